Context: an optimization exercise on an open-source flow, tuned for small area, a short achievable clock period and few clock cycles per item. The choices shown serve that exercise and are no tape-out recipe. RTL that was checked went through simulation tests only; none was proved equivalent to the original. Order is by start time. A run may have started before the one above it ended, and the first run may already hold edits. Some runs may be left out. An edit can pass the tests and still lose a function that they never use. The RTL of runs 3 to 5 was laid out without a check of its function. Power and IR drop assume default switching activity.

[flow/config.mk]
export PLATFORM = sky130hd
export DESIGN_NAME = counter_priority_task_scheduler_core
export DESIGN_NICKNAME = counter_priority_task_scheduler_core
export VERILOG_FILES = /design/flow/design.v
export SDC_FILE = /design/flow/constraint.sdc
export NUM_CORES = 4
export LEC_CHECK = 0
export CAP_MARGIN = 20
export CORE_MARGIN = 2
export CORE_UTILIZATION = 40
export SLEW_MARGIN = 20
[flow/run.sh]
#!/bin/bash
# synth_recipe.tcl (not shown) runs the flow's synth.tcl, then flattens the netlist and writes it again
# the make line also repeats each setting of config.mk as NAME=value (left out here)
make -C /OpenROAD-flow-scripts/flow DESIGN_CONFIG=/design/flow/config.mk WORK_HOME=/design/flow/orfs CLKGATE_MAP_FILE= SYNTH_SCRIPT=/design/flow/synth_recipe.tcl finish
[flow/design.v]
package cpts_pkg;
   localparam int unsigned TASK_SLOTS_DEFAULT = 64;
   localparam int unsigned TASK_W  = 6;
   localparam int unsigned COUNT_W = 16;
   localparam int unsigned PRIO_W  = 8;
   localparam int unsigned NOPRE_W = 8;
   localparam int unsigned FUNC_W  = 3;
   localparam logic [FUNC_W-1:0] FUNC_TICK  = 3'd0;
   localparam logic [FUNC_W-1:0] FUNC_YIELD = 3'd1;
   localparam logic [FUNC_W-1:0] FUNC_PDIS  = 3'd2;
   localparam logic [FUNC_W-1:0] FUNC_PEN   = 3'd3;
   localparam logic [FUNC_W-1:0] FUNC_SET   = 3'd4;
   typedef logic signed [COUNT_W-1:0] count_type;
   localparam count_type COUNT_MIN  = 16'sh8000;
   localparam count_type COUNT_NONE = -16'sd1;
   localparam logic [NOPRE_W-1:0] NOPRE_MAX = 8'hFF;
   typedef struct packed {
      logic [FUNC_W-1:0]  func;
      logic [TASK_W-1:0]  slot;
      logic               present;
      logic               ready_req;
      logic [PRIO_W-1:0]  prio;
      logic [7:0]         start_count;
   } req_payload_type;
   typedef struct packed {
      logic [TASK_W-1:0]  current_task;
      logic               switched;
      logic               rescheduled;
      count_type          current_count;
   } rsp_payload_type;
   typedef struct packed {
      logic               present;
      logic               ready;
      count_type          count;
      logic [PRIO_W-1:0]  prio;
      logic [NOPRE_W-1:0] nopre;
   } entry_type;
   localparam int unsigned ENTRY_W = 1 + 1 + COUNT_W + PRIO_W + NOPRE_W;
   typedef struct packed {
      logic clear;
      logic sample;
   } scan_ctrl_type;
   typedef struct packed {
      count_type best;
      count_type zero_count;
   } scan_result_type;
   function automatic entry_type reset_entry(input logic is_slot0);
      reset_entry = {is_slot0, is_slot0, COUNT_W'(0), is_slot0 ? PRIO_W'(1) : PRIO_W'(0), NOPRE_W'(0)};
   endfunction
endpackage
module cpts_ram #(
   parameter int unsigned WIDTH = 8,
   parameter int unsigned DEPTH = 64
) (
   input  logic                     clock,
   input  logic                     wr_en,
   input  logic [$clog2(DEPTH)-1:0] wr_addr,
   input  logic [WIDTH-1:0]         wr_data,
   input  logic [$clog2(DEPTH)-1:0] rd_addr,
   output logic [WIDTH-1:0]         rd_data
);
   logic [WIDTH-1:0] mem_ff [DEPTH];
   logic [WIDTH-1:0] rd_data_ff;
   always_ff @(posedge clock) begin
      if (wr_en) begin
         mem_ff[wr_addr] <= wr_data;
      end
      rd_data_ff <= mem_ff[rd_addr];
   end
   assign rd_data = rd_data_ff;
endmodule
module cpts_scan #(
   parameter int unsigned TASK_SLOTS = cpts_pkg::TASK_SLOTS_DEFAULT
) (
   input  logic                          clock,
   input  cpts_pkg::scan_ctrl_type       ctrl,
   input  logic [$clog2(TASK_SLOTS)-1:0] idx,
   input  cpts_pkg::entry_type           entry,
   output cpts_pkg::scan_result_type     result,
   output logic [$clog2(TASK_SLOTS)-1:0] win
);
   localparam int unsigned IDX_W = $clog2(TASK_SLOTS);
   cpts_pkg::count_type          best_ff,  best_in;
   cpts_pkg::count_type          zero_ff,  zero_in;
   logic [IDX_W-1:0]   win_ff,   win_in;
   always_comb begin
      best_in = best_ff;
      zero_in = zero_ff;
      win_in  = win_ff;
      priority if (ctrl.clear) begin
         best_in = cpts_pkg::COUNT_NONE;
         win_in  = '0;
      end else if (ctrl.sample) begin
         if (idx == '0) begin
            zero_in = entry.count;
         end
         if (entry.present && entry.ready && (entry.count > best_ff)) begin
            best_in = entry.count;
            win_in  = idx;
         end
      end
   end
   always_ff @(posedge clock) begin
      best_ff <= best_in;
      zero_ff <= zero_in;
      win_ff  <= win_in;
   end
   assign result.best       = best_ff;
   assign result.zero_count = zero_ff;
   assign win               = win_ff;
endmodule
module counter_priority_task_scheduler_core #(
   parameter int unsigned TASK_SLOTS = cpts_pkg::TASK_SLOTS_DEFAULT
) (
   input  logic          clock,
   input  logic          reset,
   input  logic          req_valid,
   output logic          req_ready,
   input  logic [2:0]    req_func,
   input  logic [5:0]    req_slot,
   input  logic          req_present,
   input  logic          req_ready_req,
   input  logic [7:0]    req_prio,
   input  logic [7:0]    req_start_count,
   output logic          rsp_valid,
   input  logic          rsp_ready,
   output logic [5:0]    rsp_current_task,
   output logic          rsp_switched,
   output logic          rsp_rescheduled,
   output logic [15:0]   rsp_current_count
);
   cpts_pkg::req_payload_type req_payload;
   assign req_payload = {req_func, req_slot, req_present, req_ready_req, req_prio,
                         req_start_count};
   localparam int unsigned IDX_W = $clog2(TASK_SLOTS);
   localparam logic [IDX_W-1:0] LAST_IDX = IDX_W'(TASK_SLOTS - 1);
   typedef enum logic [9:0] {
      ST_CLEAR       = 10'b00_0000_0001,
      ST_IDLE        = 10'b00_0000_0010,
      ST_MODIFY      = 10'b00_0000_0100,
      ST_SCAN        = 10'b00_0000_1000,
      ST_SCAN_WAIT   = 10'b00_0001_0000,
      ST_DECIDE      = 10'b00_0010_0000,
      ST_REFILL      = 10'b00_0100_0000,
      ST_REFILL_WAIT = 10'b00_1000_0000,
      ST_DONE        = 10'b01_0000_0000,
      ST_SPARE       = 10'b10_0000_0000
   } state_type;
   state_type         state_ff,     state_in;
   logic [IDX_W-1:0]  addr_ff,      addr_in;
   logic              pending_ff,   pending_in;
   logic [IDX_W-1:0]  pend_idx_ff;
   cpts_pkg::req_payload_type   req_ff,       req_in;
   logic [IDX_W-1:0]  run_ff,       run_in;
   logic [IDX_W-1:0]  prev_ff,      prev_in;
   logic              sched_ff,     sched_in;
   cpts_pkg::count_type         res_count_ff, res_count_in;
   logic              rsp_valid_ff, rsp_valid_in;
   cpts_pkg::rsp_payload_type   rsp_data_ff,  rsp_data_in;
   logic              wr_en;
   logic [IDX_W-1:0]  wr_addr;
   cpts_pkg::entry_type         wr_data;
   logic [IDX_W-1:0]  rd_addr;
   logic [cpts_pkg::ENTRY_W-1:0] rd_raw;
   cpts_pkg::entry_type         cur;
   cpts_pkg::entry_type         upd;
   cpts_pkg::count_type         tick_count;
   logic              slot_ok;
   cpts_pkg::scan_ctrl_type     scan_ctrl;
   cpts_pkg::scan_result_type   scan_res;
   logic [IDX_W-1:0]  scan_win;
   cpts_ram #(
      .WIDTH (cpts_pkg::ENTRY_W),
      .DEPTH (TASK_SLOTS)
   ) u_table (
      .clock   (clock),
      .wr_en   (wr_en),
      .wr_addr (wr_addr),
      .wr_data (wr_data),
      .rd_addr (rd_addr),
      .rd_data (rd_raw)
   );
   assign cur = cpts_pkg::entry_type'(rd_raw);
   cpts_scan #(
      .TASK_SLOTS (TASK_SLOTS)
   ) u_scan (
      .clock  (clock),
      .ctrl   (scan_ctrl),
      .idx    (pend_idx_ff),
      .entry  (cur),
      .result (scan_res),
      .win    (scan_win)
   );
   assign req_ready         = (state_ff == ST_IDLE);
   assign rsp_valid         = rsp_valid_ff;
   assign rsp_current_task  = rsp_data_ff.current_task;
   assign rsp_switched      = rsp_data_ff.switched;
   assign rsp_rescheduled   = rsp_data_ff.rescheduled;
   assign rsp_current_count = rsp_data_ff.current_count;
   assign slot_ok    = (32'(req_ff.slot) < TASK_SLOTS);
   assign tick_count = (cur.count == cpts_pkg::COUNT_MIN) ? cur.count : cur.count - 16'sd1;
   assign pending_in = (state_ff == ST_SCAN) || (state_ff == ST_REFILL);
   always_comb begin
      state_in     = state_ff;
      addr_in      = addr_ff;
      req_in       = req_ff;
      run_in       = run_ff;
      prev_in      = prev_ff;
      sched_in     = sched_ff;
      res_count_in = res_count_ff;
      rsp_valid_in = rsp_valid_ff && !rsp_ready;
      rsp_data_in  = rsp_data_ff;
      wr_en        = 1'b0;
      wr_addr      = addr_ff;
      wr_data      = cur;
      rd_addr      = addr_ff;
      upd          = cur;
      scan_ctrl    = '0;
      unique case (state_ff)
         ST_CLEAR: begin
            wr_en   = 1'b1;
            wr_data = cpts_pkg::reset_entry(addr_ff == '0);
            if (addr_ff == LAST_IDX) begin
               state_in = ST_IDLE;
               addr_in  = '0;
            end else begin
               addr_in = addr_ff + IDX_W'(1);
            end
         end
         ST_IDLE: begin
            rd_addr = run_ff;
            if (req_valid) begin
               req_in   = req_payload;
               prev_in  = run_ff;
               state_in = ST_MODIFY;
            end
         end
         ST_MODIFY: begin
            wr_addr      = run_ff;
            sched_in     = 1'b0;
            res_count_in = cur.count;
            unique case (req_ff.func)
               cpts_pkg::FUNC_TICK: begin
                  wr_en = 1'b1;
                  if ((tick_count > 16'sd0) || (cur.nopre != '0)) begin
                     upd.count = tick_count;
                  end else begin
                     upd.count = '0;
                     sched_in  = 1'b1;
                  end
                  wr_data      = upd;
                  res_count_in = upd.count;
               end
               cpts_pkg::FUNC_YIELD: begin
                  wr_en        = 1'b1;
                  upd.count    = '0;
                  sched_in     = 1'b1;
                  wr_data      = upd;
                  res_count_in = upd.count;
               end
               cpts_pkg::FUNC_PDIS: begin
                  wr_en = 1'b1;
                  if (cur.nopre != cpts_pkg::NOPRE_MAX) begin
                     upd.nopre = cur.nopre + cpts_pkg::NOPRE_W'(1);
                  end
                  wr_data = upd;
               end
               cpts_pkg::FUNC_PEN: begin
                  wr_en = 1'b1;
                  if (cur.nopre != '0) begin
                     upd.nopre = cur.nopre - cpts_pkg::NOPRE_W'(1);
                  end
                  wr_data = upd;
               end
               cpts_pkg::FUNC_SET: begin
                  if (slot_ok) begin
                     wr_en           = 1'b1;
                     wr_addr         = IDX_W'(req_ff.slot);
                     wr_data.present = req_ff.present;
                     wr_data.ready   = req_ff.ready_req;
                     wr_data.prio    = (req_ff.prio == '0) ? cpts_pkg::PRIO_W'(1) : req_ff.prio;
                     wr_data.count   = cpts_pkg::count_type'({8'd0, req_ff.start_count});
                     wr_data.nopre   = '0;
                     if (IDX_W'(req_ff.slot) == run_ff) begin
                        res_count_in = wr_data.count;
                     end
                  end
               end
               default: begin
               end
            endcase
            addr_in  = '0;
            state_in = sched_in ? ST_SCAN : ST_DONE;
         end
         ST_SCAN: begin
            scan_ctrl.clear  = (addr_ff == '0);
            scan_ctrl.sample = pending_ff;
            if (addr_ff == LAST_IDX) begin
               state_in = ST_SCAN_WAIT;
            end else begin
               addr_in = addr_ff + IDX_W'(1);
            end
         end
         ST_SCAN_WAIT: begin
            scan_ctrl.sample = pending_ff;
            state_in         = ST_DECIDE;
         end
         ST_DECIDE: begin
            if (scan_res.best == '0) begin
               addr_in  = '0;
               state_in = ST_REFILL;
            end else begin
               run_in       = scan_win;
               res_count_in = (scan_res.best == cpts_pkg::COUNT_NONE) ? scan_res.zero_count
                                                            : scan_res.best;
               state_in     = ST_DONE;
            end
         end
         ST_REFILL, ST_REFILL_WAIT: begin
            wr_en         = pending_ff && cur.present;
            wr_addr       = pend_idx_ff;
            upd.count     = (cur.count >>> 1) + cpts_pkg::count_type'({8'd0, cur.prio});
            wr_data       = upd;
            if (state_ff == ST_REFILL_WAIT) begin
               addr_in  = '0;
               state_in = ST_SCAN;
            end else if (addr_ff == LAST_IDX) begin
               state_in = ST_REFILL_WAIT;
            end else begin
               addr_in = addr_ff + IDX_W'(1);
            end
         end
         ST_DONE: begin
            if (!rsp_valid_ff || rsp_ready) begin
               rsp_valid_in              = 1'b1;
               rsp_data_in.current_task  = cpts_pkg::TASK_W'(run_ff);
               rsp_data_in.switched      = (run_ff != prev_ff);
               rsp_data_in.rescheduled   = sched_ff;
               rsp_data_in.current_count = res_count_ff;
               state_in                  = ST_IDLE;
            end
         end
         default: begin
            state_in = ST_IDLE;
         end
      endcase
   end
   always_ff @(posedge clock) begin
      if (reset) begin
         state_ff     <= ST_CLEAR;
         addr_ff      <= '0;
         pending_ff   <= 1'b0;
         run_ff       <= '0;
         rsp_valid_ff <= 1'b0;
      end else begin
         state_ff     <= state_in;
         addr_ff      <= addr_in;
         pending_ff   <= pending_in;
         run_ff       <= run_in;
         rsp_valid_ff <= rsp_valid_in;
      end
   end
   always_ff @(posedge clock) begin
      pend_idx_ff  <= addr_ff;
      req_ff       <= req_in;
      prev_ff      <= prev_in;
      sched_ff     <= sched_in;
      res_count_ff <= res_count_in;
      rsp_data_ff  <= rsp_data_in;
   end
endmodule
[flow/constraint.sdc]
create_clock -name core_clock -period 6.0 [get_ports {clock}]
set_input_delay 1.2000 -clock core_clock [delete_from_list [all_inputs] [get_ports {clock}]]
set_output_delay 1.2000 -clock core_clock [all_outputs]
set_load 0.01 [all_outputs]
==> results.yml, run 1 <==
clock_network:
  cts_max_level: 4
  post_cts_resize_count: 0
  clock_sinks: 2351
  path_clk_slew_ps: 60
  clk_path_buf_depth: 3
  cts_tree: "built"
  post-cts-setup-buffers: 0
  clockRootBuffer: "clkbuf_16"
  ctsHoldBuffers: 0
  numCtsBuffers: 225
  insertion_delay_ps: 890
sta:
  final-setup-viol-count: 0
  holdWs_ps: 420
  worst_pin_slew_ps: 1230
  min_period_over_period: 0.848
  tns_ps: 0
  finalMaxSlewViolations: 0
  grt_setup_unrepaired: "no"
  fin_crit_ps: 5090
  skew_ps: 48.5
  max_freq_mhz: 197
  maxSlewHeadroom: 0.179
  hold_viol_final: 0
power_and_ir_drop:
  p_sw_frac: 0.288
  pwr-share-seq: 0.488
  p_clk_frac: 0.340
  power_density_nw_per_um2: 390
  power_switching_mw: 12.0
  p_int_mw: 29.6
  vdd_drop_max_uv: 277
  power_frac_comb: 0.172
  leakage_nw: 34.9
die:
  coreArea_um2: 230000
  rows: 176
  die-area_um2: 236000
  die_w_um: 486
  fp.dieH_um: 486
  io_pins: 57
  start_util: 0.403
setup_path:
  worstSetupPathType: "flip-flop to flip-flop"
  cp-end-kind: "flip-flop"
  critPathCapture: "u_table.rd_data_ff[13]"
  cp_max_fo: 72
  regToRegEndpoint: "u_table.rd_data_ff[13]"
  worstReg2RegStart: "state_ff[8]"
  rrSetupSlack_ps: 910
  cp-start-kind: "flip-flop"
  rr_worst_depth: 8
  cp.required_ps: 6770
  arrival_ps: 5860
  critPathLaunch: "state_ff[8]"
drt:
  wl_per_cell_um: 30.2
  detail_route.vias_per_cell: 6.05
  finalWirelength_mm: 289
  drt_first_pass_iters: 7
  drt_iter0_markers: 8518
  antenna_left: 0
  drc: 0
  vias: 57775
global_route:
  grt_pass1_wl_mm: 410
  grt-ovfl-total: 0
  antenna_found_initial: 14
  first_global_vias: 54673
  track_usage: 0.241
  grt_max_degree: 131
finish:
  drive_gt1_frac: 0.146
  final_nets: 6391
  area_delta_synth_final_pct: 14.9
synth:
  synth.most_common_cell: "edfxtp_1"
  ys_top_cells_by_count: "2266 x edfxtp_1, 1215 x nand2_1, 561 x nand3_1"
  synthesis.nets: 6205
  yosysTopAreaCellShare: 0.733
  ys_seq_area_frac: 0.751
  synth_comb_area_leader: "simple AND/OR/NAND/NOR gates"
  syn_avg_cell_area_um2: 15.1
  synthMuxAreaShare: 0.0612
  async_flop_share: 0
  synthCells: 6141
  synth.distinct_cells: 77
  syn_area_um2: 92800
  synth_compound_area_frac: 0.0551
  synthAdderAreaFrac: 0.00453
  synth_largest_area_cell: "edfxtp_1"
  synth_edf_count: 2266
  ys_top_cells_by_area: "edfxtp_1 73%, mux4_2 5.4%, nand2_1 4.9%"
  ys_ff_latch: 2351
  synthXorXnorAreaFrac: 0.00217
  yosysWarnings: 3
  synth-simple-area-share: 0.107
  synth_ff_type: "edfxtp_1"
placed_design:
  portBuffers: 56
  routabilityCongestion: 0.888
  dp_hpwl_mm: 166
flow_run:
  cap_violations: 0
outcome:
  status: "timing/DRC/antenna clean"
min_path:
  hold_class: "flip-flop to flip-flop"
[worst min-delay path by stage]
stage / cells after the start / endpoint / startpoint / slack (ps)
after floorplan: 0 / pend_idx_ff[4] / addr_ff[4] / 330
after global placement: 0 / rsp_data_ff[2] / res_count_ff[2] / 400
after detailed placement: 0 / rsp_data_ff[10] / res_count_ff[10] / 400
after CTS: 0 / rsp_data_ff[10] / res_count_ff[10] / 420
after global routing: 0 / rsp_data_ff[3] / res_count_ff[3] / 430
final: 0 / rsp_data_ff[6] / res_count_ff[6] / 420
[critical path, stage by stage, from the launching register on]
cell and delay (ps):
dfxtp_1 350, or4_1 710, or3_1 730, mux2_8 850
buf_4 490, mux4_2 370, a22oi_1 280, nand4_1 480
or3_1 490
[per-layer routing]
metal  global-route usage  part of all wire  up-vias
met1                0.338              0.40    29750
met5                    0          0.000093        -
met2                0.378              0.46     3449
li1                     -                 -    24041
met3               0.0479              0.10      531
met4               0.0774             0.032        4
[cell type report]
class	instances	area (um^2)
Fill cell	19652	124000
Sequential cell	2351	69700
Tap cell	3026	3790
Antenna cell	3	7.51
Timing Repair Buffer	325	3340
Inverter	40	150
Multi-Input combinational cell	3384	22300
Clock inverter	118	1200
Clock buffer	308	6120
[layout by cell type, fill, tap and decap left out, drive strengths merged, types with 16 or more instances in the layout]
cell type      synthesis  final
and3                  50     50
clkbuf               221    308
mux4                 222    222
nand4                 56     56
o21ai                133    133
nor4                  22     22
a31oi                 92     92
a221oi                16     16
bufinv                 0     17
a22oi                 64     64
a311oi                20     20
o2111ai               49     49
nor2b                 16     16
nor2                 225    225
o22ai                 26     26
buf                  145    269
nor3                  40     40
a32oi                 22     22
a211oi                43     43
a21oi                164    164
dfxtp                 85     85
inv                   39     48
or4                   25     25
ha                    32     32
nand3                561    561
nand2               1215   1215
clkdlybuf4s50          0     56
o211ai                29     29
edfxtp              2266   2266
clkinv                 1     85
mux2i                 63     63
[sequential cells by signal (all words and copies together), names as in the netlist, 6 cells and up]
name / cells
addr_ff: 6
pend_idx_ff: 6
prev_ff: 6
req_ff: 27
res_count_ff: 16
rsp_data_ff: 24
run_ff: 6
state_ff: 9
u_scan.best_ff: 16
u_scan.win_ff: 6
u_scan.zero_ff: 16
u_table.mem_ff: 2176
u_table.rd_data_ff: 34
[metrics by stage]
stage	worst slack, ps	instance area, um^2	utilization	cells	total power [mW]
after floorplan	103	92900	-	6141	24.6
after global placement	892	99300	0.431	9124	27.6
after detailed placement	829	99400	0.431	9126	27.7
after CTS	791	107000	0.463	9552	41.6
after global routing	634	107000	0.463	9553	42.9
final	912	107000	0.463	9555	41.6
[cells by family after synthesis]
logic type	Yosys count
adder cells (fa/ha/maj)	33
AND/OR/NAND/NOR	2273
XOR/XNOR	23
flip-flops	2351
multiplexers	290
AO/OA/AOI/OAI	765
buffers and inverters	406
[power by group through the flow]
stage | Combinational (mW) | Clock (mW) | Sequential (mW)
after CTS | 7.09 | 14.3 | 20.3
after floorplan | 4.37 | 0 | 20.2
after global placement | 6.96 | 0 | 20.6
after global routing | 7.65 | 14.9 | 20.3
after detailed placement | 7.07 | 0 | 20.6
final | 7.15 | 14.1 | 20.3
Testbench counts, summed over its fixed seeds: cycles 225,981, items 24,192.
==> run 2, diff against run 1 <==
==> flow/design.v (replaced) <==
package cpts_pkg;
   localparam int unsigned TASK_SLOTS_DEFAULT = 64;
   localparam int unsigned TASK_W  = 6;
   localparam int unsigned COUNT_W = 16;
   localparam int unsigned PRIO_W  = 8;
   localparam int unsigned NOPRE_W = 8;
   localparam int unsigned FUNC_W  = 3;
   localparam int unsigned CNT_W   = 9;
   localparam logic [FUNC_W-1:0] FUNC_TICK  = 3'd0;
   localparam logic [FUNC_W-1:0] FUNC_YIELD = 3'd1;
   localparam logic [FUNC_W-1:0] FUNC_PDIS  = 3'd2;
   localparam logic [FUNC_W-1:0] FUNC_PEN   = 3'd3;
   localparam logic [FUNC_W-1:0] FUNC_SET   = 3'd4;
endpackage
module cpts_scan #(
   parameter int unsigned N    = 64,
   parameter int unsigned KW   = 10,
   parameter int unsigned IW   = 6,
   parameter int unsigned CUT  = 32'b1001000
) (
   input  logic              clock,
   input  logic [N*KW-1:0]   keys,
   output logic [KW-1:0]     best,
   output logic [IW-1:0]     win
);
   localparam int unsigned W = KW + IW;
   logic [2*N*W-1:0] nodes;
   genvar j;
   generate
      for (j = 0; j < N; j++) begin : g_leaf
         assign nodes[(N+j)*W +: W] = {keys[j*KW +: KW], IW'(j)};
      end
      for (j = 1; j < N; j++) begin : g_node
         localparam int unsigned LVL = IW - $clog2(j + 1) + 1;
         logic [W-1:0] lc, rc, nc;
         logic         take_r;
         assign lc     = nodes[(2*j)*W +: W];
         assign rc     = nodes[(2*j+1)*W +: W];
         assign take_r = rc[W-1:IW] > lc[W-1:IW];
         assign nc     = take_r ? rc : lc;
         if ((CUT >> LVL) & 1) begin : g_reg
            logic [W-1:0] nr;
            always_ff @(posedge clock) nr <= nc;
            assign nodes[j*W +: W] = nr;
         end else begin : g_comb
            assign nodes[j*W +: W] = nc;
         end
      end
   endgenerate
   assign best = nodes[W+IW +: KW];
   assign win  = nodes[W +: IW];
endmodule
module counter_priority_task_scheduler_core #(
   parameter int unsigned TASK_SLOTS = cpts_pkg::TASK_SLOTS_DEFAULT
) (
   input  logic          clock,
   input  logic          reset,
   input  logic          req_valid,
   output logic          req_ready,
   input  logic [2:0]    req_func,
   input  logic [5:0]    req_slot,
   input  logic          req_present,
   input  logic          req_ready_req,
   input  logic [7:0]    req_prio,
   input  logic [7:0]    req_start_count,
   output logic          rsp_valid,
   input  logic          rsp_ready,
   output logic [5:0]    rsp_current_task,
   output logic          rsp_switched,
   output logic          rsp_rescheduled,
   output logic [15:0]   rsp_current_count
);
   localparam int unsigned N    = 64;
   localparam int unsigned IW   = 6;
   localparam int unsigned CW   = cpts_pkg::CNT_W;
   localparam int unsigned PW   = cpts_pkg::PRIO_W;
   localparam int unsigned NW   = cpts_pkg::NOPRE_W;
   localparam int unsigned KW   = CW + 1;
   localparam int unsigned TREE_CUT = 32'b1001000;
   localparam int unsigned TREE_LAT = 3;
   localparam int unsigned RSP_W    = 6 + 1 + 1 + 16;
   logic          r_valid;
   logic          r_tick, r_yield, r_pdis, r_pen, r_set;
   logic [IW-1:0] r_slot;
   logic          r_present, r_rdy;
   logic [PW-1:0] r_prio;
   logic [7:0]    r_start;
   logic          r_start_le1;
   logic [N-1:0]    t_v;             
   logic            p0, r0;
   logic [N*CW-1:0] t_cnt;
   logic [N*PW-1:0] t_prio;
   logic [N*NW-1:0] t_nopre;
   logic [IW-1:0]   run;
   logic [15:0]     run_cnt;
   logic [NW-1:0]   run_nopre;
   logic            run_le1;         
   logic            run_nz;          
   logic            refill_mode;     
   logic [1:0]      stale;           
   logic            stale_any;
   logic [N-1:0]    run_oh;
   logic [N*KW-1:0] keys;
   logic [KW-1:0]   tr_best;
   logic [IW-1:0]   tr_win;
   logic            s_any, s_zero, s_le1, s_nz;
   logic [CW-1:0]   s_best;
   logic [IW-1:0]   s_win;
   logic [NW-1:0]   s_nopre;
   always_comb begin
      for (int i = 0; i < N; i++) begin
         run_oh[i] = (run == IW'(i));
         keys[i*KW +: KW] = {t_v[i], (run_oh[i] && !refill_mode) ? CW'(0) : t_cnt[i*CW +: CW]};
      end
   end
   cpts_scan #(
      .N   (N),
      .KW  (KW),
      .IW  (IW),
      .CUT (TREE_CUT)
   ) u_scan (
      .clock (clock),
      .keys  (keys),
      .best  (tr_best),
      .win   (tr_win)
   );
   always_ff @(posedge clock) begin
      s_any   <= tr_best[CW];
      s_best  <= tr_best[CW-1:0];
      s_zero  <= (tr_best[CW-1:0] == '0);
      s_le1   <= (tr_best[CW-1:0] <= CW'(1));
      s_win   <= tr_win;
      s_nopre <= t_nopre[tr_win*NW +: NW];
      s_nz    <= (t_nopre[tr_win*NW +: NW] == '0);
   end
   logic             o0_valid, o1_valid;
   logic [RSP_W-1:0] o0_data, o1_data;
   logic [RSP_W-1:0] push_data;
   logic             pop;
   logic resched_op, go, do_simple, do_resch, do_none, do_refill, do_sw, do_post;
   logic consume, set_en, set_run, retire;
   logic [15:0] dec_cnt;
   logic [CW-1:0] c0e, c0_refill;
   assign resched_op = r_yield || (r_tick && run_le1 && run_nz);
   assign go         = r_valid && !o1_valid && !refill_mode;
   assign do_simple  = go && !resched_op;
   assign do_resch   = go && resched_op && !stale_any;
   assign do_none    = do_resch && !s_any;
   assign do_refill  = do_resch && s_any && s_zero;
   assign do_sw      = do_resch && s_any && !s_zero;
   assign do_post    = r_valid && !o1_valid && refill_mode && !stale_any;
   assign consume    = do_simple || do_none || do_sw || do_post;
   assign req_ready  = !r_valid || consume;
   assign set_en  = do_simple && r_set;
   assign set_run = (r_slot == run);
   assign retire  = do_none || do_sw || do_refill;
   assign dec_cnt = (run_cnt == 16'h8000) ? run_cnt : run_cnt - 16'd1;
   assign c0e       = (run == '0) ? CW'(0) : t_cnt[0 +: CW];
   assign c0_refill = p0 ? CW'(c0e >> 1) + CW'(t_prio[0 +: PW]) : c0e;
   always_ff @(posedge clock) begin
      if (reset) begin
         r_valid <= 1'b0;
      end else if (req_ready) begin
         r_valid <= req_valid;
      end
      if (req_ready) begin
         r_tick      <= (req_func == cpts_pkg::FUNC_TICK);
         r_yield     <= (req_func == cpts_pkg::FUNC_YIELD);
         r_pdis      <= (req_func == cpts_pkg::FUNC_PDIS);
         r_pen       <= (req_func == cpts_pkg::FUNC_PEN);
         r_set       <= (req_func == cpts_pkg::FUNC_SET);
         r_slot      <= req_slot;
         r_present   <= req_present;
         r_rdy       <= req_ready_req;
         r_prio      <= (req_prio == '0) ? PW'(1) : req_prio;
         r_start     <= req_start_count;
         r_start_le1 <= (req_start_count <= 8'd1);
      end
   end
   always_ff @(posedge clock) begin
      for (int i = 0; i < N; i++) begin
         if (set_en && (r_slot == IW'(i))) begin
            t_cnt[i*CW +: CW]   <= CW'(r_start);
            t_prio[i*PW +: PW]  <= r_prio;
            t_nopre[i*NW +: NW] <= '0;
         end else begin
            if (do_refill) begin
               t_cnt[i*CW +: CW] <= (i == 0) ? c0_refill : CW'(t_prio[i*PW +: PW]);
            end else if ((do_none || do_sw) && run_oh[i]) begin
               t_cnt[i*CW +: CW] <= '0;
            end
            if (retire && run_oh[i]) begin
               t_nopre[i*NW +: NW] <= run_nopre;
            end
         end
      end
      if (reset) begin
         t_cnt[0 +: CW]   <= '0;
         t_prio[0 +: PW]  <= PW'(1);
         t_nopre[0 +: NW] <= '0;
      end
   end
   always_ff @(posedge clock) begin
      if (reset) begin
         t_v <= N'(1);
         p0  <= 1'b1;
         r0  <= 1'b1;
      end else if (set_en) begin
         for (int i = 0; i < N; i++) begin
            if (r_slot == IW'(i)) t_v[i] <= r_present && r_rdy;
         end
         if (r_slot == '0) begin
            p0 <= r_present;
            r0 <= r_rdy;
         end
      end
   end
   always_ff @(posedge clock) begin
      if (reset) begin
         run         <= '0;
         run_cnt     <= '0;
         run_nopre   <= '0;
         run_le1     <= 1'b1;
         run_nz      <= 1'b1;
         refill_mode <= 1'b0;
      end else begin
         if (do_simple) begin
            if (r_tick) begin
               run_cnt <= dec_cnt;
               run_le1 <= run_cnt[15] || (run_cnt <= 16'd2);
            end
            if (r_pdis) begin
               if (run_nopre != '1) run_nopre <= run_nopre + NW'(1);
               run_nz <= 1'b0;
            end
            if (r_pen) begin
               if (run_nopre != '0) run_nopre <= run_nopre - NW'(1);
               run_nz <= (run_nopre <= NW'(1));
            end
            if (r_set && set_run) begin
               run_cnt   <= 16'(r_start);
               run_le1   <= r_start_le1;
               run_nopre <= '0;
               run_nz    <= 1'b1;
            end
         end
         if (do_none) begin
            run     <= '0;
            run_cnt <= 16'(c0e);
            run_le1 <= (c0e <= CW'(1));
            if (run != '0) begin
               run_nopre <= t_nopre[0 +: NW];
               run_nz    <= (t_nopre[0 +: NW] == '0);
            end
         end
         if (do_refill) begin
            refill_mode <= 1'b1;
         end
         if (do_sw || do_post) begin
            run         <= s_win;
            run_cnt     <= 16'(s_best);
            run_le1     <= s_le1;
            run_nopre   <= s_nopre;
            run_nz      <= s_nz;
            refill_mode <= 1'b0;
         end
      end
   end
   always_ff @(posedge clock) begin
      if (reset || set_en || do_resch || do_post) begin
         stale     <= 2'(TREE_LAT);
         stale_any <= 1'b1;
      end else if (stale != '0) begin
         stale     <= stale - 2'd1;
         stale_any <= (stale != 2'd1);
      end
   end
   always_comb begin
      push_data = {run, 1'b0, 1'b0, run_cnt};
      if (do_simple) begin
         if (r_tick)
            push_data = {run, 1'b0, 1'b0, dec_cnt};
         else if (r_set && set_run)
            push_data = {run, 1'b0, 1'b0, 16'(r_start)};
      end else if (do_none) begin
         push_data = {IW'(0), (run != '0), 1'b1, 16'(c0e)};
      end else begin
         push_data = {s_win, (s_win != run), 1'b1, 16'(s_best)};
      end
   end
   assign pop = o0_valid && rsp_ready;
   always_ff @(posedge clock) begin
      if (reset) begin
         o0_valid <= 1'b0;
         o1_valid <= 1'b0;
      end else begin
         if (!o0_valid || pop) begin
            o0_valid <= o1_valid || consume;
            o1_valid <= 1'b0;
         end else if (consume) begin
            o1_valid <= 1'b1;
         end
      end
      if (!o0_valid || pop) begin
         o0_data <= o1_valid ? o1_data : push_data;
      end
      if (consume && !((!o0_valid || pop) && !o1_valid)) begin
         o1_data <= push_data;
      end
   end
   assign rsp_valid         = o0_valid;
   assign rsp_current_task  = o0_data[RSP_W-1 -: 6];
   assign rsp_switched      = o0_data[17];
   assign rsp_rescheduled   = o0_data[16];
   assign rsp_current_count = o0_data[15:0];
endmodule
==> results.yml, run 2 <==
die:
  die_w_um: 492
  start_util: 0.401
  rows: 179
  die-area_um2: 242000
  fp.dieH_um: 492
  coreArea_um2: 237000
  io_pins: 57
setup_path:
  worstSetupPathType: "flip-flop to flip-flop"
  cp-end-kind: "flip-flop"
  cpPeakStageDelay_ps: 420
  arrival_ps: 7110
  cp-start-kind: "flip-flop"
  cp.required_ps: 6740
  crit_path_top_delay_cell: "o41ai_4"
  cp_max_fo: 6
  cp_common_cell: "buf_6"
finish:
  drive_gt1_frac: 0.325
  reg_top3: "t_cnt x513, t_nopre x512, t_prio x512"
  final_common_cell: "buf_4"
  largest_reg_flops: 513
  regMostFlops: "t_cnt"
  final_cell_mix: "1638 x buf_4, 1362 x nand2_1, 1086 x edfxtp_1, 752 x dfxtp_1, 745 x a21oi_1"
  finalInstanceArea_um2: 128000
  final_nets: 11448
  fin_cells: 14184
  area_delta_synth_final_pct: 34.4
sta:
  min_period_over_period: 1.06
  worst_slack_ps: -366
  skew_ps: 37.3
  finalMaxSlewViolations: 0
  grt_setup_unrepaired: "yes"
  worst_pin_slew_ps: 1250
  fin_crit_ps: 6370
  max_freq_mhz: 157
  hold_viol_final: 0
  final-setup-viol-count: 74
  tns_ps: -8360
  maxSlewHeadroom: 0.164
clock_network:
  insertion_delay_ps: 880
  clockRootBuffer: "clkbuf_16"
  ctsHoldBuffers: 0
  path_clk_slew_ps: 70
  clock_sinks: 1859
  cts_max_level: 4
  clk_path_buf_depth: 3
  cts_tree: "built"
  numCtsBuffers: 199
power_and_ir_drop:
  power_density_nw_per_um2: 248
  vdd_drop_max_uv: 313
  leakage_nw: 50.8
global_route:
  first_global_vias: 79692
  grt_pass1_wl_mm: 513
  track_usage: 0.280
  grt-ovfl-total: 0
  antenna_found_initial: 24
  grt_max_degree: 129
synth:
  synth_ff_type: "edfxtp_1"
  ys_top_cells_by_area: "edfxtp_1 34%, dfxtp_1 16%, ha_1 7.7%"
  synthesis.nets: 9865
  yosysTopAreaCellShare: 0.343
  synth.most_common_cell: "nand2_1"
  syn_area_um2: 95200
  syn_avg_cell_area_um2: 10.3
  ys_seq_area_frac: 0.505
  synth_edf_count: 1086
  yosysWarnings: 2
  synthCells: 9250
  synth_largest_area_cell: "edfxtp_1"
  ys_top_cells_by_count: "1558 x nand2_1, 1086 x edfxtp_1, 867 x a21oi_1"
  synth.distinct_cells: 89
  ys_ff_latch: 1859
  async_flop_share: 0
placed_design:
  placed_cell_area_um2: 110000
  portBuffers: 56
  routabilityCongestion: 0.977
  dp_slack_ps: -1230
  dp_hpwl_mm: 237
  post-place-cells: 13473
outcome:
  violations: "negative setup slack"
  status: "failed layout checks"
drt:
  drc: 0
  drt_first_pass_iters: 9
  antenna_left: 0
  vias: 81817
  detail_route.vias_per_cell: 5.77
  wl_per_cell_um: 25.1
  finalWirelength_mm: 356
  drt_iter0_markers: 8202
min_path:
  hold_class: "flip-flop to flip-flop"
flow_run:
  cap_violations: 0
## run 2: cell types whose count changed after synthesis, moves of 142 or more
cell and delta:
edfxtp_1 -1180, a21oi_1 +703, dfxtp_1 +688, ha_1 +551, a22o_1 +520, inv_1 +475, nand2_1 +343, mux2i_1 +255
clkbuf_1 +253, nand3_1 -142
## run 2: layout make-up
cell class | instances | area (um^2)
Fill cell | 20071 | 109000
Multi-Input combinational cell | 6308 | 50400
Sequential cell | 1859 | 48100
Timing Repair Buffer | 1949 | 16500
Clock buffer | 263 | 5540
Tap cell | 3167 | 3960
Inverter | 515 | 1940
Clock inverter | 114 | 1380
Antenna cell | 8 | 20.0
Timing Repair inverter | 1 | 7.51
## run 2: what timing repair did
item / 4_1_cts / 5_1_grt
cloned: 20 / 7
endpoints found under the setup margin: 110 / 112
endpoints found under the hold margin: 0 / 0
setup buffers: 179 / 136
resized for setup: 712 / 939
pin swaps: 155 / 343
## run 2: critical path, delay by kind of cell (launching register included)
kind | cells | cell delay (ps)
AO/OA/AOI/OAI | 15 | 2760
adder cells (fa/ha/maj) | 3 | 750
buffers and inverters | 12 | 1670
flip-flops | 1 | 380
AND/OR/NAND/NOR | 5 | 670
## run 2: final timing paths
kind,from,endpoint,slack (ps),cells after the start
min reg2reg,u_scan.g_node[1].g_reg.nr[15],s_any,320,0
min,u_scan.g_node[1].g_reg.nr[15],s_any,320,0
max,run[3],u_scan.g_node[8].g_reg.nr[13],-370,35
max reg2reg,run[3],u_scan.g_node[8].g_reg.nr[13],-370,35
## run 2: cells by family (layout without fill, tap and decap cells)
family | after synthesis | after routing | share of synthesized area
flops | 1859 | 1859 | 0.505
simple gates | 2830 | 2832 | 0.132
fa+ha+maj | 584 | 584 | 0.0768
mux | 518 | 518 | 0.0722
xor+xnor | 25 | 25 | 0.00230
buf+inv | 1094 | 2842 | 0.0443
other cells | 0 | 8 | 0
compound gates | 2340 | 2349 | 0.167
## run 2: power by group
group,total (mW),internal [mW],switching (mW)
Sequential,14.0,13.7,0.252
Combinational,4.75,2.05,2.70
Clock,13.1,7.58,5.48
Total,31.8,23.3,8.43
## run 2: metrics by stage
step                hold WS [ps]   util  power (mW)
floorplan                    310      -        16.2
CTS                          336  0.515        31.4
global route                 345  0.539        32.6
finish                       322  0.539        31.8
global placement             322  0.465        18.0
detailed placement           322  0.465        18.0
## run 2: metal layers
metal	track usage	vias up	wire length, um
met2	0.442	3553	162000
met1	0.371	40143	145000
met5	0	-	201
li1	-	37309	-
met4	0.135	10	19200
met3	0.0500	802	29700
Testbench counts for the RTL of run 2, summed over its fixed seeds: cycles 26,689, items 24,192.
==> run 3, diff against run 2 <==
==> flow/design.v (replaced) <==
package cpts_pkg;
   localparam int unsigned TASK_SLOTS_DEFAULT = 64;
   localparam int unsigned TASK_W  = 6;
   localparam int unsigned COUNT_W = 16;
   localparam int unsigned PRIO_W  = 8;
   localparam int unsigned NOPRE_W = 8;
   localparam int unsigned FUNC_W  = 3;
   localparam int unsigned CNT_W   = 9;
   localparam logic [FUNC_W-1:0] FUNC_TICK  = 3'd0;
   localparam logic [FUNC_W-1:0] FUNC_YIELD = 3'd1;
   localparam logic [FUNC_W-1:0] FUNC_PDIS  = 3'd2;
   localparam logic [FUNC_W-1:0] FUNC_PEN   = 3'd3;
   localparam logic [FUNC_W-1:0] FUNC_SET   = 3'd4;
endpackage
module cpts_scan #(
   parameter int unsigned N    = 64,
   parameter int unsigned KW   = 10,
   parameter int unsigned CUT  = 32'b0000010000
) (
   input  logic              clock,
   input  logic [N*KW-1:0]   keys,
   output logic [KW-1:0]     best,
   output logic [N-1:0]      win_set
);
   logic [KW*N-1:0]  set_q, set_d;
   logic [KW*KW-1:0] best_q, best_d;
   genvar s;
   generate
      for (s = 0; s < KW; s++) begin : g_step
         localparam int unsigned B = KW - 1 - s;
         logic [N-1:0]  cur, hit;
         logic [KW-1:0] bst;
         if (s == 0) begin : g_first
            assign cur = '1;
            assign bst = '0;
         end else if ((CUT >> (s - 1)) & 1) begin : g_reg
            assign cur = set_q[(s-1)*N +: N];
            assign bst = best_q[(s-1)*KW +: KW];
         end else begin : g_comb
            assign cur = set_d[(s-1)*N +: N];
            assign bst = best_d[(s-1)*KW +: KW];
         end
         for (genvar i = 0; i < N; i++) begin : g_hit
            assign hit[i] = cur[i] & keys[i*KW + B];
         end
         assign best_d[s*KW +: KW] = bst | ((|hit) ? KW'(1) << B : KW'(0));
         assign set_d[s*N +: N]    = (|hit) ? hit : cur;
         if ((CUT >> s) & 1) begin : g_q
            always_ff @(posedge clock) begin
               set_q[s*N +: N]    <= set_d[s*N +: N];
               best_q[s*KW +: KW] <= best_d[s*KW +: KW];
            end
         end else begin : g_nq
            assign set_q[s*N +: N]    = '0;
            assign best_q[s*KW +: KW] = '0;
         end
      end
   endgenerate
   always_ff @(posedge clock) begin
      best   <= best_d[(KW-1)*KW +: KW];
      win_set <= set_d[(KW-1)*N +: N];
   end
endmodule
module counter_priority_task_scheduler_core #(
   parameter int unsigned TASK_SLOTS = cpts_pkg::TASK_SLOTS_DEFAULT
) (
   input  logic          clock,
   input  logic          reset,
   input  logic          req_valid,
   output logic          req_ready,
   input  logic [2:0]    req_func,
   input  logic [5:0]    req_slot,
   input  logic          req_present,
   input  logic          req_ready_req,
   input  logic [7:0]    req_prio,
   input  logic [7:0]    req_start_count,
   output logic          rsp_valid,
   input  logic          rsp_ready,
   output logic [5:0]    rsp_current_task,
   output logic          rsp_switched,
   output logic          rsp_rescheduled,
   output logic [15:0]   rsp_current_count
);
   localparam int unsigned N    = 64;
   localparam int unsigned IW   = 6;
   localparam int unsigned CW   = cpts_pkg::CNT_W;
   localparam int unsigned PW   = cpts_pkg::PRIO_W;
   localparam int unsigned NW   = cpts_pkg::NOPRE_W;
   localparam int unsigned KW   = CW + 1;
   localparam int unsigned SEL_CUT = 32'b0010101010;
   localparam int unsigned SEL_LAT = $countones(SEL_CUT) + 3;
   localparam int unsigned RSP_W   = 6 + 1 + 1 + 16;
   localparam int unsigned REQ_W   = 5 + IW + 2 + PW + 8 + 1;
   logic             e0_valid, e1_valid;
   logic [REQ_W-1:0] e0_data, e1_data, in_data;
   logic             r_tick, r_yield, r_pdis, r_pen, r_set;
   logic [IW-1:0]    r_slot;
   logic             r_present, r_rdy;
   logic [PW-1:0]    r_prio;
   logic [7:0]       r_start;
   logic             r_start_le1;
   assign in_data = {(req_func == cpts_pkg::FUNC_TICK),
                     (req_func == cpts_pkg::FUNC_YIELD),
                     (req_func == cpts_pkg::FUNC_PDIS),
                     (req_func == cpts_pkg::FUNC_PEN),
                     (req_func == cpts_pkg::FUNC_SET),
                     req_slot, req_present, req_ready_req,
                     (req_prio == '0) ? PW'(1) : req_prio,
                     req_start_count, (req_start_count <= 8'd1)};
   assign {r_tick, r_yield, r_pdis, r_pen, r_set, r_slot, r_present, r_rdy,
           r_prio, r_start, r_start_le1} = e0_data;
   assign req_ready = !e1_valid;
   logic [N-1:0]    t_v;             
   logic            p0, r0;
   logic [N*CW-1:0] t_cnt;
   logic [N*PW-1:0] t_prio;
   logic [N*NW-1:0] t_nopre;
   logic [IW-1:0]   run;
   logic [15:0]     run_cnt;
   logic [NW-1:0]   run_nopre;
   logic            run_le1;         
   logic            run_nz;          
   logic            refill_mode;     
   logic [3:0]      stale;           
   logic            stale_any;
   logic            w_set;
   logic [IW-1:0]   w_set_slot;
   logic            w_set_v, w_set_p, w_set_r;
   logic [PW-1:0]   w_set_prio;
   logic [CW-1:0]   w_set_cnt;
   logic            w_zero;          
   logic [IW-1:0]   w_zero_slot;
   logic            w_nopre;         
   logic [IW-1:0]   w_nopre_slot;
   logic [NW-1:0]   w_nopre_val;
   logic            w_refill;
   logic [N*KW-1:0] keys;
   logic [KW-1:0]   sel_best;
   logic [N-1:0]    sel_set;
   logic [N-1:0]    sel_before, sel_oh;
   logic [IW-1:0]   sel_win;
   logic [NW-1:0]   sel_nopre;
   logic            s_any, s_zero, s_le1, s_nz;
   logic [CW-1:0]   s_best;
   logic [IW-1:0]   s_win;
   logic [NW-1:0]   s_nopre;
   localparam int unsigned M  = 2;
   localparam int unsigned EW = KW + IW + NW + 3;
   logic [M*EW-1:0] rk, rk_d;
   logic [M-1:0]    rk_ok, rk_ok_d;
   logic [N-1:0]    x_mask, x_mask_d;
   logic            h_v, h_v_d, h_more, h_more_d;
   logic [EW-1:0]   h_ent, h_ent_d;
   logic            rk_upd, rk_app, rk_clr, unmask, unmask_q;
   logic [EW-1:0]   u_ent, s_ent;
   logic [KW-1:0]   u_key;
   logic [IW-1:0]   u_slot;
   logic            up_v;
   logic [KW-1:0]   up_key;
   logic [IW-1:0]   up_slot;
   logic            e_ok, e_any, e_zero, e_le1, e_nz;
   logic [KW-1:0]   e_key;
   logic [IW-1:0]   e_win;
   logic [NW-1:0]   e_nopre;
   logic [N-1:0]    excl;
   logic [KW-1:0]   s_key;
   logic            s_good;
   always_comb begin
      for (int i = 0; i < N; i++) begin
         excl[i] = x_mask[i];
         keys[i*KW +: KW] = {t_v[i] && !excl[i], t_cnt[i*CW +: CW]};
      end
   end
   cpts_scan #(
      .N   (N),
      .KW  (KW),
      .CUT (SEL_CUT)
   ) u_scan (
      .clock   (clock),
      .keys    (keys),
      .best    (sel_best),
      .win_set (sel_set)
   );
   always_comb begin
      logic [N-1:0] pre;
      pre = sel_set;
      for (int d = 1; d < N; d = d * 2) begin
         pre = pre | (pre << d);
      end
      sel_before = pre << 1;
      sel_oh     = sel_set & ~sel_before;
      sel_win    = '0;
      sel_nopre  = '0;
      for (int i = 0; i < N; i++) begin
         if (sel_oh[i]) sel_win = sel_win | IW'(i);
         sel_nopre = sel_nopre | (t_nopre[i*NW +: NW] & {NW{sel_oh[i]}});
      end
   end
   always_ff @(posedge clock) begin
      s_any   <= sel_best[CW];
      s_best  <= sel_best[CW-1:0];
      s_zero  <= (sel_best[CW-1:0] == '0);
      s_le1   <= (sel_best[CW-1:0] <= CW'(1));
      s_win   <= sel_win;
      s_nopre <= sel_nopre;
      s_nz    <= (sel_nopre == '0);
   end
   logic             o0_valid, o1_valid;
   logic [RSP_W-1:0] o0_data, o1_data;
   logic [RSP_W-1:0] push_data;
   logic             pop;
   logic resched_op, go, do_simple, do_resch, do_none, do_refill, do_sw, do_post;
   logic consume, set_en, set_run;
   logic [15:0] dec_cnt;
   logic [CW-1:0] c0_refill;
   assign resched_op = r_yield || (r_tick && run_le1 && run_nz);
   assign go         = e0_valid && !o1_valid && !refill_mode;
   assign do_simple  = go && !resched_op;
   assign do_resch   = go && resched_op && e_ok && !up_v;
   assign do_none    = do_resch && !e_any;
   assign do_refill  = do_resch && e_any && e_zero;
   assign do_sw      = do_resch && e_any && !e_zero;
   assign do_post    = e0_valid && !o1_valid && refill_mode && e_ok && !up_v;
   assign consume    = do_simple || do_none || do_sw || do_post;
   assign set_en  = do_simple && r_set;
   assign set_run = (r_slot == run);
   assign dec_cnt   = (run_cnt == 16'h8000) ? run_cnt : run_cnt - 16'd1;
   assign c0_refill = p0 ? CW'(t_cnt[0 +: CW] >> 1) + CW'(t_prio[0 +: PW]) : t_cnt[0 +: CW];
   always_ff @(posedge clock) begin
      if (reset) begin
         e0_valid <= 1'b0;
         e1_valid <= 1'b0;
      end else begin
         if (!e0_valid || consume) begin
            e0_valid <= e1_valid || req_valid;
            e1_valid <= 1'b0;
         end else if (req_valid && !e1_valid) begin
            e1_valid <= 1'b1;
         end
      end
      if (!e0_valid || consume) begin
         e0_data <= e1_valid ? e1_data : in_data;
      end
      if (!e1_valid) begin
         e1_data <= in_data;
      end
   end
   always_ff @(posedge clock) begin
      if (reset) begin
         w_set    <= 1'b0;
         w_zero   <= 1'b0;
         w_nopre  <= 1'b0;
         w_refill <= 1'b0;
      end else begin
         w_set    <= set_en;
         w_zero   <= do_none || do_sw || do_post;
         w_nopre  <= (do_none && (run != '0)) || do_sw || do_refill;
         w_refill <= do_refill;
      end
      w_set_slot   <= r_slot;
      w_set_v      <= r_present && r_rdy;
      w_set_p      <= r_present;
      w_set_r      <= r_rdy;
      w_set_prio   <= r_prio;
      w_set_cnt    <= set_run ? CW'(0) : CW'(r_start);
      w_zero_slot  <= do_none ? IW'(0) : e_win;
      w_nopre_slot <= run;
      w_nopre_val  <= run_nopre;
   end
   always_ff @(posedge clock) begin
      for (int i = 0; i < N; i++) begin
         if (w_set && (w_set_slot == IW'(i))) begin
            t_cnt[i*CW +: CW]   <= w_set_cnt;
            t_prio[i*PW +: PW]  <= w_set_prio;
            t_nopre[i*NW +: NW] <= '0;
         end else begin
            if (w_refill) begin
               t_cnt[i*CW +: CW] <= (i == 0) ? c0_refill : CW'(t_prio[i*PW +: PW]);
            end else if (w_zero && (w_zero_slot == IW'(i))) begin
               t_cnt[i*CW +: CW] <= '0;
            end
            if (w_nopre && (w_nopre_slot == IW'(i))) begin
               t_nopre[i*NW +: NW] <= w_nopre_val;
            end
         end
      end
      if (reset) begin
         t_cnt[0 +: CW]   <= '0;
         t_prio[0 +: PW]  <= PW'(1);
         t_nopre[0 +: NW] <= '0;
      end
   end
   always_ff @(posedge clock) begin
      if (reset) begin
         t_v <= N'(1);
         p0  <= 1'b1;
         r0  <= 1'b1;
      end else if (w_set) begin
         for (int i = 0; i < N; i++) begin
            if (w_set_slot == IW'(i)) t_v[i] <= w_set_v;
         end
         if (w_set_slot == '0) begin
            p0 <= w_set_p;
            r0 <= w_set_r;
         end
      end
   end
   always_ff @(posedge clock) begin
      if (reset) begin
         run         <= '0;
         run_cnt     <= '0;
         run_nopre   <= '0;
         run_le1     <= 1'b1;
         run_nz      <= 1'b1;
         refill_mode <= 1'b0;
      end else begin
         if (do_simple) begin
            if (r_tick) begin
               run_cnt <= dec_cnt;
               run_le1 <= run_cnt[15] || (run_cnt <= 16'd2);
            end
            if (r_pdis) begin
               if (run_nopre != '1) run_nopre <= run_nopre + NW'(1);
               run_nz <= 1'b0;
            end
            if (r_pen) begin
               if (run_nopre != '0) run_nopre <= run_nopre - NW'(1);
               run_nz <= (run_nopre <= NW'(1));
            end
            if (r_set && set_run) begin
               run_cnt   <= 16'(r_start);
               run_le1   <= r_start_le1;
               run_nopre <= '0;
               run_nz    <= 1'b1;
            end
         end
         if (do_none) begin
            run     <= '0;
            run_cnt <= 16'(t_cnt[0 +: CW]);
            run_le1 <= (t_cnt[0 +: CW] <= CW'(1));
            if (run != '0) begin
               run_nopre <= t_nopre[0 +: NW];
               run_nz    <= (t_nopre[0 +: NW] == '0);
            end
         end
         if (do_refill) begin
            refill_mode <= 1'b1;
         end
         if (do_sw || do_post) begin
            run         <= e_win;
            run_cnt     <= 16'(e_key[CW-1:0]);
            run_le1     <= e_le1;
            run_nopre   <= e_nopre;
            run_nz      <= e_nz;
            refill_mode <= 1'b0;
         end
      end
   end
   always_ff @(posedge clock) begin
      if (reset || unmask || unmask_q) begin
         stale     <= 4'(SEL_LAT);
         stale_any <= 1'b1;
      end else if (stale != '0) begin
         stale     <= stale - 4'd1;
         stale_any <= (stale != 4'd1);
      end
   end
   function automatic logic beats(input logic [KW-1:0] ka, input logic [IW-1:0] ia,
                                  input logic [KW-1:0] kb, input logic [IW-1:0] ib);
      beats = (ka > kb) || ((ka == kb) && (ia < ib));
   endfunction
   function automatic logic [EW-1:0] mk_ent(input logic [KW-1:0] k, input logic [IW-1:0] w,
                                           input logic [NW-1:0] np);
      mk_ent = {k, w, np, (k[CW-1:0] == '0), (k[CW-1:0] <= CW'(1)), (np == '0)};
   endfunction
   assign {e_key, e_win, e_nopre, e_zero, e_le1, e_nz} = rk[0 +: EW];
   assign e_ok  = rk_ok[0];
   assign e_any = e_key[CW];
   always_ff @(posedge clock) begin
      if (reset) begin
         up_v <= 1'b0;
      end else begin
         up_v <= set_en || do_sw;
      end
      up_slot <= set_en ? r_slot : e_win;
      up_key  <= set_en ? ((r_present && r_rdy) ? {1'b1, set_run ? CW'(0) : CW'(r_start)} : KW'(0))
                        : {1'b1, CW'(0)};
   end
   assign u_slot = up_slot;
   assign u_key  = up_key;
   assign u_ent  = mk_ent(u_key, u_slot, '0);
   assign s_key  = s_any ? {1'b1, s_best} : KW'(0);
   assign s_ent  = {s_key, s_win, s_nopre, s_zero, s_le1, s_nz};
   assign rk_upd = up_v;
   assign rk_clr = do_refill || do_post;
   assign s_good = !stale_any && (!s_any || !x_mask[s_win]);
   always_comb begin
      logic [M-1:0]        mem, bt, okc, btc;
      logic [(M+1)*EW-1:0] ext;
      logic [M*EW-1:0]     cmp;
      logic                found, ins, was_h, d_v, h_beats, done, full;
      logic [EW-1:0]       d_ent, cand;
      int                  q, nc;
      rk_d     = rk;
      rk_ok_d  = rk_ok;
      x_mask_d = x_mask;
      h_v_d    = h_v;
      h_more_d = h_more;
      h_ent_d  = h_ent;
      unmask   = 1'b0;
      rk_app   = 1'b0;
      ext      = {{EW{1'b0}}, rk};
      for (int j = 0; j < M; j++) begin
         mem[j] = rk_ok[j] && rk[j*EW + EW - 1] && (rk[j*EW + 3 + NW +: IW] == u_slot);
         bt[j]  = rk_ok[j] && beats(rk[j*EW + 3 + NW + IW +: KW], rk[j*EW + 3 + NW +: IW],
                                    u_key, u_slot);
      end
      found = 1'b0;
      for (int j = 0; j < M; j++) begin
         found = found || mem[j];
         cmp[j*EW +: EW] = found ? ext[(j+1)*EW +: EW] : ext[j*EW +: EW];
         okc[j] = found ? ((j + 1 < M) ? rk_ok[(j+1) % M] : 1'b0) : rk_ok[j];
         btc[j] = found ? ((j + 1 < M) ? bt[(j+1) % M] : 1'b0) : bt[j];
      end
      q  = 0;
      nc = 0;
      for (int j = 0; j < M; j++) begin
         if (btc[j]) q = j + 1;
         if (okc[j]) nc = j + 1;
      end
      ins = u_key[CW] && (q < nc);
      d_v   = 1'b0;
      d_ent = u_ent;
      if (!ins) begin
         d_v = u_key[CW];
      end else if (nc == M) begin
         d_ent = cmp[(M-1)*EW +: EW];
         d_v   = d_ent[EW-1];
      end
      was_h   = h_v && (h_ent[3 + NW +: IW] == u_slot);
      h_beats = !ins ? beats(u_key, u_slot, h_ent[3 + NW + IW +: KW], h_ent[3 + NW +: IW])
                     : beats(rk[(M-1)*EW + 3 + NW + IW +: KW], rk[(M-1)*EW + 3 + NW +: IW],
                             h_ent[3 + NW + IW +: KW], h_ent[3 + NW +: IW]);
      done = 1'b0;
      for (int j = 0; j < M; j++) begin
         if (rk_ok[j] && !rk[j*EW + EW - 1]) done = 1'b1;
      end
      full = rk_ok[M-1];
      cand = (h_v && beats(h_ent[3 + NW + IW +: KW], h_ent[3 + NW +: IW], s_key, s_win))
             ? h_ent : s_ent;
      if (rk_clr) begin
         rk_ok_d  = '0;
         x_mask_d = '0;
         h_v_d    = 1'b0;
         h_more_d = 1'b0;
         unmask   = 1'b1;
      end else if (rk_upd) begin
         for (int j = 0; j < M; j++) begin
            if (j < q) begin
               rk_d[j*EW +: EW] = cmp[j*EW +: EW];
               rk_ok_d[j]       = okc[j];
            end else if (j == q) begin
               rk_d[j*EW +: EW] = ins ? u_ent : cmp[j*EW +: EW];
               rk_ok_d[j]       = ins || okc[j];
            end else begin
               rk_d[j*EW +: EW] = ins ? cmp[(j-1)*EW +: EW] : cmp[j*EW +: EW];
               rk_ok_d[j]       = ins ? okc[j-1] : okc[j];
            end
         end
         x_mask_d[u_slot] = 1'b1;
         if (was_h && h_more && !(d_v && (d_ent[3 + NW +: IW] == u_slot) && h_beats)) begin
            unmask = 1'b1;
         end else if (was_h) begin
            h_v_d   = d_v;
            h_ent_d = d_ent;
         end else if (d_v) begin
            if (!h_v) begin
               h_v_d   = 1'b1;
               h_ent_d = d_ent;
            end else begin
               h_more_d = 1'b1;
               if (h_beats) h_ent_d = d_ent;
            end
         end
      end else if (!do_none && s_good && !full && !done) begin
         rk_app = 1'b1;
         for (int j = 0; j < M; j++) begin
            if (!rk_ok[j] && ((j == 0) || rk_ok[(j+M-1) % M])) begin
               rk_d[j*EW +: EW] = cand;
               rk_ok_d[j]       = 1'b1;
            end
         end
         if (cand == h_ent && h_v) begin
            h_v_d = 1'b0;
            if (h_more) unmask = 1'b1;
         end else if (s_any) begin
            x_mask_d[s_win] = 1'b1;
         end
      end
      if (unmask && !rk_clr) begin
         h_v_d    = 1'b0;
         h_more_d = 1'b0;
      end
      if (unmask_q && !rk_clr) begin
         x_mask_d = '0;
         for (int j = 0; j < M; j++) begin
            if (rk_ok[j] && rk[j*EW + EW - 1]) x_mask_d[rk[j*EW + 3 + NW +: IW]] = 1'b1;
         end
         if (rk_upd) x_mask_d[u_slot] = 1'b1;
      end
   end
   always_ff @(posedge clock) begin
      if (reset) begin
         x_mask   <= '0;
         h_v      <= 1'b0;
         h_more   <= 1'b0;
         unmask_q <= 1'b0;
      end else begin
         unmask_q <= unmask && !rk_clr;
         x_mask <= x_mask_d;
         h_v    <= h_v_d;
         h_more <= h_more_d;
      end
      h_ent <= h_ent_d;
   end
   always_ff @(posedge clock) begin
      if (reset) begin
         rk_ok <= '0;
      end else begin
         rk_ok <= rk_ok_d;
      end
      rk <= rk_d;
   end
   always_comb begin
      push_data = {run, 1'b0, 1'b0, run_cnt};
      if (do_simple) begin
         if (r_tick)
            push_data = {run, 1'b0, 1'b0, dec_cnt};
         else if (r_set && set_run)
            push_data = {run, 1'b0, 1'b0, 16'(r_start)};
      end else if (do_none) begin
         push_data = {IW'(0), (run != '0), 1'b1, 16'(t_cnt[0 +: CW])};
      end else begin
         push_data = {e_win, (e_win != run), 1'b1, 16'(e_key[CW-1:0])};
      end
   end
   assign pop = o0_valid && rsp_ready;
   always_ff @(posedge clock) begin
      if (reset) begin
         o0_valid <= 1'b0;
         o1_valid <= 1'b0;
      end else begin
         if (!o0_valid || pop) begin
            o0_valid <= o1_valid || consume;
            o1_valid <= 1'b0;
         end else if (consume) begin
            o1_valid <= 1'b1;
         end
      end
      if (!o0_valid || pop) begin
         o0_data <= o1_valid ? o1_data : push_data;
      end
      if (consume && o0_valid && !pop) begin
         o1_data <= push_data;
      end
   end
   assign rsp_valid         = o0_valid;
   assign rsp_current_task  = o0_data[RSP_W-1 -: 6];
   assign rsp_switched      = o0_data[17];
   assign rsp_rescheduled   = o0_data[16];
   assign rsp_current_count = o0_data[15:0];
endmodule
==> results.yml, run 3 <==
synth:
  yosysTopAreaCellShare: 0.343
  synth_edf_count: 1167
  synth.distinct_cells: 101
  synth_largest_area_cell: "edfxtp_1"
  ys_ff_latch: 2343
  synth.most_common_cell: "nand2_1"
  ys_top_cells_by_count: "1877 x nand2_1, 1176 x dfxtp_1, 1167 x edfxtp_1"
  synthesis.nets: 10157
  syn_avg_cell_area_um2: 10.2
  synthCells: 10016
  syn_area_um2: 102000
  synth_ff_type: "dfxtp_1"
  ys_seq_area_frac: 0.574
  async_flop_share: 0
  ys_top_cells_by_area: "edfxtp_1 34%, dfxtp_1 23%, nand2_1 6.9%"
  yosysWarnings: 14
sta:
  worst_pin_slew_ps: 1260
  skew_ps: 83.9
  tns_ps: 0
  fin_crit_ps: 5450
  finalMaxSlewViolations: 0
  maxSlewHeadroom: 0.158
  grt_setup_unrepaired: "no"
  min_period_over_period: 0.909
  max_freq_mhz: 183
  hold_viol_final: 0
  final-setup-viol-count: 0
setup_path:
  cp-end-kind: "flip-flop"
  rrSetupSlack_ps: 550
  cp-start-kind: "flip-flop"
  worst-path-buf-inv: 1
  cp.required_ps: 6830
  arrival_ps: 6280
  worstSetupPathType: "flip-flop to flip-flop"
  cpPeakStageDelay_ps: 1010
  crit_path_top_delay_cell: "dfxtp_1"
  critical-path-top-delay-family: "simple AND/OR/NAND/NOR gates"
  cp_max_fo: 21
  path_cells: "nor4_4 > nand3_1 > buf_4 > or3_1 > nor2_1 > and3_1 > a222oi_1 > nand4_1 > or4_1 > nor4b_2"
global_route:
  first_global_vias: 76908
  grt_max_degree: 159
  grt-ovfl-total: 0
  track_usage: 0.323
  antenna_found_initial: 25
  grt_pass1_wl_mm: 598
drt:
  finalWirelength_mm: 432
  wl_per_cell_um: 32.3
  drc: 0
  drt_iter0_markers: 13482
  drt_first_pass_iters: 7
  vias: 84864
  antenna_left: 0
  detail_route.vias_per_cell: 6.34
die:
  die_w_um: 509
  io_pins: 57
  die-area_um2: 259000
  rows: 185
  coreArea_um2: 254000
  fp.dieH_um: 509
  start_util: 0.402
finish:
  final_common_cell: "nand2_1"
  final_cell_mix: "1877 x nand2_1, 1167 x edfxtp_1, 1146 x dfxtp_1, 704 x a21oi_1, 637 x o21ai_0"
  drive_gt1_frac: 0.112
  largest_reg_flops: 513
  area_delta_synth_final_pct: 12.4
  regMostFlops: "t_cnt"
  reg_top3: "t_cnt x513, t_nopre x512, t_prio x512"
  final_nets: 9956
clock_network:
  insertion_delay_ps: 950
  cts_max_level: 5
  post-cts-setup-buffers: 0
  cts_tree: "built"
  path_clk_slew_ps: 60
  clock_sinks: 2343
  numCtsBuffers: 278
  post_cts_resize_count: 0
  clk_path_buf_depth: 4
  clockRootBuffer: "clkbuf_16"
  ctsHoldBuffers: 0
power_and_ir_drop:
  vdd_drop_max_uv: 364
  total_power_mw: 38.8
  power_density_nw_per_um2: 338
  leakage_nw: 37.6
min_path:
  hold_class: "flip-flop to flip-flop"
placed_design:
  routabilityCongestion: 0.985
  dp_hpwl_mm: 305
  portBuffers: 56
outcome:
  status: "timing/DRC/antenna clean"
flow_run:
  cap_violations: 0
## run 3: changes by cell type in the layout (fill, tap and decap cells not counted), moves of 118 or more
cell | before | now
o221a_2 | 2 | 243
o211ai_1 | 28 | 280
ha_4 | 126 | 0
ha_1 | 448 | 109
buf_4 | 1638 | 188
a22o_1 | 534 | 63
buf_6 | 149 | 2
dfxtp_1 | 752 | 1146
inv_1 | 477 | 92
a21o_1 | 133 | 15
nand2_1 | 1362 | 1877
nor2_1 | 208 | 519
o21ai_0 | 142 | 637
## run 3: path summary, 6_finish.rpt
| path | start | cells past startpoint | end |
|---|---|---|---|
| max | u_scan.win_set[1] | 10 | s_nz |
| min | u_scan.best_q[76] | 0 | u_scan.best[6] |
| max reg2reg | u_scan.win_set[1] | 10 | s_nz |
| min reg2reg | u_scan.best_q[76] | 0 | u_scan.best[6] |
## run 3: worst register-to-register path: stages (launching register included)
cell and delay [ps]:
dfxtp_1 1010, nor4_4 190, nand3_1 330, buf_4 250, or3_1 750, nor2_1 280
and3_1 450, a222oi_1 980, nand4_1 300, or4_1 630, nor4b_2 220
## run 3: kinds of logic after synthesis
family	after synthesis	synth area share
AO/OA/AOI/OAI	2601	0.172
XOR/XNOR	69	0.00592
adder cells (fa/ha/maj)	110	0.0136
buffers and inverters	836	0.0345
flip-flops	2343	0.574
multiplexers	342	0.0367
AND/OR/NAND/NOR	3715	0.164
## run 3: power by group
part	internal, mW	switching [mW]	total (mW)
logic	1.16	3.75	4.91
registers	17.1	0.444	17.5
clock network	9.54	6.81	16.4
total	27.8	11.0	38.8
## run 3: area by class of cell
cell class | count | area [um^2]
Fill cell | 23386 | 139000
Sequential cell | 2343 | 58600
Inverter | 97 | 364
Multi-Input combinational cell | 6837 | 40700
Tap cell | 3366 | 4210
Antenna cell | 14 | 35.0
Clock buffer | 384 | 7790
Clock inverter | 93 | 813
Timing Repair Buffer | 258 | 2240
## run 3: through the flow
| step | instance area [um^2] | setup WS, ps | hold WS [ps] | std cells | utilization |
|---|---|---|---|---|---|
| after global placement | 106000 | 828 | 311 | 12899 | 0.418 |
| final | 115000 | 549 | 310 | 13392 | 0.452 |
| after CTS | 115000 | 721 | 306 | 13377 | 0.452 |
| after floorplan | 102000 | 730 | 310 | 10016 | - |
| after detailed placement | 106000 | 697 | 312 | 12900 | 0.418 |
| after global routing | 115000 | 529 | 314 | 13383 | 0.452 |
## run 3: metal layers
layer,part of all wire,global-route usage
met2,0.43,0.480
met1,0.40,0.446
met4,0.065,0.180
met5,0.00012,0
met3,0.10,0.0583
==> run 4, diff against run 3 <==
--- a/flow/config.mk
+++ b/flow/config.mk
@@ -8,4 +8,5 @@
 export CAP_MARGIN = 20
 export CORE_MARGIN = 2
-export CORE_UTILIZATION = 40
+export CORE_UTILIZATION = 60
+export SETUP_SLACK_MARGIN = 1.5
 export SLEW_MARGIN = 20
==> results.yml, run 4 <==
synth:
  ys_ff_latch: 2343
  async_flop_share: 0
  synth.most_common_cell: "nand2_1"
  synthesis.nets: 10157
  yosysWarnings: 14
  yosysTopAreaCellShare: 0.343
  synth_edf_count: 1167
  synth_largest_area_cell: "edfxtp_1"
  syn_area_um2: 102000
  synth_ff_type: "dfxtp_1"
  syn_avg_cell_area_um2: 10.2
  synthCells: 10016
  ys_top_cells_by_count: "1877 x nand2_1, 1176 x dfxtp_1, 1167 x edfxtp_1"
  ys_seq_area_frac: 0.574
  synth.distinct_cells: 101
  ys_top_cells_by_area: "edfxtp_1 34%, dfxtp_1 23%, nand2_1 6.9%"
die:
  fp.dieH_um: 416
  io_pins: 57
  rows: 151
  die_w_um: 416
  die-area_um2: 173000
  coreArea_um2: 169000
  start_util: 0.603
sta:
  hold_viol_final: 0
  final-setup-viol-count: 0
  fin_crit_ps: 4560
  grt_setup_unrepaired: "no"
  maxSlewHeadroom: 0.0988
  min_period_over_period: 0.761
  worst_slack_ps: 1440
  skew_ps: 58.1
  finalMaxSlewViolations: 0
  worst_pin_slew_ps: 1350
  max_freq_mhz: 219
  tns_ps: 0
power_and_ir_drop:
  total_power_mw: 37.4
  power_density_nw_per_um2: 331
  leakage_nw: 37.4
  vdd_drop_max_uv: 409
global_route:
  track_usage: 0.474
  antenna_found_initial: 19
  grt_max_degree: 202
  grt_pass1_wl_mm: 586
  first_global_vias: 79009
  grt-ovfl-total: 0
finish:
  final_common_cell: "nand2_1"
  reg_top3: "t_cnt x513, t_nopre x512, t_prio x512"
  regMostFlops: "t_cnt"
  area_delta_synth_final_pct: 10.7
  final_nets: 9938
  final_cell_mix: "1877 x nand2_1, 1167 x edfxtp_1, 1142 x dfxtp_1, 703 x a21oi_1, 639 x o21ai_0"
  drive_gt1_frac: 0.115
  finalInstanceArea_um2: 113000
  largest_reg_flops: 513
drt:
  drt_first_pass_iters: 11
  detail_route.vias_per_cell: 7.11
  wl_per_cell_um: 34.4
  vias: 87008
  antenna_left: 0
  drc: 0
  drt_iter0_markers: 15210
  finalWirelength_mm: 420
clock_network:
  clockRootBuffer: "clkbuf_16"
  ctsHoldBuffers: 0
  cts_tree: "built"
  numCtsBuffers: 229
  clk_path_buf_depth: 3
  cts_max_level: 4
  path_clk_slew_ps: 70
  insertion_delay_ps: 920
  clock_sinks: 2343
min_path:
  hp-start: "u_scan.best_q[19]"
  min_to: "u_scan.best_q[39]"
  min_path_cells: 0
  hold_class: "flip-flop to flip-flop"
setup_path:
  path_cells: "clkinvlp_4 > ha_1 > a21o_1 > a31oi_1 > o21ai_0 > a21oi_1 > o22ai_4 > buf_4 > a311oi_1 > a21oi_1"
  worst-path-buf-inv: 2
  crit_path_top_delay_cell: "dfxtp_1"
  cp_common_cell: "a21oi_1"
  arrival_ps: 5170
  rrSetupSlack_ps: 1440
  worstReg2RegStart: "s_win[2]"
  rr_worst_depth: 10
  cpPeakStageDelay_ps: 900
  regToRegEndpoint: "rk[24]"
  critical-path-top-delay-family: "compound AO/OA/AOI/OAI gates"
  cp_max_fo: 42
  worstSetupPathType: "flip-flop to flip-flop"
  cp.required_ps: 6610
  cp-start-kind: "flip-flop"
  cp-end-kind: "flip-flop"
placed_design:
  dp_slack_ps: 1150
  portBuffers: 56
  routabilityCongestion: 1.08
  placed_cell_area_um2: 105000
  dp_hpwl_mm: 290
flow_run:
  cap_violations: 0
outcome:
  status: "timing/DRC/antenna clean"
-- run 4: cell count changes in the layout (fill, tap and decap cells not counted), moves of 7 or more --
cell,before,now
nor3_2,23,16
bufinv_16,11,18
nor3_4,0,7
or3_2,1,12
clkinvlp_4,3,12
clkbuf_1,68,48
clkbuf_16,283,236
clkinv_16,0,7
clkinv_2,37,47
or3_1,85,73
buf_4,188,207
-- run 4: worst max path at each step --
stage                       from       end  cells after the start
2_1_floorplan         up_slot[2]  h_ent[0]                     17
3_3_place_gp          up_slot[2]  h_ent[7]                     17
3_5_place_dp   u_scan.win_set[1]      s_nz                     10
4_1_cts               up_slot[2]    rk[43]                     16
5_1_grt                 s_win[2]    rk[24]                     10
6_report                s_win[2]    rk[24]                     10
-- run 4: cell families (layout without fill, tap and decap cells) --
logic type	Yosys count	in the layout	synth area share
flops	2343	2343	0.574
compound gates	2601	2601	0.172
mux	342	342	0.0367
other cells	0	12	0
fa+ha+maj	110	110	0.0136
xor+xnor	69	69	0.00592
buf+inv	836	821	0.0345
simple gates	3715	3715	0.164
-- run 4: power breakdown --
group	internal, mW	leakage, nW	total, mW	switching (mW)
registers	17.1	20.0	17.5	0.423
clock network	8.35	3.80	14.9	6.56
logic	1.22	13.5	5.03	3.81
total	26.6	37.4	37.4	10.8
-- run 4: repair_timing --
item                                    in CTS  in global routing
setup buffers                                3                  6
pin swaps                                    2                  2
gates cloned                                 1                  1
endpoints found under the setup margin      65                151
gates resized for setup                     19                 21
-- run 4: area by class of cell --
cell class                      instances  area (um^2)
Multi-Input combinational cell       6837        40800
Fill cell                           12890        56300
Clock buffer                          312         6440
Inverter                               97          370
Timing Repair Buffer                  289         2590
Clock inverter                        123         1330
Sequential cell                      2343        58600
Antenna cell                           12         30.0
Tap cell                             2218         2780
-- run 4: stage by stage --
step                       util  hold WS [ps]  cells
after CTS                 0.666           309  12206
after detailed placement  0.619           312  11767
after global placement    0.618           310  11764
final                     0.667           309  12231
after global routing      0.667           315  12220
after floorplan               -           310  10016
-- run 4: metal layers --
metal | GRT usage | routed length, um | vias to the layer above | part of all wire
met5 | 0 | 82 | - | 0.00020
met4 | 0.323 | 36200 | 14 | 0.086
met3 | 0.171 | 65600 | 1535 | 0.16
met2 | 0.667 | 171000 | 7123 | 0.41
met1 | 0.610 | 147000 | 41711 | 0.35
li1 | - | - | 36625 | -
-- run 4: worst reg2reg max path: cells and delay by family (launching register included) --
family,cells,cell delay [ps]
adder cells (fa/ha/maj),1,420
AO/OA/AOI/OAI,7,2090
flip-flops,1,900
buffers and inverters,2,870
==> run 5, diff against run 4 <==
--- a/flow/design.v
+++ b/flow/design.v
@@ -15,13 +15,18 @@
 module cpts_scan #(
    parameter int unsigned N    = 64,
+   parameter int unsigned G    = 8,
    parameter int unsigned KW   = 10,
-   parameter int unsigned CUT  = 32'b0000010000
+   parameter int unsigned CUT  = 32'b0000100100
 ) (
    input  logic              clock,
    input  logic [N*KW-1:0]   keys,
+   input  logic [N-1:0]      mask,
    output logic [KW-1:0]     best,
+   output logic [N/G-1:0]    win_grp,
    output logic [N-1:0]      win_set
 );
+   localparam int unsigned NG = N / G;
    logic [KW*N-1:0]  set_q, set_d;
+   logic [KW*NG-1:0] grp_q, grp_d;
    logic [KW*KW-1:0] best_q, best_d;
    genvar s;
@@ -29,28 +34,40 @@
       for (s = 0; s < KW; s++) begin : g_step
          localparam int unsigned B = KW - 1 - s;
-         logic [N-1:0]  cur, hit;
+         logic [N-1:0]  cur, hit, nxt;
+         logic [NG-1:0] gcur, gbit, ghit;
          logic [KW-1:0] bst;
          if (s == 0) begin : g_first
-            assign cur = '1;
-            assign bst = '0;
+            assign cur  = ~mask;
+            assign gcur = '1;
+            assign bst  = '0;
          end else if ((CUT >> (s - 1)) & 1) begin : g_reg
-            assign cur = set_q[(s-1)*N +: N];
-            assign bst = best_q[(s-1)*KW +: KW];
+            assign cur  = set_q[(s-1)*N +: N];
+            assign gcur = grp_q[(s-1)*NG +: NG];
+            assign bst  = best_q[(s-1)*KW +: KW];
          end else begin : g_comb
-            assign cur = set_d[(s-1)*N +: N];
-            assign bst = best_d[(s-1)*KW +: KW];
-         end
-         for (genvar i = 0; i < N; i++) begin : g_hit
-            assign hit[i] = cur[i] & keys[i*KW + B];
-         end
-         assign best_d[s*KW +: KW] = bst | ((|hit) ? KW'(1) << B : KW'(0));
-         assign set_d[s*N +: N]    = (|hit) ? hit : cur;
+            assign cur  = set_d[(s-1)*N +: N];
+            assign gcur = grp_d[(s-1)*NG +: NG];
+            assign bst  = best_d[(s-1)*KW +: KW];
+         end
+         for (genvar g = 0; g < NG; g++) begin : g_grp
+            for (genvar i = 0; i < G; i++) begin : g_hit
+               assign hit[g*G+i] = cur[g*G+i] & keys[(g*G+i)*KW + B];
+            end
+            assign gbit[g] = |hit[g*G +: G];
+            assign nxt[g*G +: G] = gbit[g] ? hit[g*G +: G] : cur[g*G +: G];
+         end
+         assign ghit = gcur & gbit;
+         assign best_d[s*KW +: KW] = bst | ((|ghit) ? KW'(1) << B : KW'(0));
+         assign grp_d[s*NG +: NG]  = (|ghit) ? ghit : gcur;
+         assign set_d[s*N +: N]    = nxt;
          if ((CUT >> s) & 1) begin : g_q
             always_ff @(posedge clock) begin
                set_q[s*N +: N]    <= set_d[s*N +: N];
+               grp_q[s*NG +: NG]  <= grp_d[s*NG +: NG];
                best_q[s*KW +: KW] <= best_d[s*KW +: KW];
             end
          end else begin : g_nq
             assign set_q[s*N +: N]    = '0;
+            assign grp_q[s*NG +: NG]  = '0;
             assign best_q[s*KW +: KW] = '0;
          end
@@ -58,5 +75,6 @@
    endgenerate
    always_ff @(posedge clock) begin
-      best   <= best_d[(KW-1)*KW +: KW];
+      best    <= best_d[(KW-1)*KW +: KW];
+      win_grp <= grp_d[(KW-1)*NG +: NG];
       win_set <= set_d[(KW-1)*N +: N];
    end
@@ -88,6 +106,7 @@
    localparam int unsigned NW   = cpts_pkg::NOPRE_W;
    localparam int unsigned KW   = CW + 1;
-   localparam int unsigned SEL_CUT = 32'b0010101010;
-   localparam int unsigned SEL_LAT = $countones(SEL_CUT) + 3;
+   localparam int unsigned SEL_G   = 8;
+   localparam int unsigned SEL_CUT = 32'b0001001000;
+   localparam int unsigned SEL_LAT = 2 + 4;    
    localparam int unsigned RSP_W   = 6 + 1 + 1 + 16;
    localparam int unsigned REQ_W   = 5 + IW + 2 + PW + 8 + 1;
@@ -138,5 +157,12 @@
    logic [KW-1:0]   sel_best;
    logic [N-1:0]    sel_set;
-   logic [N-1:0]    sel_before, sel_oh;
+   logic [N/SEL_G-1:0] sel_grp, sel_goh;
+   logic [N-1:0]    t1_oh;
+   logic            t1_any, t1_zero, t1_le1, s_masked;
+   logic [CW-1:0]   t1_best;
+   logic            xs1_v, xs2_v;
+   logic [IW-1:0]   xs1, xs2;
+   logic            rk_clr_q;
+   logic [N-1:0]    sel_oh;
    logic [IW-1:0]   sel_win;
    logic [NW-1:0]   sel_nopre;
@@ -163,15 +189,15 @@
    logic [IW-1:0]   e_win;
    logic [NW-1:0]   e_nopre;
-   logic [N-1:0]    excl;
    logic [KW-1:0]   s_key;
    logic            s_good;
+   logic            cand_h_w;
    always_comb begin
       for (int i = 0; i < N; i++) begin
-         excl[i] = x_mask[i];
-         keys[i*KW +: KW] = {t_v[i] && !excl[i], t_cnt[i*CW +: CW]};
+         keys[i*KW +: KW] = {t_v[i], t_cnt[i*CW +: CW]};
       end
    end
    cpts_scan #(
       .N   (N),
+      .G   (SEL_G),
       .KW  (KW),
       .CUT (SEL_CUT)
@@ -179,30 +205,48 @@
       .clock   (clock),
       .keys    (keys),
+      .mask    (x_mask),
       .best    (sel_best),
+      .win_grp (sel_grp),
       .win_set (sel_set)
    );
    always_comb begin
-      logic [N-1:0] pre;
-      pre = sel_set;
-      for (int d = 1; d < N; d = d * 2) begin
-         pre = pre | (pre << d);
-      end
-      sel_before = pre << 1;
-      sel_oh     = sel_set & ~sel_before;
-      sel_win    = '0;
-      sel_nopre  = '0;
+      logic seen;
+      seen = 1'b0;
+      for (int g = 0; g < N / SEL_G; g++) begin
+         sel_goh[g] = sel_grp[g] && !seen;
+         seen       = seen || sel_grp[g];
+      end
+      for (int g = 0; g < N / SEL_G; g++) begin
+         seen = 1'b0;
+         for (int i = g * SEL_G; i < (g + 1) * SEL_G; i++) begin
+            sel_oh[i] = sel_goh[g] && sel_set[i] && !seen;
+            seen      = seen || sel_set[i];
+         end
+      end
+   end
+   always_ff @(posedge clock) begin
+      t1_oh   <= sel_oh;
+      t1_any  <= sel_best[CW];
+      t1_best <= sel_best[CW-1:0];
+      t1_zero <= (sel_best[CW-1:0] == '0);
+      t1_le1  <= (sel_best[CW-1:0] <= CW'(1));
+   end
+   always_comb begin
+      sel_win   = '0;
+      sel_nopre = '0;
       for (int i = 0; i < N; i++) begin
-         if (sel_oh[i]) sel_win = sel_win | IW'(i);
-         sel_nopre = sel_nopre | (t_nopre[i*NW +: NW] & {NW{sel_oh[i]}});
+         if (t1_oh[i]) sel_win = sel_win | IW'(i);
+         sel_nopre = sel_nopre | (t_nopre[i*NW +: NW] & {NW{t1_oh[i]}});
       end
    end
    always_ff @(posedge clock) begin
-      s_any   <= sel_best[CW];
-      s_best  <= sel_best[CW-1:0];
-      s_zero  <= (sel_best[CW-1:0] == '0);
-      s_le1   <= (sel_best[CW-1:0] <= CW'(1));
-      s_win   <= sel_win;
-      s_nopre <= sel_nopre;
-      s_nz    <= (sel_nopre == '0);
+      s_any    <= t1_any;
+      s_best   <= t1_best;
+      s_zero   <= t1_zero;
+      s_le1    <= t1_le1;
+      s_win    <= sel_win;
+      s_nopre  <= sel_nopre;
+      s_nz     <= (sel_nopre == '0);
+      s_masked <= |(t1_oh & x_mask);
    end
    logic             o0_valid, o1_valid;
@@ -217,9 +261,9 @@
    assign go         = e0_valid && !o1_valid && !refill_mode;
    assign do_simple  = go && !resched_op;
-   assign do_resch   = go && resched_op && e_ok && !up_v;
+   assign do_resch   = go && resched_op && e_ok && !up_v && !rk_clr_q;
    assign do_none    = do_resch && !e_any;
    assign do_refill  = do_resch && e_any && e_zero;
    assign do_sw      = do_resch && e_any && !e_zero;
-   assign do_post    = e0_valid && !o1_valid && refill_mode && e_ok && !up_v;
+   assign do_post    = e0_valid && !o1_valid && refill_mode && e_ok && !up_v && !rk_clr_q;
    assign consume    = do_simple || do_none || do_sw || do_post;
    assign set_en  = do_simple && r_set;
@@ -254,6 +298,6 @@
       end else begin
          w_set    <= set_en;
-         w_zero   <= do_none || do_sw || do_post;
-         w_nopre  <= (do_none && (run != '0)) || do_sw || do_refill;
+         w_zero   <= set_en || do_none || do_sw || do_post;
+         w_nopre  <= set_en || (do_none && (run != '0)) || do_sw || do_refill;
          w_refill <= do_refill;
       end
@@ -263,24 +307,21 @@
       w_set_r      <= r_rdy;
       w_set_prio   <= r_prio;
-      w_set_cnt    <= set_run ? CW'(0) : CW'(r_start);
-      w_zero_slot  <= do_none ? IW'(0) : e_win;
-      w_nopre_slot <= run;
-      w_nopre_val  <= run_nopre;
+      w_set_cnt    <= (set_en && !set_run) ? CW'(r_start) : CW'(0);
+      w_zero_slot  <= set_en ? r_slot : do_none ? IW'(0) : e_win;
+      w_nopre_slot <= set_en ? r_slot : run;
+      w_nopre_val  <= set_en ? NW'(0) : run_nopre;
    end
    always_ff @(posedge clock) begin
       for (int i = 0; i < N; i++) begin
+         if (w_refill) begin
+            t_cnt[i*CW +: CW] <= (i == 0) ? c0_refill : CW'(t_prio[i*PW +: PW]);
+         end else if (w_zero && (w_zero_slot == IW'(i))) begin
+            t_cnt[i*CW +: CW] <= w_set_cnt;
+         end
+         if (w_nopre && (w_nopre_slot == IW'(i))) begin
+            t_nopre[i*NW +: NW] <= w_nopre_val;
+         end
          if (w_set && (w_set_slot == IW'(i))) begin
-            t_cnt[i*CW +: CW]   <= w_set_cnt;
-            t_prio[i*PW +: PW]  <= w_set_prio;
-            t_nopre[i*NW +: NW] <= '0;
-         end else begin
-            if (w_refill) begin
-               t_cnt[i*CW +: CW] <= (i == 0) ? c0_refill : CW'(t_prio[i*PW +: PW]);
-            end else if (w_zero && (w_zero_slot == IW'(i))) begin
-               t_cnt[i*CW +: CW] <= '0;
-            end
-            if (w_nopre && (w_nopre_slot == IW'(i))) begin
-               t_nopre[i*NW +: NW] <= w_nopre_val;
-            end
+            t_prio[i*PW +: PW] <= w_set_prio;
          end
       end
@@ -393,11 +434,12 @@
    assign s_ent  = {s_key, s_win, s_nopre, s_zero, s_le1, s_nz};
    assign rk_upd = up_v;
-   assign rk_clr = do_refill || do_post;
-   assign s_good = !stale_any && (!s_any || !x_mask[s_win]);
+   assign rk_clr = rk_clr_q;
+   assign s_good = !stale_any && (!s_any || !(s_masked || (xs1_v && (xs1 == s_win)) ||
+                                              (xs2_v && (xs2 == s_win))));
    always_comb begin
       logic [M-1:0]        mem, bt, okc, btc;
       logic [(M+1)*EW-1:0] ext;
       logic [M*EW-1:0]     cmp;
-      logic                found, ins, was_h, d_v, h_beats, done, full;
+      logic                found, ins, was_h, d_v, h_beats, done, full, cand_h;
       logic [EW-1:0]       d_ent, cand;
       int                  q, nc;
@@ -447,6 +489,7 @@
       end
       full = rk_ok[M-1];
-      cand = (h_v && beats(h_ent[3 + NW + IW +: KW], h_ent[3 + NW +: IW], s_key, s_win))
-             ? h_ent : s_ent;
+      cand_h = h_v && beats(h_ent[3 + NW + IW +: KW], h_ent[3 + NW +: IW], s_key, s_win);
+      cand   = cand_h ? h_ent : s_ent;
+      cand_h_w = cand_h;
       if (rk_clr) begin
          rk_ok_d  = '0;
@@ -483,5 +526,5 @@
             end
          end
-      end else if (!do_none && s_good && !full && !done) begin
+      end else if (s_good && !full && !done) begin
          rk_app = 1'b1;
          for (int j = 0; j < M; j++) begin
@@ -491,5 +534,5 @@
             end
          end
-         if (cand == h_ent && h_v) begin
+         if (cand_h) begin
             h_v_d = 1'b0;
             if (h_more) unmask = 1'b1;
@@ -516,5 +559,11 @@
          h_more   <= 1'b0;
          unmask_q <= 1'b0;
+         rk_clr_q <= 1'b0;
+         xs1_v    <= 1'b0;
+         xs2_v    <= 1'b0;
       end else begin
+         rk_clr_q <= do_refill || do_post;
+         xs1_v    <= rk_upd && !rk_clr;
+         xs2_v    <= rk_app && !cand_h_w && s_any;
          unmask_q <= unmask && !rk_clr;
          x_mask <= x_mask_d;
@@ -523,4 +572,6 @@
       end
       h_ent <= h_ent_d;
+      xs1   <= u_slot;
+      xs2   <= s_win;
    end
    always_ff @(posedge clock) begin
--- a/flow/config.mk
+++ b/flow/config.mk
@@ -8,5 +8,5 @@
 export CAP_MARGIN = 20
 export CORE_MARGIN = 2
-export CORE_UTILIZATION = 60
-export SETUP_SLACK_MARGIN = 1.5
+export CORE_UTILIZATION = 45
+export SETUP_SLACK_MARGIN = 3.0
 export SLEW_MARGIN = 20
==> results.yml, run 5 <==
sta:
  worst_slack_ps: 2080
  tns_ps: 0
  skew_ps: 86.3
  maxSlewHeadroom: 0.0281
  grt_setup_unrepaired: "yes"
  worst_pin_slew_ps: 1460
  hold_viol_final: 0
  min_period_over_period: 0.653
  max_freq_mhz: 255
  fin_crit_ps: 3920
  finalMaxSlewViolations: 0
  final-setup-viol-count: 0
power_and_ir_drop:
  power_frac_comb: 0.093
  power_switching_mw: 9.13
  p_int_mw: 27.5
  p_sw_frac: 0.249
  power_density_nw_per_um2: 302
  pwr-share-seq: 0.488
  p_clk_frac: 0.419
  vdd_drop_max_uv: 331
  leakage_nw: 45.0
finish:
  final_nets: 8943
  reg_top3: "t_cnt x513, t_nopre x512, t_prio x512"
  area_delta_synth_final_pct: 25.0
  fillers: 17392
  largest_reg_flops: 513
  final_common_cell: "edfxtp_1"
  regMostFlops: "t_cnt"
  finalInstanceArea_um2: 121000
  drive_gt1_frac: 0.254
  final_cell_mix: "1671 x edfxtp_1, 1391 x nand2_1, 532 x buf_4, 524 x dfxtp_1, 396 x a21oi_1"
  final_util: 0.565
setup_path:
  crit_path_top_delay_cell: "a221oi_4"
  arrival_ps: 4490
  path_cells: "inv_2 > ha_1 > nand2b_4 > a21oi_4 > o221ai_4 > a221oi_4 > or3_4 > inv_4 > ha_4 > a31o_4 > o21ai_4 > a21oi_4 > nand4_1 > a221oi_4 > buf_6 > buf_16"
  worst-path-buf-inv: 4
  worstSetupPathType: "flip-flop to flip-flop"
  cp.required_ps: 6570
  cpPeakStageDelay_ps: 430
  cp-start-kind: "flip-flop"
  rr_worst_depth: 16
  cp_max_fo: 4
  cp-end-kind: "flip-flop"
  critical-path-top-delay-family: "compound AO/OA/AOI/OAI gates"
  cp.depth: 16
drt:
  vias: 76081
  drc: 0
  finalWirelength_mm: 386
  antenna_left: 0
  wl_per_cell_um: 32.6
  detail_route.vias_per_cell: 6.42
  drt_first_pass_iters: 7
  drt_iter0_markers: 11019
clock_network:
  insertion_delay_ps: 930
  path_clk_slew_ps: 60
  cts_tree: "built"
  numCtsBuffers: 234
  clock_sinks: 2322
  cts_max_level: 4
  clockRootBuffer: "clkbuf_16"
  ctsHoldBuffers: 0
  clk_path_buf_depth: 3
synth:
  yosysWarnings: 19
  synth.distinct_cells: 99
  synthCells: 8184
  ys_top_cells_by_count: "1671 x edfxtp_1, 1431 x nand2_1, 651 x dfxtp_1"
  synthesis.nets: 8325
  synth_edf_count: 1671
  ys_ff_latch: 2322
  synth_ff_type: "edfxtp_1"
  ys_seq_area_frac: 0.652
  yosysTopAreaCellShare: 0.518
  syn_avg_cell_area_um2: 11.8
  ys_top_cells_by_area: "edfxtp_1 52%, dfxtp_1 13%, nand2_1 5.5%"
  synth.most_common_cell: "edfxtp_1"
  syn_area_um2: 96900
  synth_largest_area_cell: "edfxtp_1"
  async_flop_share: 0
placed_design:
  placed_cell_area_um2: 102000
  dp_slack_ps: 420
  routabilityCongestion: 1.01
  dp_hpwl_mm: 248
  portBuffers: 56
die:
  coreArea_um2: 214000
  die-area_um2: 219000
  io_pins: 57
  rows: 170
  die_w_um: 468
  fp.dieH_um: 468
  start_util: 0.452
global_route:
  grt_pass1_wl_mm: 531
  antenna_found_initial: 27
  grt_max_degree: 242
  track_usage: 0.339
  first_global_vias: 71009
  grt-ovfl-total: 0
min_path:
  hold_class: "flip-flop to flip-flop"
  min_path_cells: 0
outcome:
  status: "timing/DRC/antenna clean"
flow_run:
  cap_violations: 0
run 5: path summary, 6_finish.rpt:
kind	startpoint	endpoint	slack [ps]
worst min-delay path	t1_best[8]	s_best[8]	320
worst min register to register	t1_best[8]	s_best[8]	320
worst max-delay path	rk[44]	h_ent[2]	2080
worst max register to register	rk[44]	h_ent[2]	2080
run 5: through the flow:
step           power (mW)  hold slack [ps]  std cells
4_1_cts              36.4              316      11649
6_report             36.6              317      11859
2_1_floorplan        19.5              310       8184
3_3_place_gp         20.7              313      10851
3_5_place_dp         20.7              313      10852
5_1_grt              37.5              318      11852
run 5: logic make-up (layout without fill, tap and decap cells):
group,Yosys count,count (layout),synth area share
and+or+nand+nor,2805,2823,0.133
DFF,2322,2322,0.652
AOI/OAI and AO/OA,2112,2114,0.159
buffers and inverters,693,1502,0.0274
muxes,86,86,0.00941
xor gates and xnor gates,56,56,0.00506
adders and majority gates,110,110,0.0143
other,0,8,0
run 5: routing by layer:
metal,vias up,global-route usage,routed length [um]
li1,32041,-,-
met4,10,0.171,24900
met2,4920,0.509,168000
met3,1202,0.0805,43400
met5,-,0,70
met1,37908,0.460,150000
run 5: final cells by class:
class | instances | area (um^2) | area share
clock buffers | 322 | 6590 | 0.0544
repair inverters | 3 | 33.8 | 0.000279
repair buffers | 821 | 8270 | 0.0683
well taps | 2838 | 3550 | 0.0293
inverters | 231 | 970 | 0.00800
multi-input cells | 5189 | 36700 | 0.303
flip-flops and latches | 2322 | 63500 | 0.524
clock inverters | 125 | 1510 | 0.0124
diodes | 8 | 20.0 | 0.000165
run 5: timing repair:
action | in CTS | in global routing
setup buffers | 309 | 186
endpoints found under the setup margin | 619 | 518
resized for setup | 926 | 524
cloned | 41 | 14
pin swaps | 283 | 254
run 5: worst reg2reg max path, delay by kind of cell, from the launching register on:
family / cells / cell delay (ps)
adder cells (fa/ha/maj): 2 / 540
buffers and inverters: 4 / 470
AND/OR/NAND/NOR: 3 / 620
flip-flops: 1 / 420
AO/OA/AOI/OAI: 7 / 1600
run 5: power by group through the flow:
| stage | Sequential (mW) | Clock (mW) | Combinational (mW) |
|---|---|---|---|
| floorplan | 18.0 | 0 | 1.48 |
| global placement | 18.2 | 0 | 2.45 |
| detailed placement | 18.2 | 0 | 2.48 |
| CTS | 17.9 | 15.4 | 3.07 |
| global route | 17.9 | 16.1 | 3.53 |
| finish | 17.9 | 15.4 | 3.41 |

re-timing with driven ports:
How much do the figures lean on ideal ports? The routed layouts below were timed once more, with nothing changed but the port constraints. Step 1 sets driving cells, clkbuf_16 on the clock port and buf_2 on the other inputs (assumed; they add their load-dependent delay and slew). Step 2 times the ports against the registers' clock, not the clock port: input delays grow and output delays shrink by t, the midpoint of the rising clock arrivals with the driver on. Slacks: ideal ports / drivers / drivers and shift; pairs: ideal ports / drivers.
| run | t (ns) | setup WS [ns] | worst setup path after step 2 | latest minus earliest clock arrival (ns) | pins driven straight from the clock port |
|---|---|---|---|---|---|
| run 1 | 0.962 | 0.912 / 0.912 / 0.912 | register to register | 0.055 / 0.055 | 1 |
| run 2 | 0.953 | -0.366 / -0.366 / -0.366 | register to register | 0.042 / 0.042 | 1 |
| run 3 | 1.002 | 0.549 / 0.549 / 0.549 | register to register | 0.085 / 0.085 | 1 |
| run 4 | 0.980 | 1.437 / 1.437 / 1.437 | register to register | 0.059 / 0.058 | 1 |
| run 5 | 0.986 | 2.080 / 2.080 / 2.080 | register to register | 0.090 / 0.090 | 1 |
